From an optimization exercise on the open Yosys and OpenROAD flow, aimed at small area; shortcuts taken in it are not production practice.
At most, simulation tests tie the RTL to the original design; equivalence was not proved.
The runs stand in the order in which they began. Some may have run side by side, so a run need not build on the results above it, and the first need not be the original design.
Some runs may be left out. An edit can pass the tests and still lose a function that they never use.
For run 1, only the layout was checked, not whether the RTL still works.

<file path="design/flow/constraint.sdc">
create_clock -name core_clock -period 10.0 [get_ports {clk}]
set_input_delay 2.0000 -clock core_clock [delete_from_list [all_inputs] [get_ports {clk}]]
set_output_delay 2.0000 -clock core_clock [all_outputs]
set_load 0.01 [all_outputs]
</file>
<file path="design/flow/config.mk">
export PLATFORM = sky130hd
export DESIGN_NAME = cnn_accel_top
export DESIGN_NICKNAME = cnn_accel_top
export VERILOG_FILES = /design/flow/design.v
export SDC_FILE = /design/flow/constraint.sdc
export NUM_CORES = 8
export LEC_CHECK = 0
export CAP_MARGIN = 20
export CORE_MARGIN = 2
export CORE_UTILIZATION = 40
export SLEW_MARGIN = 20
</file>
<file path="design/flow/run.sh">
#!/bin/bash
# synth_recipe.tcl (not shown) runs the flow's synth.tcl, then flattens the netlist and writes it again
# the make line also repeats each setting of config.mk as NAME=value (left out here)
make -C /OpenROAD-flow-scripts/flow DESIGN_CONFIG=/design/flow/config.mk WORK_HOME=/design/flow/orfs CLKGATE_MAP_FILE= SYNTH_SCRIPT=/design/flow/synth_recipe.tcl finish
</file>
<file path="design/flow/design.v">
`timescale 1ns/1ps
`default_nettype none
package cnn_pkg;
	localparam int PIX_BITS  = 8;
	localparam int W_BITS    = 8;
	localparam int ACC_BITS  = 20;
	localparam int BIAS_BITS = 16;
	localparam int MAX_W     = 16;
	localparam int MAX_H     = 16;
	localparam int DIM_BITS  = 5;
	localparam int FRAME_MAX = MAX_W * MAX_H;
	localparam int IDX_BITS  = 8;
	localparam int DEF_DIM   = 8;
	localparam int N_TAPS = 9;
	localparam int REG_IDX_BITS = 4;
	localparam logic [1:0] HTRANS_NONSEQ = 2'b10;
	localparam logic [1:0] HTRANS_SEQ    = 2'b11;
	typedef logic        [PIX_BITS-1:0] pix_t;
	typedef logic signed [W_BITS-1:0]   weight_t;
	typedef logic signed [ACC_BITS-1:0] acc_t;
	typedef logic        [DIM_BITS-1:0] dim_t;
	typedef logic        [IDX_BITS-1:0] idx_t;
	typedef enum logic [REG_IDX_BITS-1:0] {
		REG_WIDTH_HEIGHT = 4'd1,
		REG_LAYER_CONFIG = 4'd4,
		REG_INPUT_IMAGE  = 4'd5,
		REG_LAYER_START  = 4'd8,
		REG_LAYER_DONE   = 4'd9,
		REG_BIAS         = 4'd10,
		REG_WEIGHTS0     = 4'd11,
		REG_WEIGHTS1     = 4'd12,
		REG_WEIGHTS2     = 4'd13
	} reg_addr_e;
	typedef enum logic {ACT_RELU = 1'b0, ACT_LINEAR = 1'b1} act_e;
	typedef enum logic {SEQ_IDLE = 1'b0, SEQ_RUN = 1'b1} seq_state_e;
endpackage
`default_nettype wire
`timescale 1ns/1ps
`default_nettype none
module cnn_reg_bank (
	input  wire                                   clk,
	input  wire                                   rstn,
	input  wire                                   sl_hsel_i,
	input  wire                                   sl_hready_i,
	input  wire         [1:0]                     sl_htrans_i,
	input  wire                                   sl_hwrite_i,
	input  wire         [31:0]                    sl_haddr_i,
	input  wire         [31:0]                    sl_hwdata_i,
	input  wire                                   done_i,
	output logic        [31:0]                    sl_hrdata_o,
	output logic                                  img_we_o,
	output cnn_pkg::idx_t                         img_addr_o,
	output cnn_pkg::pix_t                         img_data_o,
	output logic                                  start_o,
	output cnn_pkg::dim_t                         width_o,
	output cnn_pkg::dim_t                         height_o,
	output cnn_pkg::act_e                         act_o,
	output logic        [2:0]                     act_shift_o,
	output logic signed [cnn_pkg::BIAS_BITS-1:0]  bias_o,
	output logic [cnn_pkg::N_TAPS-1:0][cnn_pkg::W_BITS-1:0] weights_o
);
	cnn_pkg::reg_addr_e reg_sel_q;
	cnn_pkg::idx_t      pix_idx_q;
	logic      wr_q;
	logic      xfer;
	logic      done_q;
	assign xfer = sl_hsel_i && sl_hready_i &&
		(sl_htrans_i == cnn_pkg::HTRANS_NONSEQ || sl_htrans_i == cnn_pkg::HTRANS_SEQ);
	always_ff @(posedge clk or negedge rstn) begin
		if (!rstn) begin
			reg_sel_q <= cnn_pkg::REG_WIDTH_HEIGHT;
			pix_idx_q <= '0;
			wr_q      <= 1'b0;
		end else if (xfer) begin
			reg_sel_q <= cnn_pkg::reg_addr_e'(sl_haddr_i[2 +: cnn_pkg::REG_IDX_BITS]);
			pix_idx_q <= sl_haddr_i[6 +: cnn_pkg::IDX_BITS];
			wr_q      <= sl_hwrite_i;
		end else begin
			wr_q <= 1'b0;
		end
	end
	always_ff @(posedge clk or negedge rstn) begin
		if (!rstn) begin
			width_o     <= cnn_pkg::dim_t'(cnn_pkg::DEF_DIM);
			height_o    <= cnn_pkg::dim_t'(cnn_pkg::DEF_DIM);
			act_o       <= cnn_pkg::ACT_RELU;
			act_shift_o <= '0;
			bias_o      <= '0;
			for (int k = 0; k < cnn_pkg::N_TAPS; k++) begin
				weights_o[k] <= '0;
			end
		end else if (wr_q) begin
			case (reg_sel_q)
				cnn_pkg::REG_WIDTH_HEIGHT: begin
					width_o  <= sl_hwdata_i[0 +: cnn_pkg::DIM_BITS];
					height_o <= sl_hwdata_i[16 +: cnn_pkg::DIM_BITS];
				end
				cnn_pkg::REG_LAYER_CONFIG: begin
					act_o       <= cnn_pkg::act_e'(sl_hwdata_i[3]);
					act_shift_o <= sl_hwdata_i[15:13];
				end
				cnn_pkg::REG_BIAS: bias_o <= sl_hwdata_i[cnn_pkg::BIAS_BITS-1:0];
				cnn_pkg::REG_WEIGHTS0: begin
					for (int k = 0; k < 4; k++) begin
						weights_o[k] <= sl_hwdata_i[8*k +: cnn_pkg::W_BITS];
					end
				end
				cnn_pkg::REG_WEIGHTS1: begin
					for (int k = 0; k < 4; k++) begin
						weights_o[4+k] <= sl_hwdata_i[8*k +: cnn_pkg::W_BITS];
					end
				end
				cnn_pkg::REG_WEIGHTS2: weights_o[8] <= sl_hwdata_i[cnn_pkg::W_BITS-1:0];
				default: ;
			endcase
		end
	end
	assign start_o    = wr_q && (reg_sel_q == cnn_pkg::REG_LAYER_START) && sl_hwdata_i[0];
	assign img_we_o   = wr_q && (reg_sel_q == cnn_pkg::REG_INPUT_IMAGE);
	assign img_addr_o = pix_idx_q;
	assign img_data_o = sl_hwdata_i[cnn_pkg::PIX_BITS-1:0];
	always_ff @(posedge clk or negedge rstn) begin
		if (!rstn) begin
			done_q <= 1'b0;
		end else if (start_o) begin
			done_q <= 1'b0;
		end else if (done_i) begin
			done_q <= 1'b1;
		end
	end
	always_comb begin
		case (reg_sel_q)
			cnn_pkg::REG_WIDTH_HEIGHT: sl_hrdata_o = {11'd0, height_o, 11'd0, width_o};
			cnn_pkg::REG_LAYER_CONFIG: sl_hrdata_o = {16'd0, act_shift_o, 9'd0, act_o, 3'd0};
			cnn_pkg::REG_LAYER_DONE:   sl_hrdata_o = {31'd0, done_q};
			cnn_pkg::REG_BIAS:         sl_hrdata_o = {16'd0, bias_o};
			cnn_pkg::REG_WEIGHTS0:     sl_hrdata_o = {weights_o[3], weights_o[2], weights_o[1], weights_o[0]};
			cnn_pkg::REG_WEIGHTS1:     sl_hrdata_o = {weights_o[7], weights_o[6], weights_o[5], weights_o[4]};
			cnn_pkg::REG_WEIGHTS2:     sl_hrdata_o = {24'd0, weights_o[8]};
			default:          sl_hrdata_o = 32'd0;
		endcase
	end
endmodule
`default_nettype wire
`timescale 1ns/1ps
`default_nettype none
module frame_sequencer (
	input  wire                clk,
	input  wire                rstn,
	input  wire                start_i,
	input  wire cnn_pkg::dim_t width_i,
	input  wire cnn_pkg::dim_t height_i,
	output logic               pos_vld_o,
	output cnn_pkg::dim_t      row_o,
	output cnn_pkg::dim_t      col_o,
	output logic               last_o
);
	cnn_pkg::seq_state_e state_q;
	cnn_pkg::dim_t       w_q;
	cnn_pkg::dim_t       h_q;
	cnn_pkg::dim_t       row_cnt;
	cnn_pkg::dim_t       col_cnt;
	logic       at_eol;
	logic       at_eof;
	assign at_eol = (col_cnt == w_q - cnn_pkg::dim_t'(1));
	assign at_eof = at_eol && (row_cnt == h_q - cnn_pkg::dim_t'(1));
	always_ff @(posedge clk or negedge rstn) begin
		if (!rstn) begin
			state_q <= cnn_pkg::SEQ_IDLE;
			w_q     <= '0;
			h_q     <= '0;
			row_cnt <= '0;
			col_cnt <= '0;
		end else begin
			case (state_q)
				cnn_pkg::SEQ_IDLE: begin
					if (start_i) begin
						state_q <= cnn_pkg::SEQ_RUN;
						w_q     <= width_i;
						h_q     <= height_i;
						row_cnt <= '0;
						col_cnt <= '0;
					end
				end
				cnn_pkg::SEQ_RUN: begin
					if (at_eol) begin
						col_cnt <= '0;
						row_cnt <= row_cnt + cnn_pkg::dim_t'(1);
					end else begin
						col_cnt <= col_cnt + cnn_pkg::dim_t'(1);
					end
					if (at_eof) begin
						state_q <= cnn_pkg::SEQ_IDLE;
					end
				end
				default: state_q <= cnn_pkg::SEQ_IDLE;
			endcase
		end
	end
	always_ff @(posedge clk or negedge rstn) begin
		if (!rstn) begin
			pos_vld_o <= 1'b0;
			last_o    <= 1'b0;
		end else begin
			pos_vld_o <= (state_q == cnn_pkg::SEQ_RUN);
			last_o    <= (state_q == cnn_pkg::SEQ_RUN) && at_eof;
		end
	end
	always_ff @(posedge clk) begin
		row_o <= row_cnt;
		col_o <= col_cnt;
	end
endmodule
`default_nettype wire
`timescale 1ns/1ps
`default_nettype none
module window_fetch (
	input  wire                clk,
	input  wire                rstn,
	input  wire                img_we_i,
	input  wire cnn_pkg::idx_t img_addr_i,
	input  wire cnn_pkg::pix_t img_data_i,
	input  wire cnn_pkg::dim_t width_i,
	input  wire cnn_pkg::dim_t height_i,
	input  wire                pos_vld_i,
	input  wire cnn_pkg::dim_t row_i,
	input  wire cnn_pkg::dim_t col_i,
	input  wire                last_i,
	output logic               win_vld_o,
	output logic               win_last_o,
	output logic [cnn_pkg::N_TAPS-1:0][cnn_pkg::PIX_BITS-1:0] taps_o
);
	cnn_pkg::pix_t img_mem [cnn_pkg::FRAME_MAX];
	logic first_row;
	logic last_row;
	logic first_col;
	logic last_col;
	cnn_pkg::idx_t center;
	logic [2:0][cnn_pkg::IDX_BITS-1:0] row_base;
	logic [2:0] row_ok;
	logic [2:0] col_ok;
	logic [cnn_pkg::N_TAPS-1:0][cnn_pkg::IDX_BITS-1:0] nbr_idx;
	logic [cnn_pkg::N_TAPS-1:0] nbr_ok;
	always_ff @(posedge clk) begin
		if (img_we_i) begin
			img_mem[img_addr_i] <= img_data_i;
		end
	end
	assign first_row = (row_i == '0);
	assign last_row  = (row_i == height_i - cnn_pkg::dim_t'(1));
	assign first_col = (col_i == '0);
	assign last_col  = (col_i == width_i - cnn_pkg::dim_t'(1));
	assign center = cnn_pkg::idx_t'(row_i) * cnn_pkg::idx_t'(width_i) + cnn_pkg::idx_t'(col_i);
	always_comb begin
		row_base[0] = center - cnn_pkg::idx_t'(width_i);
		row_base[1] = center;
		row_base[2] = center + cnn_pkg::idx_t'(width_i);
		row_ok[0]   = !first_row;
		row_ok[1]   = 1'b1;
		row_ok[2]   = !last_row;
		col_ok[0]   = !first_col;
		col_ok[1]   = 1'b1;
		col_ok[2]   = !last_col;
		for (int k = 0; k < cnn_pkg::N_TAPS; k++) begin
			nbr_idx[k] = row_base[k / 3] + cnn_pkg::idx_t'(k % 3) - cnn_pkg::idx_t'(1);
			nbr_ok[k]  = row_ok[k / 3] && col_ok[k % 3];
		end
	end
	always_ff @(posedge clk or negedge rstn) begin
		if (!rstn) begin
			win_vld_o  <= 1'b0;
			win_last_o <= 1'b0;
		end else begin
			win_vld_o  <= pos_vld_i;
			win_last_o <= pos_vld_i && last_i;
		end
	end
	always_ff @(posedge clk) begin
		for (int k = 0; k < cnn_pkg::N_TAPS; k++) begin
			taps_o[k] <= nbr_ok[k] ? img_mem[nbr_idx[k]] : '0;
		end
	end
endmodule
`default_nettype wire
`timescale 1ns/1ps
`default_nettype none
module mac_array (
	input  wire                   clk,
	input  wire                   rstn,
	input  wire                   win_vld_i,
	input  wire                   win_last_i,
	input  wire [cnn_pkg::N_TAPS-1:0][cnn_pkg::PIX_BITS-1:0] taps_i,
	input  wire [cnn_pkg::N_TAPS-1:0][cnn_pkg::W_BITS-1:0]   weights_i,
	output logic                  acc_vld_o,
	output logic                  acc_last_o,
	output cnn_pkg::acc_t         acc_o
);
	logic [cnn_pkg::N_TAPS-1:0][cnn_pkg::PIX_BITS+cnn_pkg::W_BITS:0] prod_q;
	logic                            prod_vld_q;
	logic                            prod_last_q;
	cnn_pkg::acc_t                            sum;
	always_ff @(posedge clk) begin
		for (int k = 0; k < cnn_pkg::N_TAPS; k++) begin
			prod_q[k] <= $signed({1'b0, taps_i[k]}) * $signed(weights_i[k]);
		end
	end
	always_comb begin
		sum = '0;
		for (int k = 0; k < cnn_pkg::N_TAPS; k++) begin
			sum = sum + cnn_pkg::acc_t'($signed(prod_q[k]));
		end
	end
	always_ff @(posedge clk) begin
		acc_o <= sum;
	end
	always_ff @(posedge clk or negedge rstn) begin
		if (!rstn) begin
			prod_vld_q  <= 1'b0;
			prod_last_q <= 1'b0;
			acc_vld_o   <= 1'b0;
			acc_last_o  <= 1'b0;
		end else begin
			prod_vld_q  <= win_vld_i;
			prod_last_q <= win_vld_i && win_last_i;
			acc_vld_o   <= prod_vld_q;
			acc_last_o  <= prod_last_q;
		end
	end
endmodule
`default_nettype wire
`timescale 1ns/1ps
`default_nettype none
module post_proc (
	input  wire                                  clk,
	input  wire                                  rstn,
	input  wire                                  acc_vld_i,
	input  wire                                  acc_last_i,
	input  wire cnn_pkg::acc_t                   acc_i,
	input  wire signed [cnn_pkg::BIAS_BITS-1:0]  bias_i,
	input  wire cnn_pkg::act_e                   act_i,
	input  wire        [2:0]                     act_shift_i,
	output logic                                 out_valid_o,
	output cnn_pkg::pix_t                        out_pixel_o,
	output logic                                 done_o
);
	logic signed [cnn_pkg::ACC_BITS:0] biased;
	logic signed [cnn_pkg::ACC_BITS:0] shifted;
	cnn_pkg::pix_t                     pix_next;
	always_comb begin
		biased  = {acc_i[cnn_pkg::ACC_BITS-1], acc_i} +
			{{(cnn_pkg::ACC_BITS+1-cnn_pkg::BIAS_BITS){bias_i[cnn_pkg::BIAS_BITS-1]}}, bias_i};
		shifted = biased >>> act_shift_i;
		if (act_i == cnn_pkg::ACT_RELU) begin
			if (shifted < 0) begin
				pix_next = '0;
			end else if (shifted > 255) begin
				pix_next = 8'hff;
			end else begin
				pix_next = shifted[cnn_pkg::PIX_BITS-1:0];
			end
		end else begin
			if (shifted < -128) begin
				pix_next = 8'h80;
			end else if (shifted > 127) begin
				pix_next = 8'h7f;
			end else begin
				pix_next = shifted[cnn_pkg::PIX_BITS-1:0];
			end
		end
	end
	always_ff @(posedge clk) begin
		out_pixel_o <= pix_next;
	end
	always_ff @(posedge clk or negedge rstn) begin
		if (!rstn) begin
			out_valid_o <= 1'b0;
			done_o      <= 1'b0;
		end else begin
			out_valid_o <= acc_vld_i;
			done_o      <= acc_vld_i && acc_last_i;
		end
	end
endmodule
`default_nettype wire
`timescale 1ns/1ps
`default_nettype none
module cnn_accel_top (
	input  wire                clk,
	input  wire                rstn,
	input  wire                sl_hsel_i,
	input  wire                sl_hready_i,
	input  wire         [1:0]  sl_htrans_i,
	input  wire                sl_hwrite_i,
	input  wire         [31:0] sl_haddr_i,
	input  wire         [31:0] sl_hwdata_i,
	output logic        [31:0] sl_hrdata_o,
	output cnn_pkg::pix_t      out_pixel_o,
	output logic               out_valid_o
);
	logic                  img_we;
	cnn_pkg::idx_t                  img_addr;
	cnn_pkg::pix_t                  img_data;
	logic                  start;
	cnn_pkg::dim_t                  width;
	cnn_pkg::dim_t                  height;
	cnn_pkg::act_e                  act;
	logic [2:0]            act_shift;
	logic signed [cnn_pkg::BIAS_BITS-1:0] bias;
	logic [cnn_pkg::N_TAPS-1:0][cnn_pkg::W_BITS-1:0] weights;
	logic                  pos_vld;
	cnn_pkg::dim_t                  row;
	cnn_pkg::dim_t                  col;
	logic                  pos_last;
	logic                  win_vld;
	logic                  win_last;
	logic [cnn_pkg::N_TAPS-1:0][cnn_pkg::PIX_BITS-1:0] taps;
	logic                  acc_vld;
	logic                  acc_last;
	cnn_pkg::acc_t                  acc;
	logic                  done;
	cnn_reg_bank u_reg_bank (
		.clk         (clk),
		.rstn        (rstn),
		.sl_hsel_i   (sl_hsel_i),
		.sl_hready_i (sl_hready_i),
		.sl_htrans_i (sl_htrans_i),
		.sl_hwrite_i (sl_hwrite_i),
		.sl_haddr_i  (sl_haddr_i),
		.sl_hwdata_i (sl_hwdata_i),
		.done_i      (done),
		.sl_hrdata_o (sl_hrdata_o),
		.img_we_o    (img_we),
		.img_addr_o  (img_addr),
		.img_data_o  (img_data),
		.start_o     (start),
		.width_o     (width),
		.height_o    (height),
		.act_o       (act),
		.act_shift_o (act_shift),
		.bias_o      (bias),
		.weights_o   (weights)
	);
	frame_sequencer u_seq (
		.clk       (clk),
		.rstn      (rstn),
		.start_i   (start),
		.width_i   (width),
		.height_i  (height),
		.pos_vld_o (pos_vld),
		.row_o     (row),
		.col_o     (col),
		.last_o    (pos_last)
	);
	window_fetch u_win (
		.clk        (clk),
		.rstn       (rstn),
		.img_we_i   (img_we),
		.img_addr_i (img_addr),
		.img_data_i (img_data),
		.width_i    (width),
		.height_i   (height),
		.pos_vld_i  (pos_vld),
		.row_i      (row),
		.col_i      (col),
		.last_i     (pos_last),
		.win_vld_o  (win_vld),
		.win_last_o (win_last),
		.taps_o     (taps)
	);
	mac_array u_mac (
		.clk        (clk),
		.rstn       (rstn),
		.win_vld_i  (win_vld),
		.win_last_i (win_last),
		.taps_i     (taps),
		.weights_i  (weights),
		.acc_vld_o  (acc_vld),
		.acc_last_o (acc_last),
		.acc_o      (acc)
	);
	post_proc u_post (
		.clk         (clk),
		.rstn        (rstn),
		.acc_vld_i   (acc_vld),
		.acc_last_i  (acc_last),
		.acc_i       (acc),
		.bias_i      (bias),
		.act_i       (act),
		.act_shift_i (act_shift),
		.out_valid_o (out_valid_o),
		.out_pixel_o (out_pixel_o),
		.done_o      (done)
	);
endmodule
`default_nettype wire
</file>
==> summary.txt, run 1 <==
Final Hold Fails: 0
die height: 757.6 microns
Layout Skew: 108.2 ps
Clock transition at path regs: 60 ps
pin count of the biggest net entering global routing: 154
Seq/Total Area, Yosys: 0.3101
Most used DFF post-synth: edfxtp_1
Initial Util: 0.4019
Skew-Pair Late Insertion Delay: 1090 ps
Final Slew Violations: 0
area grow syn2layout: 9.975%
max-cap viol count: 0
Yosys cell types: 90
CTS Root Cell: clkbuf_16
initial antenna violation count: 104
gr usage total: 0.3450
Syn Nets: 16480
Max clock buf depth: 4
TNS Setup: 0 ps
synth warn: 5
launch point of the worst path: u_reg_bank.width_o[0]
worst hold path startpoint: u_mac.prod_vld_q
worst-margin pin slew: 1462 ps
PostCTS Resize Cnt: 0
path depth of the worst reg2reg path: 22
Synth Cell Area: 227200 sq um
vias in the first global route: 163500
fin crit period: 9649 ps
Post-synth EDFFs: 2048
Synth Register Bits: 2458
CTS buffer count: 304
Setup Viol. Count Final: 0
Mapped Cells: 15470
post-synthesis xor/xnor area fraction: 0.009005
final std cells w/o fill: 22830
share of layout cells above drive strength 1: 0.3930
Critical Path AT: 10260 ps
DR iter-0 viols: 30700
RSZ-0062 raised after global routing: no
Syn Area/Cell: 14.68 sq um
Worst Hold Endpoint: u_mac.acc_vld_o
DR vias: 172300
Req. time, crit path: 10610 ps
Crit. End Element: register
most common cell after layout, fill and taps aside: mux4_2
Port Buf Inserts: 90
Die X: 757.6 microns
FFs w/ async S/R, synth: 0.05980
# rows: 276
# fillers: 49860
largest family of logic cells by synthesized area: multiplexers
hold depth: 0
# DRC: 0
clock sink count: 2458
final wirelength: 1007 mm
die area: 574000 sq um
worst rel slew slack: 0.02100
post-synthesis mux area share: 0.4813
post-route clock period utilization: 0.9649
global-route wire length before repair: 1376 mm
Multi-input gate area: 149900 sq um
routed vias/inst: 7.547
area of the core: 565300 sq um
post-synthesis compound-gate area fraction: 0.03905
gpl congestion: 1.079
reg-to-reg slack, setup: 350 ps
outcome: complete, no violations
min-delay worst type: reg -> reg
Worst R2R End: u_win.taps_o[56]
Worst Path Max Fanout: 70
first drt pass iteration count: 6
Worst R2R Start: u_reg_bank.width_o[0]
CTS hold repair buffers: 0
placed insts: 22180
Max H-tree Level: 5
Fmax achieved: 103.6 MHz
startpoint types: register
number of routed nets with antenna violations: 0
CTS tree: built
area fraction in and, or, nand and nor cells after synthesis: 0.05599
DR WL/cell: 44.11 microns
commonest non-fill, non-tap cells in the layout: mux4_2 (4193), edfxtp_1 (2048), mux2i_1 (1122), nand2_1 (1022), inv_1 (721)
gr ovfl total: 0
WS Path Type: reg -> reg
post-DP HPWL: 693.5 mm
adder-cell share of the synthesized area: 0.06676
register area: 70450 sq um
setup bufs post-CTS: 0
Boundary Pins: 112
Nets: 15990
==> area by class of cell <==
class | count | share of cell area
multi-input combinational | 10830 | 0.5999
sequential | 2458 | 0.2820
tap | 7506 | 0.03759
clock buffer | 362 | 0.03258
timing repair buffer | 660 | 0.02683
inverter | 725 | 0.01096
clock inverter | 192 | 0.009250
antenna | 93 | 0.0009315
==> worst max-delay path, stage by stage, from the launching register on <==
cell and delay, ps:
dfrtp_1 590, buf_4 260, nand2_1 90, fa_1 510
inv_1 40, ha_1 300, fa_1 520, inv_1 60
fa_4 1130, inv_1 240, ha_1 600, o21ai_0 330
nand2_4 470, buf_12 460, buf_4 370, mux4_2 340
mux2i_1 170, a32o_1 260, nor3_1 80, buf_4 200
a2111oi_2 1030, buf_4 270, nand4b_1 740
==> stage by stage <==
step | worst slack (ps) | utilization | hold slack (ps) | instance area (sq um)
6_report | 350.8 | 0.4420 | 349.1 | 249800
5_1_grt | 436.3 | 0.4417 | 354.2 | 249700
4_1_cts | 1005 | 0.4410 | 348.7 | 249300
3_5_place_dp | 1023 | 0.4225 | 335.5 | 238800
3_3_place_gp | 293.2 | 0.4220 | 331.9 | 238500
2_1_floorplan | 2714 | - | 331.2 | 227200
==> synth_stat cells, drive strengths merged, types with 30 or more instances <==
| cell | n | share of area |
|---|---|---|
| mux4 | 4193 | 0.42 |
| edfxtp | 2048 | 0.27 |
| mux2i | 1122 | 0.049 |
| nand2 | 1037 | 0.017 |
| clkbuf | 872 | 0.014 |
| inv | 724 | 0.012 |
| buf | 585 | 0.011 |
| nor2 | 578 | 0.0096 |
| and2 | 560 | 0.015 |
| ha | 481 | 0.026 |
| fa | 457 | 0.040 |
| a211oi | 333 | 0.011 |
| mux2 | 326 | 0.016 |
| dfxtp | 263 | 0.023 |
| a31oi | 228 | 0.0063 |
| o21ai | 196 | 0.0043 |
| a21oi | 182 | 0.0040 |
| xnor2 | 177 | 0.0071 |
| nor3 | 149 | 0.0033 |
| dfrtp | 144 | 0.016 |
| o22ai | 99 | 0.0027 |
| nand3 | 90 | 0.0020 |
| nor2b | 82 | 0.0023 |
| nand2b | 74 | 0.0020 |
| a21boi | 40 | 0.0013 |
| and3 | 30 | 0.00083 |
| xor2 | 30 | 0.0012 |
==> logic make-up (layout without fill, tap and decap cells) <==
family / after synthesis / count (layout)
DFF: 2458 / 2458
and+or+nand+nor: 2716 / 2716
xor gates and xnor gates: 214 / 214
other: 0 / 93
adders and majority gates: 938 / 938
muxes: 5641 / 5641
AOI/OAI and AO/OA: 1324 / 1324
buffers and inverters: 2182 / 1939
==> state kept, by name, summed over array words and instances, names as in the netlist, 5 cells and up <==
| signal | count |
|---|---|
| u_mac.acc_o | 20 |
| u_mac.prod_q | 153 |
| u_post.out_pixel_o | 8 |
| u_reg_bank.bias_o | 16 |
| u_reg_bank.height_o | 5 |
| u_reg_bank.pix_idx_q | 8 |
| u_reg_bank.weights_o | 72 |
| u_reg_bank.width_o | 5 |
| u_seq.col_cnt | 5 |
| u_seq.col_o | 5 |
| u_seq.h_q | 5 |
| u_seq.row_cnt | 5 |
| u_seq.row_o | 5 |
| u_seq.w_q | 5 |
| u_win.img_mem | 2048 |
| u_win.taps_o | 72 |
==> metal layers <==
metal	share of wire	vias to the layer above	global-route usage
met4	0.095	96	0.2588
li1	-	63340	-
met3	0.17	3415	0.1743
met5	0.00097	-	0.005839
met1	0.32	89430	0.4108
met2	0.41	16010	0.4753
==> worst max path at each step <==
stage / end / cells past startpoint
2_1_floorplan: u_win.taps_o[55] / 25
3_5_place_dp: u_win.taps_o[56] / 22
5_1_grt: u_win.taps_o[56] / 22
6_report: u_win.taps_o[56] / 22
3_3_place_gp: u_win.taps_o[56] / 22
4_1_cts: u_win.taps_o[56] / 22
Power of run 1 is left out: the tool's default activity adds up to more than one toggle a clock period on the data nets, which glitch-free logic cannot reach.
==> run 2: changes to the inputs <==
==> design/flow/design.v (replaced) <==
`timescale 1ns/1ps
`default_nettype none
package cnn_pkg;
	localparam int PIX_BITS  = 8;
	localparam int W_BITS    = 8;
	localparam int ACC_BITS  = 20;
	localparam int BIAS_BITS = 16;
	localparam int MAX_W     = 16;
	localparam int MAX_H     = 16;
	localparam int DIM_BITS  = 5;
	localparam int FRAME_MAX = MAX_W * MAX_H;
	localparam int IDX_BITS  = 8;
	localparam int DEF_DIM   = 8;
	localparam int N_TAPS = 9;
	localparam int REG_IDX_BITS = 4;
	localparam logic [1:0] HTRANS_NONSEQ = 2'b10;
	localparam logic [1:0] HTRANS_SEQ    = 2'b11;
	typedef logic        [PIX_BITS-1:0] pix_t;
	typedef logic signed [W_BITS-1:0]   weight_t;
	typedef logic signed [ACC_BITS-1:0] acc_t;
	typedef logic        [DIM_BITS-1:0] dim_t;
	typedef logic        [IDX_BITS-1:0] idx_t;
	typedef enum logic [REG_IDX_BITS-1:0] {
		REG_WIDTH_HEIGHT = 4'd1,
		REG_LAYER_CONFIG = 4'd4,
		REG_INPUT_IMAGE  = 4'd5,
		REG_LAYER_START  = 4'd8,
		REG_LAYER_DONE   = 4'd9,
		REG_BIAS         = 4'd10,
		REG_WEIGHTS0     = 4'd11,
		REG_WEIGHTS1     = 4'd12,
		REG_WEIGHTS2     = 4'd13
	} reg_addr_e;
	typedef enum logic {ACT_RELU = 1'b0, ACT_LINEAR = 1'b1} act_e;
	typedef enum logic {SEQ_IDLE = 1'b0, SEQ_RUN = 1'b1} seq_state_e;
endpackage
`default_nettype wire
`timescale 1ns/1ps
`default_nettype none
module cnn_reg_bank (
	input  wire                                   clk,
	input  wire                                   rstn,
	input  wire                                   sl_hsel_i,
	input  wire                                   sl_hready_i,
	input  wire         [1:0]                     sl_htrans_i,
	input  wire                                   sl_hwrite_i,
	input  wire         [31:0]                    sl_haddr_i,
	input  wire         [31:0]                    sl_hwdata_i,
	input  wire                                   done_set_i,
	output logic        [31:0]                    sl_hrdata_o,
	output logic                                  xfer_o,
	output logic                                  img_we_o,
	output logic                                  start_o,
	output cnn_pkg::dim_t                         width_o,
	output cnn_pkg::dim_t                         height_o,
	output cnn_pkg::act_e                         act_o,
	output logic        [2:0]                     act_shift_o,
	output logic signed [cnn_pkg::BIAS_BITS-1:0]  bias_o,
	output logic [cnn_pkg::N_TAPS-1:0][cnn_pkg::W_BITS-1:0] weights_o
);
	logic [3:0] reg_sel_q;
	logic       wr_q;
	logic       done_q;
	assign xfer_o = sl_hsel_i && sl_hready_i && sl_htrans_i[1];
	always_ff @(posedge clk) begin
		if (xfer_o) begin
			reg_sel_q <= sl_haddr_i[5:2];
		end
	end
	always_ff @(posedge clk or negedge rstn) begin
		if (!rstn) begin
			wr_q <= 1'b0;
		end else begin
			wr_q <= xfer_o && sl_hwrite_i;
		end
	end
	always_ff @(posedge clk or negedge rstn) begin
		if (!rstn) begin
			width_o     <= cnn_pkg::dim_t'(cnn_pkg::DEF_DIM);
			height_o    <= cnn_pkg::dim_t'(cnn_pkg::DEF_DIM);
			act_o       <= cnn_pkg::ACT_RELU;
			act_shift_o <= '0;
			bias_o      <= '0;
			weights_o   <= '0;
		end else if (wr_q) begin
			case (reg_sel_q)
				cnn_pkg::REG_WIDTH_HEIGHT: begin
					width_o  <= sl_hwdata_i[0 +: cnn_pkg::DIM_BITS];
					height_o <= sl_hwdata_i[16 +: cnn_pkg::DIM_BITS];
				end
				cnn_pkg::REG_LAYER_CONFIG: begin
					act_o       <= cnn_pkg::act_e'(sl_hwdata_i[3]);
					act_shift_o <= sl_hwdata_i[15:13];
				end
				cnn_pkg::REG_BIAS:     bias_o <= sl_hwdata_i[cnn_pkg::BIAS_BITS-1:0];
				cnn_pkg::REG_WEIGHTS0: weights_o[3:0] <= sl_hwdata_i;
				cnn_pkg::REG_WEIGHTS1: weights_o[7:4] <= sl_hwdata_i;
				cnn_pkg::REG_WEIGHTS2: weights_o[8]   <= sl_hwdata_i[cnn_pkg::W_BITS-1:0];
				default: ;
			endcase
		end
	end
	assign start_o  = wr_q && (reg_sel_q == cnn_pkg::REG_LAYER_START) && sl_hwdata_i[0];
	assign img_we_o = wr_q && (reg_sel_q == cnn_pkg::REG_INPUT_IMAGE);
	always_ff @(posedge clk or negedge rstn) begin
		if (!rstn) begin
			done_q <= 1'b0;
		end else if (wr_q && (reg_sel_q == cnn_pkg::REG_LAYER_START) && sl_hwdata_i[0]) begin
			done_q <= 1'b0;
		end else if (done_set_i) begin
			done_q <= 1'b1;
		end
	end
	always_comb begin
		case (reg_sel_q)
			cnn_pkg::REG_WIDTH_HEIGHT: sl_hrdata_o = {11'd0, height_o, 11'd0, width_o};
			cnn_pkg::REG_LAYER_CONFIG: sl_hrdata_o = {16'd0, act_shift_o, 9'd0, act_o, 3'd0};
			cnn_pkg::REG_LAYER_DONE:   sl_hrdata_o = {31'd0, done_q};
			cnn_pkg::REG_BIAS:         sl_hrdata_o = {16'd0, bias_o};
			cnn_pkg::REG_WEIGHTS0:     sl_hrdata_o = weights_o[3:0];
			cnn_pkg::REG_WEIGHTS1:     sl_hrdata_o = weights_o[7:4];
			cnn_pkg::REG_WEIGHTS2:     sl_hrdata_o = {24'd0, weights_o[8]};
			default:                   sl_hrdata_o = 32'd0;
		endcase
	end
endmodule
`default_nettype wire
`timescale 1ns/1ps
`default_nettype none
module frame_sequencer (
	input  wire                clk,
	input  wire                rstn,
	input  wire                start_i,
	input  wire cnn_pkg::dim_t width_i,
	input  wire cnn_pkg::dim_t height_i,
	output logic [4:0]         v_o
);
	logic       run_q;
	logic [3:0] row_q;
	logic [3:0] col_q;
	logic       at_eol;
	logic       at_eof;
	assign at_eol = (col_q == 4'(width_i - 5'd1));
	assign at_eof = at_eol && (row_q == 4'(height_i - 5'd1));
	always_ff @(posedge clk or negedge rstn) begin
		if (!rstn) begin
			run_q <= 1'b0;
			v_o   <= '0;
		end else begin
			if (!run_q) begin
				run_q <= start_i;
			end else if (at_eof) begin
				run_q <= 1'b0;
			end
			v_o <= {v_o[3:0], run_q};
		end
	end
	always_ff @(posedge clk) begin
		if (!run_q) begin
			row_q <= '0;
			col_q <= '0;
		end else if (at_eol) begin
			col_q <= '0;
			row_q <= row_q + 4'd1;
		end else begin
			col_q <= col_q + 4'd1;
		end
	end
endmodule
`default_nettype wire
`timescale 1ns/1ps
`default_nettype none
module window_fetch (
	input  wire                clk,
	input  wire                img_we_i,
	input  wire                xfer_i,
	input  wire [31:0]         haddr_i,
	input  wire cnn_pkg::pix_t img_data_i,
	input  wire cnn_pkg::dim_t width_i,
	input  wire cnn_pkg::dim_t height_i,
	input  wire [4:0]          v_i,
	output logic [cnn_pkg::N_TAPS-1:0][cnn_pkg::PIX_BITS-1:0] taps_o
);
	cnn_pkg::pix_t img_mem [cnn_pkg::FRAME_MAX];
	logic       rd_load;
	logic       rd_run;
	cnn_pkg::idx_t addr_q;
	logic [3:0] b_idx;
	logic       sel_b_q;
	cnn_pkg::pix_t a_rd;
	cnn_pkg::pix_t b_rd;
	cnn_pkg::pix_t m_in;
	logic [3:0] wm1;
	cnn_pkg::pix_t wt [3];
	cnn_pkg::pix_t wm [3];
	cnn_pkg::pix_t wb [3];
	cnn_pkg::pix_t lb [3:15];
	cnn_pkg::pix_t lm [3:15];
	cnn_pkg::pix_t tap_b [16];
	cnn_pkg::pix_t tap_m [16];
	logic [3:0] row_q;
	logic [3:0] col_q;
	logic       first_row;
	logic       last_row;
	logic       first_col;
	logic       last_col;
	assign rd_load = v_i[0] && !v_i[1];
	assign rd_run  = v_i[1] || v_i[2];
	assign wm1     = 4'(width_i - 5'd1);
	always_ff @(posedge clk) begin
		if (rd_load) begin
			addr_q <= cnn_pkg::idx_t'(width_i);
		end else if (rd_run) begin
			addr_q <= addr_q + 8'd1;
		end else if (xfer_i) begin
			addr_q <= haddr_i[6 +: cnn_pkg::IDX_BITS];
		end
	end
	always_ff @(posedge clk) begin
		if (img_we_i) begin
			img_mem[addr_q] <= img_data_i;
		end
	end
	assign b_idx = addr_q[3:0] - width_i[3:0];
	always_ff @(posedge clk) begin
		if (rd_load) begin
			sel_b_q <= 1'b1;
		end else if (b_idx == wm1) begin
			sel_b_q <= 1'b0;
		end
	end
	assign a_rd = img_mem[addr_q];
	assign b_rd = img_mem[{4'd0, b_idx}];
	always_comb begin
		tap_b[0] = wb[2];
		tap_b[1] = wb[1];
		tap_b[2] = wb[0];
		tap_m[0] = wm[2];
		tap_m[1] = wm[1];
		tap_m[2] = wm[0];
		for (int d = 3; d < 16; d++) begin
			tap_b[d] = lb[d];
			tap_m[d] = lm[d];
		end
	end
	assign m_in = sel_b_q ? b_rd : tap_b[wm1];
	always_ff @(posedge clk) begin
		wb[2] <= a_rd;
		wb[1] <= wb[2];
		wb[0] <= wb[1];
		wm[2] <= m_in;
		wm[1] <= wm[2];
		wm[0] <= wm[1];
		wt[2] <= tap_m[wm1];
		wt[1] <= wt[2];
		wt[0] <= wt[1];
		lb[3] <= wb[0];
		lm[3] <= wm[0];
		for (int d = 4; d < 16; d++) begin
			lb[d] <= lb[d-1];
			lm[d] <= lm[d-1];
		end
	end
	always_ff @(posedge clk) begin
		if (!v_i[3]) begin
			row_q <= '0;
			col_q <= '0;
		end else if (last_col) begin
			col_q <= '0;
			row_q <= row_q + 4'd1;
		end else begin
			col_q <= col_q + 4'd1;
		end
	end
	assign first_row = (row_q == 4'd0);
	assign last_row  = (row_q == 4'(height_i - 5'd1));
	assign first_col = (col_q == 4'd0);
	assign last_col  = (col_q == wm1);
	always_comb begin
		taps_o[0] = (first_row || first_col) ? '0 : wt[0];
		taps_o[1] = first_row                ? '0 : wt[1];
		taps_o[2] = (first_row || last_col)  ? '0 : wt[2];
		taps_o[3] = first_col                ? '0 : wm[0];
		taps_o[4] = wm[1];
		taps_o[5] = last_col                 ? '0 : wm[2];
		taps_o[6] = (last_row || first_col)  ? '0 : wb[0];
		taps_o[7] = last_row                 ? '0 : wb[1];
		taps_o[8] = (last_row || last_col)   ? '0 : wb[2];
	end
endmodule
`default_nettype wire
`timescale 1ns/1ps
`default_nettype none
module mac_array (
	input  wire [cnn_pkg::N_TAPS-1:0][cnn_pkg::PIX_BITS-1:0] taps_i,
	input  wire [cnn_pkg::N_TAPS-1:0][cnn_pkg::W_BITS-1:0]   weights_i,
	input  wire signed [cnn_pkg::BIAS_BITS-1:0]              bias_i,
	output logic signed [cnn_pkg::ACC_BITS-1:0]              acc_o
);
	always_comb begin
		acc_o = cnn_pkg::acc_t'(bias_i);
		for (int k = 0; k < cnn_pkg::N_TAPS; k++) begin
			acc_o = acc_o + cnn_pkg::acc_t'($signed({1'b0, taps_i[k]}) * $signed(weights_i[k]));
		end
	end
endmodule
`default_nettype wire
`timescale 1ns/1ps
`default_nettype none
module post_proc (
	input  wire                                  clk,
	input  wire signed [cnn_pkg::ACC_BITS-1:0]   acc_i,
	input  wire cnn_pkg::act_e                   act_i,
	input  wire        [2:0]                     act_shift_i,
	output cnn_pkg::pix_t                        out_pixel_o
);
	logic signed [cnn_pkg::ACC_BITS-1:0] shifted;
	cnn_pkg::pix_t                       pix_next;
	always_comb begin
		shifted = acc_i >>> act_shift_i;
		if (act_i == cnn_pkg::ACT_RELU) begin
			if (shifted < 0) begin
				pix_next = '0;
			end else if (shifted > 255) begin
				pix_next = 8'hff;
			end else begin
				pix_next = shifted[cnn_pkg::PIX_BITS-1:0];
			end
		end else begin
			if (shifted < -128) begin
				pix_next = 8'h80;
			end else if (shifted > 127) begin
				pix_next = 8'h7f;
			end else begin
				pix_next = shifted[cnn_pkg::PIX_BITS-1:0];
			end
		end
	end
	always_ff @(posedge clk) begin
		out_pixel_o <= pix_next;
	end
endmodule
`default_nettype wire
`timescale 1ns/1ps
`default_nettype none
module cnn_accel_top (
	input  wire                clk,
	input  wire                rstn,
	input  wire                sl_hsel_i,
	input  wire                sl_hready_i,
	input  wire         [1:0]  sl_htrans_i,
	input  wire                sl_hwrite_i,
	input  wire         [31:0] sl_haddr_i,
	input  wire         [31:0] sl_hwdata_i,
	output logic        [31:0] sl_hrdata_o,
	output cnn_pkg::pix_t      out_pixel_o,
	output logic               out_valid_o
);
	logic                  xfer;
	logic                  img_we;
	logic                  start;
	cnn_pkg::dim_t         width;
	cnn_pkg::dim_t         height;
	cnn_pkg::act_e         act;
	logic [2:0]            act_shift;
	logic signed [cnn_pkg::BIAS_BITS-1:0] bias;
	logic [cnn_pkg::N_TAPS-1:0][cnn_pkg::W_BITS-1:0] weights;
	logic [4:0]            v;
	logic [cnn_pkg::N_TAPS-1:0][cnn_pkg::PIX_BITS-1:0] taps;
	logic signed [cnn_pkg::ACC_BITS-1:0] acc;
	logic                  done_set;
	assign out_valid_o = v[4];
	assign done_set    = v[4] && !v[3];
	cnn_reg_bank u_reg_bank (
		.clk         (clk),
		.rstn        (rstn),
		.sl_hsel_i   (sl_hsel_i),
		.sl_hready_i (sl_hready_i),
		.sl_htrans_i (sl_htrans_i),
		.sl_hwrite_i (sl_hwrite_i),
		.sl_haddr_i  (sl_haddr_i),
		.sl_hwdata_i (sl_hwdata_i),
		.done_set_i  (done_set),
		.sl_hrdata_o (sl_hrdata_o),
		.xfer_o      (xfer),
		.img_we_o    (img_we),
		.start_o     (start),
		.width_o     (width),
		.height_o    (height),
		.act_o       (act),
		.act_shift_o (act_shift),
		.bias_o      (bias),
		.weights_o   (weights)
	);
	frame_sequencer u_seq (
		.clk      (clk),
		.rstn     (rstn),
		.start_i  (start),
		.width_i  (width),
		.height_i (height),
		.v_o      (v)
	);
	window_fetch u_win (
		.clk        (clk),
		.img_we_i   (img_we),
		.xfer_i     (xfer),
		.haddr_i    (sl_haddr_i),
		.img_data_i (sl_hwdata_i[cnn_pkg::PIX_BITS-1:0]),
		.width_i    (width),
		.height_i   (height),
		.v_i        (v),
		.taps_o     (taps)
	);
	mac_array u_mac (
		.taps_i    (taps),
		.weights_i (weights),
		.bias_i    (bias),
		.acc_o     (acc)
	);
	post_proc u_post (
		.clk         (clk),
		.acc_i       (acc),
		.act_i       (act),
		.act_shift_i (act_shift),
		.out_pixel_o (out_pixel_o)
	);
endmodule
`default_nettype wire
==> summary.txt, run 2 <==
initial antenna violation count: 17
Max clock buf depth: 4
Die X: 547.5 microns
area grow syn2layout: 15.14%
area of the core: 293800 sq um
Crit. End Element: register
post-DP HPWL: 213.5 mm
max FFs per register: 2048
final worst slack: -477.0 ps
Port Buf Inserts: 90
Synth top cells by count: edfxtp_1 (2057), mux4_2 (688), inv_1 (649)
post-synthesis mux area share: 0.1453
count leader, synth: edfxtp_1
Critical Path AT: 11270 ps
Setup Viol. Count Final: 8
final std cells w/o fill: 11830
startpoint types: register
# fillers: 25240
Synth top area share: 0.5228
Critical Path Slowest Stage Cell: fa_2
adder-cell share of the synthesized area: 0.1255
clock sink count: 2475
pin count of the biggest net entering global routing: 171
Layout Skew: 83.08 ps
vias in the first global route: 68670
most common cell after layout, fill and taps aside: edfxtp_1
biggest regs: u_win.img_mem: 2048 flops, u_win.lb: 104 flops, u_win.lm: 104 flops
synth warn: 12
Final Slew Violations: 0
post-synthesis compound-gate area fraction: 0.03279
worst-margin pin slew: 1097 ps
Skew-Pair Late Insertion Delay: 900 ps
CTS buffer count: 270
placed insts: 11320
# DRC: 0
gr usage total: 0.2118
final wirelength: 319.5 mm
share of layout cells above drive strength 1: 0.2331
DR iter-0 viols: 7142
Syn Area/Cell: 16.40 sq um
largest family of logic cells by synthesized area: multiplexers
Biggest register: u_win.img_mem
routed vias/inst: 5.625
Req. time, crit path: 10790 ps
area fraction in and, or, nand and nor cells after synthesis: 0.05328
Hold WS: 339.2 ps
FFs w/ async S/R, synth: 0.04444
RSZ-0062 raised after global routing: yes
Synth Register Bits: 2475
Mapped Cells: 7205
Nets: 8669
Clock transition at path regs: 60 ps
Crit path largest cell delay: 610 ps
first drt pass iteration count: 27
post-synthesis xor/xnor area fraction: 0.01187
Violated Checks: negative setup slack
Seq/Total Area, Yosys: 0.5983
post-route clock period utilization: 1.048
CTS Root Cell: clkbuf_16
Post-Place Worst Slack: -793.8 ps
Fmax achieved: 95.45 MHz
outcome: failed layout checks
reg-to-reg slack, setup: -480 ps
worst rel slew slack: 0.2683
WS Path Type: reg -> reg
gr ovfl total: 0
Final Hold Fails: 0
gpl congestion: 0.8831
cell taking the most area after synthesis: edfxtp_1
Yosys cell types: 80
Syn Nets: 8178
die height: 547.5 microns
Most used DFF post-synth: edfxtp_1
Synth Cell Area: 118100 sq um
Initial Util: 0.4021
commonest non-fill, non-tap cells in the layout: edfxtp_1 (2057), mux4_2 (688), inv_1 (637), fa_1 (462), buf_4 (457)
Max H-tree Level: 5
Worst Path Max Fanout: 7
cell mode on critical path: fa_1
min-delay worst type: reg -> reg
DR vias: 66550
Boundary Pins: 112
fin crit period: 10480 ps
global-route wire length before repair: 467.7 mm
# rows: 199
top cells by area, synth: edfxtp_1 (52%), mux4_2 (13%), fa_1 (8.0%)
CTS tree: built
die area: 299700 sq um
number of routed nets with antenna violations: 0
Post-synth EDFFs: 2057
DR WL/cell: 27.01 microns
max-cap viol count: 0
## run 2: cell count changes after synthesis, moves of 208 or more
cell      before  now
nand2_1     1037  159
mux2i_1     1122   27
a31oi_1      228    1
a211oi_1     332    8
nor2_1       575  367
and3_1        30  358
and2_1       554   69
buf_2        285   33
mux4_2      4193  688
clkbuf_1     872  238
## run 2: logic make-up (layout without fill, tap and decap cells)
family	count (synthesis)	count (layout)
AOI/OAI and AO/OA	562	562
buffers and inverters	1021	1720
muxes	840	840
DFF	2475	2475
xor gates and xnor gates	158	158
other	0	7
adders and majority gates	902	902
and+or+nand+nor	1247	1248
## run 2: path summary, 6_finish.rpt
check	from	endpoint	depth (start not counted)
min in group asynchronous	rstn	u_reg_bank.weights_o[59]	1
worst max-delay path	u_reg_bank.height_o[0]	u_post.out_pixel_o[1]	42
max in group asynchronous	rstn	u_reg_bank.width_o[1]	2
worst max register to register	u_reg_bank.height_o[0]	u_post.out_pixel_o[1]	42
worst min-delay path	u_win.lm[14][5]	u_win.lm[15][5]	0
worst min register to register	u_win.lm[14][5]	u_win.lm[15][5]	0
## run 2: through the flow
step	setup TNS, ps	cell area (sq um)	util
floorplan	-1363	118400	-
global placement	-6529	126500	0.4306
detailed placement	-6102	126500	0.4306
CTS	-3934	135700	0.4618
global route	-7027	136000	0.4630
finish	-3613	136000	0.4630
## run 2: metal layers
| layer | vias up | share of wire | global-route usage |
|---|---|---|---|
| met4 | 2 | 0.027 | 0.05873 |
| li1 | 28310 | - | - |
| met2 | 2563 | 0.47 | 0.3369 |
| met1 | 35220 | 0.42 | 0.2984 |
| met3 | 447 | 0.081 | 0.03968 |
| met5 | - | 0.000041 | 0 |
## run 2: worst max-delay path: cells and delay by family, from the launching register on
family | cells | cell delay [ps]
adder cells (fa/ha/maj) | 10 | 4680
AND/OR/NAND/NOR | 10 | 1800
AO/OA/AOI/OAI | 10 | 1780
XOR/XNOR | 3 | 860
buffers and inverters | 9 | 850
flip-flops | 1 | 420
## run 2: timing repair
item                       4_1_cts  5_1_grt
setup endpoints to repair        8        8
hold buffers                     0        0
hold endpoints to repair         0        0
pin swaps                       51       33
gates cloned                     2        3
resized for setup               62       40
setup buffers                   13       11
## run 2: final cells by class
class,instances,area (sq um),area share
Sequential cell,2475,70690,0.5197
Multi-Input combinational cell,3710,44200,0.3249
Clock buffer,338,7191,0.05286
Timing Repair Buffer,580,4975,0.03657
Tap cell,3919,4903,0.03605
Inverter,659,2479,0.01822
Clock inverter,143,1572,0.01155
Antenna cell,7,17.52,0.0001288
Power of run 2 is left out for the same reason.
==> run 3: too many edits to list; what changed since run 2 <==
design/flow/design.v: 428 -> 5061 lines; modules unchanged: 3
  window_fetch: edited, 118 -> 120 lines
  mac_array: edited, 13 -> 4640 lines, shown in part
  post_proc: edited, 33 -> 37 lines
==> module window_fetch, changes in run 3 <==
@@ -91,7 +91,9 @@
 	end
+	logic at_eol;
+	assign at_eol = (col_q == wm1);
 	always_ff @(posedge clk) begin
-		if (!v_i[3]) begin
+		if (!v_i[2]) begin
 			row_q <= '0;
 			col_q <= '0;
-		end else if (last_col) begin
+		end else if (at_eol) begin
 			col_q <= '0;
@@ -101,7 +103,7 @@
 		end
+		first_row <= (row_q == 4'd0);
+		last_row  <= (row_q == 4'(height_i - 5'd1));
+		first_col <= (col_q == 4'd0);
+		last_col  <= at_eol;
 	end
-	assign first_row = (row_q == 4'd0);
-	assign last_row  = (row_q == 4'(height_i - 5'd1));
-	assign first_col = (col_q == 4'd0);
-	assign last_col  = (col_q == wm1);
 	always_comb begin
==> module mac_array, changes in run 3, first 100 of 4642 lines <==
@@ -6,8 +6,4635 @@
 );
-	always_comb begin
-		acc_o = cnn_pkg::acc_t'(bias_i);
-		for (int k = 0; k < cnn_pkg::N_TAPS; k++) begin
-			acc_o = acc_o + cnn_pkg::acc_t'($signed({1'b0, taps_i[k]}) * $signed(weights_i[k]));
-		end
-	end
+	logic pp0_0_0;
+	logic pp0_0_1;
+	logic pp0_0_2;
+	logic pp0_0_3;
+	logic pp0_0_4;
+	logic pp0_0_5;
+	logic pp0_0_6;
+	logic pp0_0_7;
+	logic pp0_1_0;
+	logic pp0_1_1;
+	logic pp0_1_2;
+	logic pp0_1_3;
+	logic pp0_1_4;
+	logic pp0_1_5;
+	logic pp0_1_6;
+	logic pp0_1_7;
+	logic pp0_2_0;
+	logic pp0_2_1;
+	logic pp0_2_2;
+	logic pp0_2_3;
+	logic pp0_2_4;
+	logic pp0_2_5;
+	logic pp0_2_6;
+	logic pp0_2_7;
+	logic pp0_3_0;
+	logic pp0_3_1;
+	logic pp0_3_2;
+	logic pp0_3_3;
+	logic pp0_3_4;
+	logic pp0_3_5;
+	logic pp0_3_6;
+	logic pp0_3_7;
+	logic pp0_4_0;
+	logic pp0_4_1;
+	logic pp0_4_2;
+	logic pp0_4_3;
+	logic pp0_4_4;
+	logic pp0_4_5;
+	logic pp0_4_6;
+	logic pp0_4_7;
+	logic pp0_5_0;
+	logic pp0_5_1;
+	logic pp0_5_2;
+	logic pp0_5_3;
+	logic pp0_5_4;
+	logic pp0_5_5;
+	logic pp0_5_6;
+	logic pp0_5_7;
+	logic pp0_6_0;
+	logic pp0_6_1;
+	logic pp0_6_2;
+	logic pp0_6_3;
+	logic pp0_6_4;
+	logic pp0_6_5;
+	logic pp0_6_6;
+	logic pp0_6_7;
+	logic pp0_7_0;
+	logic pp0_7_1;
+	logic pp0_7_2;
+	logic pp0_7_3;
+	logic pp0_7_4;
+	logic pp0_7_5;
+	logic pp0_7_6;
+	logic pp0_7_7;
+	logic pp1_0_0;
+	logic pp1_0_1;
+	logic pp1_0_2;
+	logic pp1_0_3;
+	logic pp1_0_4;
+	logic pp1_0_5;
+	logic pp1_0_6;
+	logic pp1_0_7;
+	logic pp1_1_0;
+	logic pp1_1_1;
+	logic pp1_1_2;
+	logic pp1_1_3;
+	logic pp1_1_4;
+	logic pp1_1_5;
+	logic pp1_1_6;
+	logic pp1_1_7;
+	logic pp1_2_0;
+	logic pp1_2_1;
+	logic pp1_2_2;
+	logic pp1_2_3;
+	logic pp1_2_4;
+	logic pp1_2_5;
+	logic pp1_2_6;
+	logic pp1_2_7;
+	logic pp1_3_0;
+	logic pp1_3_1;
+	logic pp1_3_2;
+	logic pp1_3_3;
==> module post_proc as of run 3 <==
module post_proc (
	input  wire                                  clk,
	input  wire signed [cnn_pkg::ACC_BITS-1:0]   acc_i,
	input  wire cnn_pkg::act_e                   act_i,
	input  wire        [2:0]                     act_shift_i,
	output cnn_pkg::pix_t                        out_pixel_o
);
	logic signed [cnn_pkg::ACC_BITS-1:0] acc_q;
	logic        [11:0]                  hi;
	logic        [11:0]                  m_lin;
	logic        [11:0]                  m_relu;
	logic                                sign;
	logic                                ovf_lin;
	logic                                ovf_relu;
	cnn_pkg::pix_t                       byte_v;
	always_ff @(posedge clk) begin
		acc_q <= acc_i;
	end
	assign sign = acc_q[cnn_pkg::ACC_BITS-1];
	assign hi   = acc_q[18:7];
	always_comb begin
		for (int i = 0; i < 12; i++) begin
			m_lin[i]  = (i >= int'(act_shift_i));
			m_relu[i] = (i > int'(act_shift_i));
		end
	end
	assign ovf_lin  = |((hi ^ {12{sign}}) & m_lin);
	assign ovf_relu = |(hi & m_relu);
	assign byte_v   = cnn_pkg::pix_t'(acc_q[14:0] >> act_shift_i);
	always_comb begin
		if (act_i == cnn_pkg::ACT_RELU) begin
			out_pixel_o = sign ? 8'h00 : (ovf_relu ? 8'hff : byte_v);
		end else begin
			out_pixel_o = ovf_lin ? (sign ? 8'h80 : 8'h7f) : byte_v;
		end
	end
endmodule
--- a/design/flow/config.mk
+++ b/design/flow/config.mk
@@ -9,3 +9,4 @@
 export CORE_MARGIN = 2
-export CORE_UTILIZATION = 40
+export CORE_UTILIZATION = 70
+export CTS_BUF_LIST = sky130_fd_sc_hd__clkbuf_8
 export SLEW_MARGIN = 20
==> summary.txt, run 3 <==
outcome: complete, no violations
PostCTS Resize Cnt: 0
Synth top area share: 0.5547
launch point of the worst path: u_win.first_row
Port Buf Inserts: 90
synth warn: 11
CTS buffer count: 391
post-DP HPWL: 208.9 mm
fin crit period: 8842 ps
Layout Skew: 99.52 ps
CTS hold repair buffers: 0
Final Slew Violations: 0
wire length on met3: 32.50 mm
Post-synth EDFFs: 2057
TNS Setup: 0 ps
vias in the first global route: 63240
# fillers: 8778
die area: 162300 sq um
Setup Viol. Count Final: 0
commonest non-fill, non-tap cells in the layout: edfxtp_1 (2057), mux4_2 (598), fa_1 (557), clkbuf_8 (424), nor2_1 (328)
DR vias: 62290
CTS tree: built
Boundary Pins: 112
DR top layer: met5
CTS Root Cell: clkbuf_8
cell taking the most area after synthesis: edfxtp_1
most common cell after layout, fill and taps aside: edfxtp_1
initial antenna violation count: 18
RSZ-0062 raised after global routing: no
Yosys cell types: 72
register area: 71010 sq um
WS Path Type: reg -> reg
DR WL/cell: 35.34 microns
min-delay worst type: reg -> reg
max-cap viol count: 0
Crit. End Element: register
worst hold path startpoint: u_win.lm[6][0]
Hold WS: 320.7 ps
Max clock buf depth: 4
FFs w/ async S/R, synth: 0.04416
biggest regs: u_win.img_mem: 2048 flops, u_win.lb: 104 flops, u_win.lm: 104 flops
Die X: 402.9 microns
Mapped Cells: 6183
Worst R2R Start: u_win.first_row
share of layout cells above drive strength 1: 0.2005
Nets: 7145
Final Hold Fails: 0
area grow syn2layout: 9.166%
max FFs per register: 2048
Synth Cell Area: 111400 sq um
worst rel slew slack: 0.1320
gr ovfl total: 0
Synth Register Bits: 2491
Initial Util: 0.7039
# DRC: 0
routed vias/inst: 7.041
area of the core: 158200 sq um
Req. time, crit path: 10920 ps
Worst Path Max Fanout: 51
worst-margin pin slew: 1299 ps
Biggest register: u_win.img_mem
startpoint types: register
gpl congestion: 0.9966
Critical Path AT: 9760 ps
Fmax achieved: 113.1 MHz
final wirelength: 312.6 mm
Skew-Pair Late Insertion Delay: 1080 ps
# rows: 146
Most used DFF post-synth: edfxtp_1
count leader, synth: edfxtp_1
Synth top cells by count: edfxtp_1 (2057), mux4_2 (598), fa_1 (557)
WL met2: 148.9 mm
first drt pass iteration count: 8
global-route wire length before repair: 445.5 mm
setup bufs post-CTS: 0
met1 WL: 106.3 mm
number of routed nets with antenna violations: 0
Syn Nets: 6875
top cells by area, synth: edfxtp_1 (55%), mux4_2 (12%), fa_1 (10%)
die height: 402.9 microns
Seq/Total Area, Yosys: 0.6377
Multi-input gate area: 38500 sq um
post-route clock period utilization: 0.8842
Syn Area/Cell: 18.01 sq um
pin count of the biggest net entering global routing: 152
gr usage total: 0.3938
clock sink count: 2491
fin util: 0.7685
Clock transition at path regs: 90 ps
DR iter-0 viols: 9036
Max H-tree Level: 5
[run 3: per-layer routing]
metal | GRT usage | vias to the layer above
met5 | 0 | -
met4 | 0.2612 | 8
met3 | 0.08914 | 1033
met2 | 0.6086 | 4271
met1 | 0.5114 | 32330
li1 | - | 24640
[run 3: per-stage QoR]
stage	setup WS, ps	std cells	cell area (sq um)
5_1_grt	914.9	8836	121500
3_3_place_gp	1527	8130	114400
4_1_cts	1320	8828	121500
2_1_floorplan	2469	6183	111400
3_5_place_dp	1413	8131	114400
6_report	1158	8846	121600
[run 3: cell type report]
type	count	share of cell area
sequential	2491	0.5841
multi-input combinational	3235	0.3167
clock buffer	416	0.04710
tap	2072	0.02133
timing repair buffer	197	0.01496
clock inverter	281	0.01121
inverter	137	0.004230
antenna	17	0.0003499
[run 3: path summary, 6_finish.rpt]
check | to | slack, ps | cells past startpoint
max | u_post.acc_q[19] | 1160 | 22
min | u_win.lm[7][0] | 320 | 0
max reg2reg | u_post.acc_q[19] | 1160 | 22
min reg2reg | u_win.lm[7][0] | 320 | 0
max in group asynchronous | u_reg_bank.weights_o[24] | 7510 | 2
min in group asynchronous | u_reg_bank.act_o | 1020 | 1
[run 3: cells by family after synthesis]
logic type,Yosys count,share of synthesized area
AOI/OAI and AO/OA,468,0.03155
adders and majority gates,621,0.1073
xor gates and xnor gates,53,0.004168
buffers and inverters,457,0.01770
DFF,2491,0.6377
muxes,824,0.1426
and+or+nand+nor,1269,0.05904
[run 3: worst max-delay path, stage by stage (launching register included)]
cell and delay [ps]:
dfxtp_1 540, nor2_2 620, buf_4 510, nand3_1 160, fa_1 420, fa_1 510
inv_1 50, fa_1 360, inv_1 80, fa_1 480, fa_1 530, fa_1 530
fa_1 470, fa_1 520, fa_1 520, fa_1 600, ha_1 410, o21a_1 190
o21ai_0 220, nand4bb_1 210, a31oi_1 180, a221o_1 390, a21oi_1 170
Power of run 3 is left out for the same reason.
==> run 4: changes to the inputs <==
--- a/design/flow/design.v
+++ b/design/flow/design.v
@@ -231,3 +231,21 @@
 	end
-	assign a_rd = img_mem[addr_q];
+	logic [15:0] sel_lo;
+	logic [15:0] sel_hi;
+	cnn_pkg::pix_t grp_rd [16];
+	always_comb begin
+		for (int k = 0; k < 16; k++) begin
+			sel_lo[k] = (addr_q[3:0] == 4'(k));
+			sel_hi[k] = (addr_q[7:4] == 4'(k));
+		end
+		for (int g = 0; g < 16; g++) begin
+			grp_rd[g] = '0;
+			for (int k = 0; k < 16; k++) begin
+				grp_rd[g] = grp_rd[g] | (img_mem[16*g + k] & {8{sel_lo[k]}});
+			end
+		end
+		a_rd = '0;
+		for (int g = 0; g < 16; g++) begin
+			a_rd = a_rd | (grp_rd[g] & {8{sel_hi[g]}});
+		end
+	end
 	assign b_rd = img_mem[{4'd0, b_idx}];
==> design/flow/flow/run.sh (new file) <==
#!/bin/bash
# Own layout flow: the standard ORFS flow (same config, same make targets), with
# two changes:
#  - the final ABC technology mapping in synthesis uses an area-oriented script
#    (flow/abc_area.script). Flip-flops are mapped by dfflibmap before ABC runs, so the
#    registers (names, count, cell types) are those of the standard synthesis.
#  - extra ORFS variables from flow/knobs.mk, if present, are passed to make.
# Each tool's output goes to a log file in this folder; ORFS keeps its per-step logs
# under orfs/logs.
set -euo pipefail
W=$(pwd)
F=$W/flow
RES=$W/orfs/results/${FLOW_PLATFORM:-sky130hd}/cnn_accel_top/base

# the synthesis script: synth_recipe.tcl with the abc command redirected
{
  head -n 1 synth_recipe.tcl
  cat "$F/abc_override.tcl"
  tail -n +2 synth_recipe.tcl
} > "$W/own_synth.tcl"
export OWN_ABC_SCRIPT="$F/abc_area.script"

KNOBS=()
if [[ -f "$F/knobs.txt" ]]; then
  while IFS= read -r line; do
    [[ -z "$line" || "$line" == \#* ]] && continue
    KNOBS+=("$line")
  done < "$F/knobs.txt"
fi

make -C "$FLOW_HOME" DESIGN_CONFIG="$W/config.mk" WORK_HOME="$W/orfs" CLKGATE_MAP_FILE= \
  SYNTH_SCRIPT="$W/own_synth.tcl" "${KNOBS[@]}" finish > "$W/make_finish.log" 2>&1

: # left out here: write the final layout as DEF
==> design/flow/flow/abc_area.script (new file) <==
&get -n
&st
&dch
&nf -R 1000
&put
topo
stime -c
==> design/flow/flow/abc_override.tcl (new file) <==
# Route the final abc call to the area-oriented script; every other argument
# (liberty, dont_use list, constraints, delay target) is kept.
proc abc {args} {
  set i [lsearch -exact $args -script]
  if { $i >= 0 } { set args [lreplace $args $i [expr {$i + 1}]] }
  yosys abc -script $::env(OWN_ABC_SCRIPT) {*}$args
}
==> design/flow/flow/knobs.txt (new file) <==
# extra ORFS make variables, one per line
CTS_ARGS=-sink_clustering_enable -repair_clock_nets -dont_use_dummy_load -buf_list sky130_fd_sc_hd__clkbuf_8
==> design/flow/standard.sh (new file) <==
#!/bin/bash
# synth_recipe.tcl (not shown) runs the flow's synth.tcl, then flattens the netlist and writes it again
# the make line also repeats each setting of config.mk as NAME=value (left out here)
make -C /OpenROAD-flow-scripts/flow DESIGN_CONFIG=/design/flow/config.mk WORK_HOME=/design/flow/orfs CLKGATE_MAP_FILE= SYNTH_SCRIPT=/design/flow/synth_recipe.tcl "${@:-finish}"
removed: design/flow/run.sh
==> summary.txt, run 4 <==
biggest regs: u_win.img_mem: 2048 flops, u_win.lb: 104 flops, u_win.lm: 104 flops
Skew-Pair Late Insertion Delay: 1110 ps
Clock transition at path regs: 60 ps
DR vias: 65550
Most used DFF post-synth: edfxtp_1
Layout Skew: 124.1 ps
TNS Setup: 0 ps
Initial Util: 0.7051
Biggest register: u_win.img_mem
CTS tree: built
Synth top area share: 0.5926
Syn Nets: 7044
Port Buf Inserts: 90
Max H-tree Level: 5
number of routed nets with antenna violations: 0
vias in the first global route: 64930
CTS buffer count: 390
gpl congestion: 1.009
post-route clock period utilization: 0.8937
first drt pass iteration count: 13
CTS Root Cell: clkbuf_8
Post-synth EDFFs: 2057
area of the core: 147800 sq um
Seq/Total Area, Yosys: 0.6812
RSZ-0062 raised after global routing: no
Die X: 389.9 microns
area grow syn2layout: 9.436%
final wirelength: 308.2 mm
setup bufs post-CTS: 0
Synth Cell Area: 104200 sq um
Final Hold Fails: 0
outcome: complete, no violations
commonest non-fill, non-tap cells in the layout: edfxtp_1 (2057), fa_1 (557), clkbuf_8 (396), nand2_1 (384), nor2_1 (355)
Worst Path Max Fanout: 28
clock sink count: 2491
Critical Path AT: 9810 ps
startpoint types: register
share of layout cells above drive strength 1: 0.08442
Synth Register Bits: 2491
max FFs per register: 2048
fin crit period: 8937 ps
cell taking the most area after synthesis: edfxtp_1
Boundary Pins: 112
max-cap viol count: 0
Multi-input gate area: 32820 sq um
Yosys cell types: 51
gr ovfl total: 0
Final Slew Violations: 0
top cells by area, synth: edfxtp_1 (59%), fa_1 (11%), dfxtp_1 (6.2%)
die area: 152000 sq um
WS Path Type: reg -> reg
post-DP HPWL: 198.5 mm
Mapped Cells: 6352
Synth top cells by count: edfxtp_1 (2057), fa_1 (557), nand2_1 (389)
count leader, synth: edfxtp_1
global-route wire length before repair: 443.0 mm
# DRC: 0
Fmax achieved: 111.9 MHz
initial antenna violation count: 19
Req. time, crit path: 10870 ps
pin count of the biggest net entering global routing: 140
Crit. End Element: register
DR WL/cell: 34.65 microns
DR iter-0 viols: 11050
Nets: 7647
CTS hold repair buffers: 0
FFs w/ async S/R, synth: 0.04416
worst rel slew slack: 0.1862
routed vias/inst: 7.368
Max clock buf depth: 4
# fillers: 8541
most common cell after layout, fill and taps aside: edfxtp_1
min-delay worst type: reg -> reg
# rows: 141
die height: 389.9 microns
register area: 71010 sq um
worst-margin pin slew: 1216 ps
PostCTS Resize Cnt: 0
synth warn: 12
Setup Viol. Count Final: 0
Syn Area/Cell: 16.41 sq um
gr usage total: 0.4101
-- run 4: area by class of cell --
type / count / area share
Antenna cell: 13 / 0.0002852
Clock buffer: 390 / 0.04705
Inverter: 140 / 0.004607
Multi-Input combinational cell: 3721 / 0.2877
Sequential cell: 2491 / 0.6225
Tap cell: 1930 / 0.02117
Timing Repair Buffer: 211 / 0.01668
-- run 4: layer usage --
metal  vias up  global-route usage  wire, microns
li1      26380                   -              -
met1     32930              0.5390         104000
met2      5150              0.6305         144400
met3      1074             0.08865          35960
met4         8              0.2657          23800
met5         -                   0             56
-- run 4: path summary, 6_finish.rpt --
| check | startpoint | to | slack [ps] | cells after the start |
|---|---|---|---|---|
| min in group asynchronous | rstn | u_reg_bank.bias_o[5] | 1050 | 1 |
| max in group asynchronous | rstn | u_reg_bank.weights_o[36] | 7480 | 2 |
| max reg2reg | u_win.first_row | u_post.acc_q[16] | 1060 | 20 |
| min reg2reg | u_win.lb[4][7] | u_win.lb[5][7] | 330 | 0 |
| max | u_win.first_row | u_post.acc_q[16] | 1060 | 20 |
| min | u_win.lb[4][7] | u_win.lb[5][7] | 330 | 0 |
-- run 4: critical path: stages (launching register included) --
cell	delay [ps]
dfxtp_1	560
nor2_2	920
buf_4	310
buf_4	250
and3_1	200
fa_1	450
fa_1	610
fa_1	540
fa_1	530
fa_1	520
fa_1	460
fa_1	530
fa_1	520
fa_1	550
ha_1	380
nand2_1	70
o21ai_0	310
a31oi_1	180
o21ai_0	470
a21boi_0	220
xnor2_1	160
-- run 4: through the flow --
step / hold WS [ps] / cell area, sq um / instances / util / worst slack, ps
floorplan: 323.5 / 104200 / 6352 / - / 1670
global placement: 332.6 / 108600 / 8490 / 0.7349 / 1331
detailed placement: 328.8 / 108700 / 8491 / 0.7349 / 1284
CTS: 330.9 / 114000 / 8881 / 0.7712 / 1181
global route: 330.1 / 114000 / 8885 / 0.7714 / 792.3
finish: 327.9 / 114100 / 8896 / 0.7716 / 1063
-- run 4: cell families after synthesis --
kind of cell | Yosys count | share of synthesized area
AND/OR/NAND/NOR | 1687 | 0.08124
buffers and inverters | 140 | 0.005041
adder cells (fa/ha/maj) | 621 | 0.1147
XOR/XNOR | 55 | 0.004621
multiplexers | 140 | 0.01844
flip-flops | 2491 | 0.6812
AO/OA/AOI/OAI | 1218 | 0.09477
Power of run 4 is left out for the same reason.
==> run 5: changes to the inputs <==
--- a/design/flow/design.v
+++ b/design/flow/design.v
@@ -58,3 +58,3 @@
 	output logic signed [cnn_pkg::BIAS_BITS-1:0]  bias_o,
-	output logic [cnn_pkg::N_TAPS-1:0][cnn_pkg::W_BITS-1:0] weights_o
+	output logic [cnn_pkg::N_TAPS-1:0][cnn_pkg::W_BITS-1:0] weights_n_o
 );
@@ -83,3 +83,3 @@
 			bias_o      <= '0;
-			weights_o   <= '0;
+			weights_n_o <= '1;
 		end else if (wr_q) begin
@@ -95,5 +95,5 @@
 				cnn_pkg::REG_BIAS:     bias_o <= sl_hwdata_i[cnn_pkg::BIAS_BITS-1:0];
-				cnn_pkg::REG_WEIGHTS0: weights_o[3:0] <= sl_hwdata_i;
-				cnn_pkg::REG_WEIGHTS1: weights_o[7:4] <= sl_hwdata_i;
-				cnn_pkg::REG_WEIGHTS2: weights_o[8]   <= sl_hwdata_i[cnn_pkg::W_BITS-1:0];
+				cnn_pkg::REG_WEIGHTS0: weights_n_o[3:0] <= ~sl_hwdata_i;
+				cnn_pkg::REG_WEIGHTS1: weights_n_o[7:4] <= ~sl_hwdata_i;
+				cnn_pkg::REG_WEIGHTS2: weights_n_o[8]   <= ~sl_hwdata_i[cnn_pkg::W_BITS-1:0];
 				default: ;
@@ -119,5 +119,5 @@
 			cnn_pkg::REG_BIAS:         sl_hrdata_o = {16'd0, bias_o};
-			cnn_pkg::REG_WEIGHTS0:     sl_hrdata_o = weights_o[3:0];
-			cnn_pkg::REG_WEIGHTS1:     sl_hrdata_o = weights_o[7:4];
-			cnn_pkg::REG_WEIGHTS2:     sl_hrdata_o = {24'd0, weights_o[8]};
+			cnn_pkg::REG_WEIGHTS0:     sl_hrdata_o = ~weights_n_o[3:0];
+			cnn_pkg::REG_WEIGHTS1:     sl_hrdata_o = ~weights_n_o[7:4];
+			cnn_pkg::REG_WEIGHTS2:     sl_hrdata_o = {24'd0, ~weights_n_o[8]};
 			default:                   sl_hrdata_o = 32'd0;
@@ -181,3 +181,3 @@
 	input  wire [4:0]          v_i,
-	output logic [cnn_pkg::N_TAPS-1:0][cnn_pkg::PIX_BITS-1:0] taps_o
+	output logic [cnn_pkg::N_TAPS-1:0][cnn_pkg::PIX_BITS-1:0] taps_n_o
 );
@@ -220,3 +220,3 @@
 		if (img_we_i) begin
-			img_mem[addr_q] <= img_data_i;
+			img_mem[addr_q] <= ~img_data_i;
 		end
@@ -299,11 +299,11 @@
 	always_comb begin
-		taps_o[0] = (first_row || first_col) ? '0 : wt[0];
-		taps_o[1] = first_row                ? '0 : wt[1];
-		taps_o[2] = (first_row || last_col)  ? '0 : wt[2];
-		taps_o[3] = first_col                ? '0 : wm[0];
-		taps_o[4] = wm[1];
-		taps_o[5] = last_col                 ? '0 : wm[2];
-		taps_o[6] = (last_row || first_col)  ? '0 : wb[0];
-		taps_o[7] = last_row                 ? '0 : wb[1];
-		taps_o[8] = (last_row || last_col)   ? '0 : wb[2];
+		taps_n_o[0] = (first_row || first_col) ? '1 : wt[0];
+		taps_n_o[1] = first_row                ? '1 : wt[1];
+		taps_n_o[2] = (first_row || last_col)  ? '1 : wt[2];
+		taps_n_o[3] = first_col                ? '1 : wm[0];
+		taps_n_o[4] = wm[1];
+		taps_n_o[5] = last_col                 ? '1 : wm[2];
+		taps_n_o[6] = (last_row || first_col)  ? '1 : wb[0];
+		taps_n_o[7] = last_row                 ? '1 : wb[1];
+		taps_n_o[8] = (last_row || last_col)   ? '1 : wb[2];
 	end
@@ -314,4 +314,4 @@
 module mac_array (
-	input  wire [cnn_pkg::N_TAPS-1:0][cnn_pkg::PIX_BITS-1:0] taps_i,
-	input  wire [cnn_pkg::N_TAPS-1:0][cnn_pkg::W_BITS-1:0]   weights_i,
+	input  wire [cnn_pkg::N_TAPS-1:0][cnn_pkg::PIX_BITS-1:0] taps_n_i,
+	input  wire [cnn_pkg::N_TAPS-1:0][cnn_pkg::W_BITS-1:0]   weights_n_i,
 	input  wire signed [cnn_pkg::BIAS_BITS-1:0]              bias_i,
@@ -319,2 +319,6 @@
 );
+	logic [cnn_pkg::N_TAPS-1:0][cnn_pkg::PIX_BITS-1:0] taps_i;
+	logic [cnn_pkg::N_TAPS-1:0][cnn_pkg::W_BITS-1:0]   weights_i;
+	assign taps_i    = ~taps_n_i;
+	assign weights_i = ~weights_n_i;
 	logic pp0_0_0;
@@ -5017,5 +5021,5 @@
 	logic signed [cnn_pkg::BIAS_BITS-1:0] bias;
-	logic [cnn_pkg::N_TAPS-1:0][cnn_pkg::W_BITS-1:0] weights;
+	logic [cnn_pkg::N_TAPS-1:0][cnn_pkg::W_BITS-1:0] weights_n;
 	logic [4:0]            v;
-	logic [cnn_pkg::N_TAPS-1:0][cnn_pkg::PIX_BITS-1:0] taps;
+	logic [cnn_pkg::N_TAPS-1:0][cnn_pkg::PIX_BITS-1:0] taps_n;
 	logic signed [cnn_pkg::ACC_BITS-1:0] acc;
@@ -5043,3 +5047,3 @@
 		.bias_o      (bias),
-		.weights_o   (weights)
+		.weights_n_o (weights_n)
 	);
@@ -5062,9 +5066,9 @@
 		.v_i        (v),
-		.taps_o     (taps)
+		.taps_n_o   (taps_n)
 	);
 	mac_array u_mac (
-		.taps_i    (taps),
-		.weights_i (weights),
-		.bias_i    (bias),
-		.acc_o     (acc)
+		.taps_n_i    (taps_n),
+		.weights_n_i (weights_n),
+		.bias_i      (bias),
+		.acc_o       (acc)
 	);
==> design/flow/flow/knobs.txt (replaced) <==
CTS_ARGS=-sink_clustering_enable -repair_clock_nets -dont_use_dummy_load -buf_list sky130_fd_sc_hd__clkbuf_4 -sink_clustering_size 9 -sink_clustering_max_diameter 40
BUFFER_PORTS_ARGS=-buffer_cell sky130_fd_sc_hd__buf_1
==> summary.txt, run 5 <==
outcome: complete, no violations
PostCTS Resize Cnt: 0
area grow syn2layout: 6.254%
Biggest register: u_win.img_mem
wire length on met3: 41.27 mm
Hold WS: 323.8 ps
biggest regs: u_win.img_mem: 2048 flops, u_win.lb: 104 flops, u_win.lm: 104 flops
max-cap viol count: 0
Post-synth EDFFs: 2057
WL met2: 134.4 mm
clock sink count: 2491
routed vias/inst: 7.335
count leader, synth: edfxtp_1
min-delay worst type: reg -> reg
Worst Path Max Fanout: 24
Synth top area share: 0.5990
CTS buffer count: 346
Fmax achieved: 111.1 MHz
vias in the first global route: 64240
gr usage total: 0.4017
Max clock buf depth: 4
Req. time, crit path: 11230 ps
worst-margin pin slew: 1232 ps
gr ovfl total: 0
gpl congestion: 1.024
Final Hold Fails: 0
Die X: 387.8 microns
most common cell after layout, fill and taps aside: edfxtp_1
Synth top cells by count: edfxtp_1 (2057), nor2_1 (915), fa_1 (557)
Nets: 7640
pin count of the biggest net entering global routing: 182
max FFs per register: 2048
Seq/Total Area, Yosys: 0.6895
Boundary Pins: 112
Mapped Cells: 6408
FFs w/ async S/R, synth: 0.04416
placed insts: 8516
DR top layer: met4
final wirelength: 299.1 mm
initial antenna violation count: 8
post-DP HPWL: 195.5 mm
Skew-Pair Late Insertion Delay: 1400 ps
RSZ-0062 raised after global routing: no
Final Slew Violations: 0
commonest non-fill, non-tap cells in the layout: edfxtp_1 (2057), nor2_1 (912), fa_1 (556), a222oi_1 (375), clkbuf_4 (347)
Initial Util: 0.7067
Worst R2R Start: u_win.first_col
launch point of the worst path: u_win.first_col
CTS Root Cell: clkbuf_4
DR iter-0 viols: 10510
met1 WL: 104.0 mm
fin crit period: 9004 ps
WS Path Type: reg -> reg
Syn Nets: 7100
Max H-tree Level: 5
Yosys cell types: 50
placed inst area: 106900 sq um
# rows: 140
Synth Register Bits: 2491
area of the core: 145900 sq um
CTS hold repair buffers: 0
synth warn: 12
Clock transition at path regs: 100 ps
Crit. End Element: register
Setup Viol. Count Final: 0
Finished Cell Area: 109600 sq um
worst hold path startpoint: u_win.wm[0][4]
TNS Setup: 0 ps
Layout Skew: 154.7 ps
worst rel slew slack: 0.1722
top cells by area, synth: edfxtp_1 (60%), fa_1 (11%), dfxtp_1 (6.3%)
cell taking the most area after synthesis: edfxtp_1
post-route clock period utilization: 0.9004
Critical Path AT: 10230 ps
share of layout cells above drive strength 1: 0.08595
final std cells w/o fill: 8875
Port Buf Inserts: 90
DR WL/cell: 33.70 microns
setup bufs post-CTS: 0
global-route wire length before repair: 433.5 mm
DR vias: 65100
die area: 150400 sq um
first drt pass iteration count: 10
startpoint types: register
Syn Area/Cell: 16.09 sq um
die height: 387.8 microns
# DRC: 0
Synth Cell Area: 103100 sq um
Most used DFF post-synth: edfxtp_1
number of routed nets with antenna violations: 0
CTS tree: built
[run 5: cell count changes after synthesis, moves of 72 or more]
cell     change
and2_0     -280
mux2_1      -82
dfstp_2     +72
a21oi_1     +93
nand2_1     -80
and3_1     -211
nor2_1     +552
dfrtp_1     -72
[run 5: worst max-delay path, stage by stage (launching register included)]
cell,delay [ps]
dfxtp_1,1030
buf_4,400
or2_0,610
nor2_1,140
fa_1,510
fa_1,470
fa_1,480
fa_1,540
fa_1,520
fa_1,460
fa_1,510
fa_1,520
fa_1,570
ha_1,380
a21oi_1,240
o21ai_0,180
a21oi_1,510
o21ai_0,270
a31oi_1,340
o21bai_1,90
a21oi_1,140
[run 5: path summary, 6_finish.rpt]
path / endpoint / slack, ps / cells after the start
worst min-delay path: u_win.lm[3][4] / 320 / 0
min in group asynchronous: u_reg_bank.height_o[4] / 780 / 1
worst max register to register: u_post.acc_q[19] / 1000 / 20
max in group asynchronous: u_reg_bank.act_shift_o[2] / 7860 / 2
worst min register to register: u_win.lm[3][4] / 320 / 0
worst max-delay path: u_post.acc_q[19] / 1000 / 20
[run 5: cells by family after synthesis]
kind of cell               Yosys count  share of synthesized area
and+or+nand+nor                   1711                    0.07287
buffers and inverters              144                   0.005242
AOI/OAI and AO/OA                 1324                     0.1017
muxes                               64                    0.01027
adders and majority gates          621                     0.1159
DFF                               2491                     0.6895
xor gates and xnor gates            53                   0.004502
[run 5: area by class of cell]
type | instances | area [sq um]
Antenna cell | 12 | 30.03
Multi-Input combinational cell | 3773 | 31610
Tap cell | 1917 | 2399
Inverter | 144 | 600.6
Sequential cell | 2491 | 71100
Clock buffer | 346 | 2597
Timing Repair Buffer | 192 | 1225
Fill cell | 9061 | 36350
[run 5: metrics by stage]
step	setup slack [ps]	util
finish	996.0	0.7509
global placement	1370	0.7323
global route	724.8	0.7508
CTS	1300	0.7504
detailed placement	1323	0.7326
floorplan	2499	-
[run 5: layer usage]
metal  vias up  track usage
met5         -            0
met3       848       0.1099
met4         0       0.2194
li1      26490            -
met2      5083       0.5915
met1     32680       0.5547
Power of run 5 is not shown: the default activity estimate is doubtful for this run.
==> run 6: changes to the inputs <==
--- a/design/flow/design.v
+++ b/design/flow/design.v
@@ -250,3 +250,14 @@
 	end
-	assign b_rd = img_mem[{4'd0, b_idx}];
+	logic [15:0] sel_b;
+	logic [15:0] sel_w;
+	always_comb begin
+		for (int k = 0; k < 16; k++) begin
+			sel_b[k] = (b_idx == 4'(k));
+			sel_w[k] = (wm1 == 4'(k));
+		end
+		b_rd = '0;
+		for (int k = 0; k < 16; k++) begin
+			b_rd = b_rd | (img_mem[k] & {8{sel_b[k]}});
+		end
+	end
 	always_comb begin
@@ -263,3 +274,13 @@
 	end
-	assign m_in = sel_b_q ? b_rd : tap_b[wm1];
+	cnn_pkg::pix_t tap_b_w;
+	cnn_pkg::pix_t tap_m_w;
+	always_comb begin
+		tap_b_w = '0;
+		tap_m_w = '0;
+		for (int d = 0; d < 16; d++) begin
+			tap_b_w = tap_b_w | (tap_b[d] & {8{sel_w[d]}});
+			tap_m_w = tap_m_w | (tap_m[d] & {8{sel_w[d]}});
+		end
+	end
+	assign m_in = sel_b_q ? b_rd : tap_b_w;
 	always_ff @(posedge clk) begin
@@ -271,3 +292,3 @@
 		wm[0] <= wm[1];
-		wt[2] <= tap_m[wm1];
+		wt[2] <= tap_m_w;
 		wt[1] <= wt[2];
--- a/design/flow/flow/run.sh
+++ b/design/flow/flow/run.sh
@@ -1,10 +1,12 @@
 #!/bin/bash
-# Own layout flow: the standard ORFS flow (same config, same make targets), with
-# two changes:
+# Own layout flow: the standard ORFS flow (the same config.mk and make targets,
+# the same floorplan, power grid, tap cells, placement and routing), with these changes:
 #  - the final ABC technology mapping in synthesis uses an area-oriented script
-#    (flow/abc_area.script). Flip-flops are mapped by dfflibmap before ABC runs, so the
-#    registers (names, count, cell types) are those of the standard synthesis.
-#  - extra ORFS variables from flow/knobs.mk, if present, are passed to make.
-# Each tool's output goes to a log file in this folder; ORFS keeps its per-step logs
-# under orfs/logs.
+#    (flow/abc_area.script, via flow/abc_override.tcl). Flip-flops are mapped by
+#    dfflibmap before ABC runs, so the registers (names, count, cell types) are those
+#    of the standard synthesis;
+#  - the ORFS variables in flow/knobs.txt are passed to make (clock tree options,
+#    port buffer cell, adder architecture).
+# Each tool's output goes to a log file in this folder (make_finish.log,
+# write_def.log); ORFS keeps its per-step logs under orfs/logs.
 set -euo pipefail
==> design/flow/flow/knobs.txt (replaced) <==
# Extra ORFS make variables that flow/run.sh passes to make, one per line.
# Clock tree: small clock buffers in small clusters, and no dummy loads.
CTS_ARGS=-sink_clustering_enable -repair_clock_nets -dont_use_dummy_load -buf_list sky130_fd_sc_hd__clkbuf_4 -sink_clustering_size 9 -sink_clustering_max_diameter 40
# Port buffers: the smallest buffer (every port still gets one).
BUFFER_PORTS_ARGS=-buffer_cell sky130_fd_sc_hd__buf_1
# Any non-empty value drops ORFS's Kogge-Stone adder map, so Yosys's default
# (Brent-Kung) adders are used; -nofsm is already on every synth call.
SYNTH_OPERATIONS_ARGS=-nofsm
--- a/design/flow/config.mk
+++ b/design/flow/config.mk
@@ -10,3 +10,2 @@
 export CORE_UTILIZATION = 70
-export CTS_BUF_LIST = sky130_fd_sc_hd__clkbuf_8
 export SLEW_MARGIN = 20
==> summary.txt, run 6 <==
Nets: 7628
Critical Path Sink: u_post.acc_q[18]
startpoint types: register
launch point of the worst path: u_win.first_row
Final Slew Violations: 0
top cells by area, synth: edfxtp_1 (60%), fa_1 (11%), dfxtp_1 (6.3%)
Final Hold Fails: 0
TNS Setup: 0 ps
area of the core: 145600 sq um
Initial Util: 0.7045
Seq/Total Area, Yosys: 0.6933
biggest regs: u_win.img_mem: 2048 flops, u_win.lb: 104 flops, u_win.lm: 104 flops
die height: 386.8 microns
CTS tree: built
routed vias/inst: 7.336
Synth top area share: 0.6023
Critical Path Slowest Stage Cell: dfxtp_1
gr ovfl total: 0
DR vias: 64950
Syn Area/Cell: 16.12 sq um
most common cell after layout, fill and taps aside: edfxtp_1
Yosys cell types: 50
final wirelength: 300.3 mm
gr usage total: 0.4036
area grow syn2layout: 6.415%
Port Buf Inserts: 90
Most used DFF post-synth: edfxtp_1
max-cap viol count: 0
global-route wire length before repair: 432.1 mm
reg-to-reg slack, setup: 1190 ps
# DRC: 0
WP depth: 27
Critical Path AT: 10040 ps
Boundary Pins: 112
share of layout cells above drive strength 1: 0.08368
gpl congestion: 1.037
pin count of the biggest net entering global routing: 186
DR WL/cell: 33.91 microns
FFs w/ async S/R, synth: 0.04416
CTS Root Cell: clkbuf_4
Max H-tree Level: 5
Req. time, crit path: 11230 ps
Crit path largest cell delay: 1000 ps
Clock transition at path regs: 90 ps
DR iter-0 viols: 10570
synth warn: 12
first drt pass iteration count: 13
# rows: 140
max FFs per register: 2048
post-route clock period utilization: 0.8808
CP top delay family: adder cells
RSZ-0062 raised after global routing: no
Synth top cells by count: edfxtp_1 (2057), nor2_1 (910), fa_1 (567)
CTS hold repair buffers: 0
min-delay worst type: reg -> reg
Skew-Pair Late Insertion Delay: 1370 ps
Mapped Cells: 6362
die area: 149600 sq um
PostCTS Resize Cnt: 0
Worst R2R Start: u_win.first_row
Worst R2R End: u_post.acc_q[18]
post-DP HPWL: 199.0 mm
Syn Nets: 7069
Layout Skew: 120.8 ps
vias in the first global route: 63760
Die X: 386.8 microns
fin crit period: 8808 ps
cell taking the most area after synthesis: edfxtp_1
clock sink count: 2491
outcome: complete, no violations
commonest non-fill, non-tap cells in the layout: edfxtp_1 (2057), nor2_1 (908), fa_1 (567), a222oi_1 (476), clkbuf_4 (352)
worst rel slew slack: 0.2073
Synth Register Bits: 2491
Fmax achieved: 113.5 MHz
CTS buffer count: 350
Synth Cell Area: 102600 sq um
path depth of the worst reg2reg path: 27
Biggest register: u_win.img_mem
worst-margin pin slew: 1180 ps
crit path buf inv count: 6
initial antenna violation count: 15
setup bufs post-CTS: 0
Setup Viol. Count Final: 0
Max clock buf depth: 4
number of routed nets with antenna violations: 0
count leader, synth: edfxtp_1
WS Path Type: reg -> reg
Worst Path Max Fanout: 35
cell mode on critical path: fa_1
Crit. End Element: register
Post-synth EDFFs: 2057
==> run 6: cell types whose count changed in the layout (fill, tap and decap cells not counted), moves of 21 or more <==
cell and delta:
a222oi_1 +101, clkinv_1 +28, a21oi_1 -80, and3_1 +21, mux4_2 -32, nand3_1 +26
nand4_1 -21, o21ai_0 +27, a22o_1 -70
==> run 6: worst min path at each step <==
stage	startpoint	end	slack, ps	cells past startpoint
after floorplan	u_win.wt[2][3]	u_win.wt[1][3]	320	0
after global placement	u_win.lm[8][4]	u_win.lm[9][4]	330	0
after detailed placement	u_win.lm[8][0]	u_win.lm[9][0]	340	0
after CTS	u_win.lm[13][5]	u_win.lm[14][5]	280	0
after global routing	u_win.lm[4][6]	u_win.lm[5][6]	290	0
final	u_win.lm[13][5]	u_win.lm[14][5]	300	0
==> run 6: final cells by class <==
cell class | count | area [sq um]
Clock buffer | 350 | 2628
Antenna cell | 18 | 45.04
Sequential cell | 2491 | 71100
Inverter | 172 | 705.7
Fill cell | 8952 | 36430
Multi-Input combinational cell | 3699 | 30900
Timing Repair Buffer | 207 | 1351
Tap cell | 1917 | 2399
==> run 6: worst reg2reg max path, cell delays in order, from the launching register on <==
cell and delay, ps:
dfxtp_1 1000, or3_1 480, nor2_1 120, fa_1 490
fa_1 530, clkinv_1 70, fa_1 360, clkinv_1 90
fa_1 460, fa_1 530, fa_1 540, fa_1 470
fa_1 530, fa_1 550, clkinv_1 80, fa_1 540
clkinv_1 110, ha_1 310, nand2_1 100, nor2_1 50
a211oi_1 220, o31ai_1 100, buf_4 190, nand2_1 70
nand3_1 140, a31oi_1 240, fa_1 440, clkinv_1 60
==> run 6: per-stage QoR <==
stage | util | cell area (sq um) | cells | hold WS, ps | worst slack (ps)
after floorplan | - | 102600 | 6362 | 323.0 | 2045
after global placement | 0.7308 | 106400 | 8482 | 332.7 | 1156
after detailed placement | 0.7308 | 106400 | 8482 | 335.3 | 1093
after CTS | 0.7488 | 109000 | 8832 | 284.8 | 1225
after global routing | 0.7496 | 109100 | 8847 | 294.0 | 807.8
final | 0.7497 | 109100 | 8854 | 297.8 | 1192
==> run 6: logic make-up after synthesis <==
family / share of synthesized area
flops: 0.6933
simple gates: 0.07501
compound gates: 0.1012
fa+ha+maj: 0.1191
buf+inv: 0.006295
xor+xnor: 0.002904
mux: 0.002208
==> run 6: routing by layer <==
metal	global-route usage	part of all wire
met5	0.0003190	0.000053
met4	0.2169	0.063
met3	0.1041	0.13
met2	0.6104	0.46
met1	0.5484	0.34
Power of run 6 is not shown: the default activity estimate is doubtful for this run.
==> run 7: changes to the inputs <==
--- a/design/flow/design.v
+++ b/design/flow/design.v
@@ -233,3 +233,3 @@
 	logic [15:0] sel_hi;
-	cnn_pkg::pix_t grp_rd [16];
+	logic [cnn_pkg::PIX_BITS-1:0][15:0] grp_rd;
 	always_comb begin
@@ -239,12 +239,12 @@
 		end
-		for (int g = 0; g < 16; g++) begin
-			grp_rd[g] = '0;
-			for (int k = 0; k < 16; k++) begin
-				grp_rd[g] = grp_rd[g] | (img_mem[16*g + k] & {8{sel_lo[k]}});
+	end
+	for (genvar b = 0; b < cnn_pkg::PIX_BITS; b++) begin : g_rd
+		for (genvar g = 0; g < 16; g++) begin : g_grp
+			logic [15:0] d;
+			for (genvar k = 0; k < 16; k++) begin : g_w
+				assign d[k] = img_mem[16*g + k][b];
 			end
+			sel16 u_lo (.d_i(d), .s_i(sel_lo), .y_o(grp_rd[b][g]));
 		end
-		a_rd = '0;
-		for (int g = 0; g < 16; g++) begin
-			a_rd = a_rd | (grp_rd[g] & {8{sel_hi[g]}});
-		end
+		sel16 u_hi (.d_i(grp_rd[b]), .s_i(sel_hi), .y_o(a_rd[b]));
 	end
@@ -252,2 +252,4 @@
 	logic [15:0] sel_w;
+	cnn_pkg::pix_t tap_b_w;
+	cnn_pkg::pix_t tap_m_w;
 	always_comb begin
@@ -257,6 +259,2 @@
 		end
-		b_rd = '0;
-		for (int k = 0; k < 16; k++) begin
-			b_rd = b_rd | (img_mem[k] & {8{sel_b[k]}});
-		end
 	end
@@ -274,11 +272,14 @@
 	end
-	cnn_pkg::pix_t tap_b_w;
-	cnn_pkg::pix_t tap_m_w;
-	always_comb begin
-		tap_b_w = '0;
-		tap_m_w = '0;
-		for (int d = 0; d < 16; d++) begin
-			tap_b_w = tap_b_w | (tap_b[d] & {8{sel_w[d]}});
-			tap_m_w = tap_m_w | (tap_m[d] & {8{sel_w[d]}});
-		end
+	for (genvar b = 0; b < cnn_pkg::PIX_BITS; b++) begin : g_sel
+		logic [15:0] db;
+		logic [15:0] dtb;
+		logic [15:0] dtm;
+		for (genvar k = 0; k < 16; k++) begin : g_w
+			assign db[k]  = img_mem[k][b];
+			assign dtb[k] = tap_b[k][b];
+			assign dtm[k] = tap_m[k][b];
+		end
+		sel16 u_b  (.d_i(db),  .s_i(sel_b), .y_o(b_rd[b]));
+		sel16 u_tb (.d_i(dtb), .s_i(sel_w), .y_o(tap_b_w[b]));
+		sel16 u_tm (.d_i(dtm), .s_i(sel_w), .y_o(tap_m_w[b]));
 	end
@@ -331,2 +332,32 @@
 endmodule
+module sel16 (
+	input  wire [15:0] d_i,
+	input  wire [15:0] s_i,
+	output logic       y_o
+);
+	logic [4:0] y;
+	for (genvar i = 0; i < 5; i++) begin : g_aoi
+		rd_aoi222 u_aoi (
+			.a1 (d_i[3*i]),
+			.a2 (s_i[3*i]),
+			.b1 (d_i[3*i + 1]),
+			.b2 (s_i[3*i + 1]),
+			.c1 (d_i[3*i + 2]),
+			.c2 (s_i[3*i + 2]),
+			.y  (y[i])
+		);
+	end
+	assign y_o = ~(&y) | (d_i[15] & s_i[15]);
+endmodule
+module rd_aoi222 (
+	input  wire  a1,
+	input  wire  a2,
+	input  wire  b1,
+	input  wire  b2,
+	input  wire  c1,
+	input  wire  c2,
+	output logic y
+);
+	assign y = ~((a1 & a2) | (b1 & b2) | (c1 & c2));
+endmodule
 `default_nettype wire
--- a/design/flow/flow/run.sh
+++ b/design/flow/flow/run.sh
@@ -3,6 +3,7 @@
 # the same floorplan, power grid, tap cells, placement and routing), with these changes:
-#  - the final ABC technology mapping in synthesis uses an area-oriented script
-#    (flow/abc_area.script, via flow/abc_override.tcl). Flip-flops are mapped by
-#    dfflibmap before ABC runs, so the registers (names, count, cell types) are those
-#    of the standard synthesis;
+#  - synthesis (flow/synth_override.tcl) maps the image buffer's read-port gates
+#    (rd_aoi222) straight to the library's a222oi cell (flow/cells_map.v), and the
+#    final ABC technology mapping uses an area-oriented script (flow/abc_area.script).
+#    Flip-flops are mapped by dfflibmap as in the standard synthesis, so the
+#    registers (names, count, cell types) are those of the standard synthesis;
 #  - the ORFS variables in flow/knobs.txt are passed to make (clock tree options,
@@ -16,6 +17,6 @@
 
-# the synthesis script: synth_recipe.tcl with the abc command redirected
+# the synthesis script: synth_recipe.tcl with the synth and abc commands redefined
 {
   head -n 1 synth_recipe.tcl
-  cat "$F/abc_override.tcl"
+  cat "$F/synth_override.tcl"
   tail -n +2 synth_recipe.tcl
@@ -23,2 +24,3 @@
 export OWN_ABC_SCRIPT="$F/abc_area.script"
+export OWN_CELLS_MAP="$F/cells_map.v"
 
==> design/flow/flow/cells_map.v (new file) <==
// techmap file for flow/run.sh: the design's rd_aoi222 gate as the library cell
module rd_aoi222 (input wire a1, input wire a2, input wire b1, input wire b2,
                  input wire c1, input wire c2, output wire y);
  sky130_fd_sc_hd__a222oi_1 _TECHMAP_REPLACE_ (
    .A1(a1), .A2(a2), .B1(b1), .B2(b2), .C1(c1), .C2(c2), .Y(y));
endmodule
==> design/flow/flow/synth_override.tcl (new file) <==
# Redefinitions for the synthesis script (inserted after the first line of
# synth_recipe.tcl, so they replace its synth proc):
#  - before the first synth call, the design's rd_aoi222 gates (the image
#    buffer's read port) are mapped straight to the library's a222oi cell,
#    which ABC would otherwise rebuild from smaller gates;
#  - synth keeps the standard flow's -nofsm -noshare;
#  - the final abc call uses the area-oriented script; every other argument
#    (liberty, dont_use list, constraints, delay target) is kept.
set ::own_premapped 0
proc synth {args} {
  if { !$::own_premapped } {
    set ::own_premapped 1
    yosys techmap -map $::env(OWN_CELLS_MAP)
  }
  yosys synth -nofsm -noshare {*}$args
}
proc abc {args} {
  set i [lsearch -exact $args -script]
  if { $i >= 0 } { set args [lreplace $args $i [expr {$i + 1}]] }
  yosys abc -script $::env(OWN_ABC_SCRIPT) {*}$args
}
removed: design/flow/flow/abc_override.tcl
==> summary.txt, run 7 <==
WS Path Type: reg -> reg
CP top delay family: adder cells
Seq/Total Area, Yosys: 0.6989
Biggest register: u_win.img_mem
top cells by area, synth: edfxtp_1 (61%), fa_1 (11%), a222oi_1 (7.9%)
max FFs per register: 2048
worst-margin pin slew: 1162 ps
Req. time, crit path: 11240 ps
# rows: 139
launch point of the worst path: u_win.last_col
min-delay worst type: reg -> reg
Crit path largest cell delay: 940 ps
met1 WL: 101.6 mm
Critical Path AT: 10080 ps
commonest non-fill, non-tap cells in the layout: edfxtp_1 (2057), nor2_1 (894), a222oi_1 (800), fa_1 (567), clkbuf_4 (347)
Crit. End Element: register
Post-Place Worst Slack: 1400 ps
DR WL/cell: 33.82 microns
Mapped Cells: 6131
startpoint types: register
cell mode on critical path: fa_1
DR iter-0 viols: 12430
FFs w/ async S/R, synth: 0.04416
clock sink count: 2491
Layout Skew: 146.4 ps
Syn Area/Cell: 16.59 sq um
CTS tree: built
DR top layer: met5
gr usage total: 0.3954
Yosys cell types: 45
Fmax achieved: 113.1 MHz
gpl congestion: 0.9991
Port Buf Inserts: 90
TNS Setup: 0 ps
die height: 385.2 microns
wire length on met3: 41.86 mm
final wirelength: 290.5 mm
Die X: 385.2 microns
Post-synth EDFFs: 2057
area grow syn2layout: 6.380%
post-DP HPWL: 185.7 mm
global-route wire length before repair: 418.4 mm
Most used DFF post-synth: edfxtp_1
Synth top area share: 0.6072
# fillers: 8742
Max H-tree Level: 5
cell taking the most area after synthesis: edfxtp_1
Skew-Pair Late Insertion Delay: 1300 ps
worst hold path startpoint: u_win.lb[11][6]
pin count of the biggest net entering global routing: 157
Max clock buf depth: 4
worst rel slew slack: 0.2252
biggest regs: u_win.img_mem: 2048 flops, u_win.lb: 104 flops, u_win.lm: 104 flops
CTS hold repair buffers: 0
post-route clock period utilization: 0.8844
max-cap viol count: 0
WL met2: 131.9 mm
Synth top cells by count: edfxtp_1 (2057), nor2_1 (896), a222oi_1 (800)
Syn Nets: 6837
register area: 71100 sq um
gr ovfl total: 0
outcome: complete, no violations
Boundary Pins: 112
Final Hold Fails: 0
vias in the first global route: 62680
number of routed nets with antenna violations: 0
setup bufs post-CTS: 0
routed vias/inst: 7.473
DR vias: 64210
CTS buffer count: 346
Cell Chain, Critical Path: buf_4 -> or2_0 -> nor2_1 -> fa_1 -> fa_1 -> fa_1 -> fa_1 -> fa_1 -> fa_1 -> fa_1 -> fa_1 -> clkinv_1 -> fa_1 -> clkinv_1 -> ha_1 -> a21oi_1 -> nor2_1 -> a211oi_1 -> o31ai_1 -> buf_4 -> a21o_1 -> a31oi_1 -> fa_1 -> clkinv_1
most common cell after layout, fill and taps aside: edfxtp_1
Setup Viol. Count Final: 0
reg-to-reg slack, setup: 1160 ps
share of layout cells above drive strength 1: 0.08658
Nets: 7384
Multi-input gate area: 30030 sq um
Critical Path Slowest Stage Cell: dfxtp_1
RSZ-0062 raised after global routing: no
count leader, synth: edfxtp_1
synth warn: 11
CTS Root Cell: clkbuf_4
area of the core: 144000 sq um
final worst slack: 1156 ps
first drt pass iteration count: 10
Synth Cell Area: 101700 sq um
Worst Path Max Fanout: 18
Initial Util: 0.7064
Clock transition at path regs: 100 ps
crit path buf inv count: 5
Worst R2R Start: u_win.last_col
Final Slew Violations: 0
Synth Register Bits: 2491
fin crit period: 8844 ps
PostCTS Resize Cnt: 0
die area: 148400 sq um
# DRC: 0
initial antenna violation count: 17
==> run 7: kinds of logic after synthesis <==
kind of cell    count (synthesis)  synth area share
simple gates                 1657           0.07302
fa+ha+maj                     635            0.1199
compound gates               1105           0.09584
flops                        2491            0.6989
xor+xnor                       37          0.003185
buf+inv                       184          0.006789
mux                            22          0.002312
==> run 7: worst reg2reg max path: cells and delay by family, from the launching register on <==
| family | cells | cell delay [ps] |
|---|---|---|
| fa+ha+maj | 11 | 5200 |
| buf+inv | 5 | 770 |
| compound gates | 5 | 1000 |
| simple gates | 3 | 870 |
| flops | 1 | 940 |
==> run 7: worst paths after layout <==
| check | end | depth (start not counted) |
|---|---|---|
| hold reg to reg | u_win.lb[12][6] | 0 |
| min in group asynchronous | u_reg_bank.done_q | 1 |
| setup / recovery | u_post.acc_q[18] | 24 |
| setup reg to reg | u_post.acc_q[18] | 24 |
| max in group asynchronous | u_reg_bank.bias_o[12] | 2 |
| hold / removal | u_win.lb[12][6] | 0 |
==> run 7: metrics by stage <==
step	hold WS (ps)	instances	utilization	area, sq um
global route	290.7	8583	0.7514	108200
finish	270.2	8592	0.7515	108200
detailed placement	330.8	8232	0.7330	105600
global placement	327.9	8232	0.7330	105600
CTS	276.3	8578	0.7510	108200
floorplan	323.0	6131	-	101700
==> run 7: area by class of cell <==
type / count / area share
Sequential cell: 2491 / 0.6570
Tap cell: 1903 / 0.02200
Antenna cell: 13 / 0.0003006
Inverter: 184 / 0.007307
Multi-Input combinational cell: 3456 / 0.2775
Timing Repair Buffer: 199 / 0.01187
Clock buffer: 346 / 0.02400
==> run 7: metal layers <==
metal,up-vias,global-route usage
li1,25910,-
met3,816,0.1165
met4,12,0.1808
met2,5340,0.5919
met1,32130,0.5466
met5,-,0
Power of run 7 is not shown: the default activity estimate is doubtful for this run.
--- run 8: outline of the changes from run 7 ---
design/flow/design.v: 5135 -> 3466 lines; modules unchanged: 7
  mac_array: edited, 4644 -> 2956 lines, shown in part
  mac_fa: new, 10 lines
  mac_ha: new, 9 lines
==> module mac_array as of run 8, first 92 of 2956 lines <==
module mac_array (
	input  wire [cnn_pkg::N_TAPS-1:0][cnn_pkg::PIX_BITS-1:0] taps_n_i,
	input  wire [cnn_pkg::N_TAPS-1:0][cnn_pkg::W_BITS-1:0]   weights_n_i,
	input  wire signed [cnn_pkg::BIAS_BITS-1:0]              bias_i,
	output logic signed [cnn_pkg::ACC_BITS-1:0]              acc_o
);
	logic [cnn_pkg::N_TAPS-1:0][cnn_pkg::PIX_BITS-1:0] taps_i;
	logic [cnn_pkg::N_TAPS-1:0][cnn_pkg::W_BITS-1:0]   weights_i;
	assign taps_i    = ~taps_n_i;
	assign weights_i = ~weights_n_i;
	logic pp0_0_0;
	logic pp0_0_1;
	logic pp0_0_2;
	logic pp0_0_3;
	logic pp0_0_4;
	logic pp0_0_5;
	logic pp0_0_6;
	logic pp0_0_7;
	logic pp0_1_0;
	logic pp0_1_1;
	logic pp0_1_2;
	logic pp0_1_3;
	logic pp0_1_4;
	logic pp0_1_5;
	logic pp0_1_6;
	logic pp0_1_7;
	logic pp0_2_0;
	logic pp0_2_1;
	logic pp0_2_2;
	logic pp0_2_3;
	logic pp0_2_4;
	logic pp0_2_5;
	logic pp0_2_6;
	logic pp0_2_7;
	logic pp0_3_0;
	logic pp0_3_1;
	logic pp0_3_2;
	logic pp0_3_3;
	logic pp0_3_4;
	logic pp0_3_5;
	logic pp0_3_6;
	logic pp0_3_7;
	logic pp0_4_0;
	logic pp0_4_1;
	logic pp0_4_2;
	logic pp0_4_3;
	logic pp0_4_4;
	logic pp0_4_5;
	logic pp0_4_6;
	logic pp0_4_7;
	logic pp0_5_0;
	logic pp0_5_1;
	logic pp0_5_2;
	logic pp0_5_3;
	logic pp0_5_4;
	logic pp0_5_5;
	logic pp0_5_6;
	logic pp0_5_7;
	logic pp0_6_0;
	logic pp0_6_1;
	logic pp0_6_2;
	logic pp0_6_3;
	logic pp0_6_4;
	logic pp0_6_5;
	logic pp0_6_6;
	logic pp0_6_7;
	logic pp0_7_0;
	logic pp0_7_1;
	logic pp0_7_2;
	logic pp0_7_3;
	logic pp0_7_4;
	logic pp0_7_5;
	logic pp0_7_6;
	logic pp0_7_7;
	logic pp1_0_0;
	logic pp1_0_1;
	logic pp1_0_2;
	logic pp1_0_3;
	logic pp1_0_4;
	logic pp1_0_5;
	logic pp1_0_6;
	logic pp1_0_7;
	logic pp1_1_0;
	logic pp1_1_1;
	logic pp1_1_2;
	logic pp1_1_3;
	logic pp1_1_4;
	logic pp1_1_5;
	logic pp1_1_6;
	logic pp1_1_7;
	logic pp1_2_0;
	logic pp1_2_1;
==> module mac_fa as of run 8 <==
module mac_fa (
	input  wire  a,
	input  wire  b,
	input  wire  c,
	output logic s,
	output logic co
);
	assign s  = a ^ b ^ c;
	assign co = (a & b) | (a & c) | (b & c);
endmodule
==> module mac_ha as of run 8 <==
module mac_ha (
	input  wire  a,
	input  wire  b,
	output logic s,
	output logic co
);
	assign s  = a ^ b;
	assign co = a & b;
endmodule
==> design/flow/flow/cells_map.v (replaced) <==
// techmap file for flow/run.sh: gates of the design mapped straight to library cells
module rd_aoi222 (input wire a1, input wire a2, input wire b1, input wire b2,
                  input wire c1, input wire c2, output wire y);
  sky130_fd_sc_hd__a222oi_1 _TECHMAP_REPLACE_ (
    .A1(a1), .A2(a2), .B1(b1), .B2(b2), .C1(c1), .C2(c2), .Y(y));
endmodule

// the multiplier tree's full and half adders as the library cells
module mac_fa (input wire a, input wire b, input wire c, output wire s, output wire co);
  sky130_fd_sc_hd__fa_1 _TECHMAP_REPLACE_ (.A(a), .B(b), .CIN(c), .SUM(s), .COUT(co));
endmodule

module mac_ha (input wire a, input wire b, output wire s, output wire co);
  sky130_fd_sc_hd__ha_1 _TECHMAP_REPLACE_ (.A(a), .B(b), .SUM(s), .COUT(co));
endmodule
==> summary.txt, run 8 <==
GRT Max-Usage Layer: met2
area of the core: 143700 sq um
CTS buffer count: 346
Post-synth EDFFs: 2057
Syn Area/Cell: 16.81 sq um
share of layout cells above drive strength 1: 0.08515
initial antenna violation count: 7
setup bufs post-CTS: 0
FFs w/ async S/R, synth: 0.04416
Setup Viol. Count Final: 0
final wirelength: 283.3 mm
final worst slack: 1223 ps
startpoint types: register
CP top delay family: adder cells
Fmax achieved: 113.9 MHz
# fillers: 8767
Synth Cell Area: 101300 sq um
Synth Register Bits: 2491
cell mode on critical path: fa_1
Initial Util: 0.7052
WP depth: 21
Req. time, crit path: 11160 ps
Synth top area share: 0.6098
Yosys cell types: 46
gr ovfl total: 0
RSZ-0062 raised after global routing: no
placed inst area: 104900 sq um
Most used DFF post-synth: edfxtp_1
Seq/Total Area, Yosys: 0.7019
CTS Root Cell: clkbuf_4
post-DP HPWL: 184.0 mm
Mapped Cells: 6025
Synth top cells by count: edfxtp_1 (2057), nor2_1 (911), a222oi_1 (800)
die height: 384.4 microns
Post-Place Worst Slack: 1234 ps
met3 Use GR: 0.1100
clock sink count: 2491
Syn Nets: 6731
DR WL/cell: 33.46 microns
area grow syn2layout: 6.189%
Boundary Pins: 112
worst rel slew slack: 0.1573
Max H-tree Level: 5
CTS hold repair buffers: 0
Layout Skew: 145.7 ps
post-route clock period utilization: 0.8777
first drt pass iteration count: 19
count leader, synth: edfxtp_1
Skew-Pair Late Insertion Delay: 1380 ps
Die X: 384.4 microns
Biggest register: u_win.img_mem
Worst Path Max Fanout: 17
met2 Use GR: 0.5799
Clock transition at path regs: 90 ps
Finished Cell Area: 107600 sq um
hold depth: 0
vias in the first global route: 61660
pin count of the biggest net entering global routing: 167
path depth of the worst reg2reg path: 21
Nets: 7261
Final Slew Violations: 0
synth warn: 11
WS Path Type: reg -> reg
TNS Setup: 0 ps
PostCTS Resize Cnt: 0
Critical Path AT: 9930 ps
max FFs per register: 2048
DR vias: 63170
min-delay worst type: reg -> reg
outcome: complete, no violations
fin crit period: 8777 ps
Cell Chain, Critical Path: or3_1 -> or2_0 -> fa_1 -> ha_1 -> fa_1 -> fa_1 -> fa_1 -> fa_1 -> fa_1 -> fa_1 -> fa_1 -> fa_1 -> ha_1 -> nand2_1 -> o31ai_1 -> buf_4 -> clkinv_1 -> o31ai_1 -> a31oi_1 -> fa_1 -> clkinv_1
gr usage total: 0.3875
Critical Path Slowest Stage Cell: or3_1
commonest non-fill, non-tap cells in the layout: edfxtp_1 (2057), nor2_1 (909), a222oi_1 (800), fa_1 (567), clkbuf_4 (349)
global-route wire length before repair: 409.8 mm
worst-margin pin slew: 1264 ps
# DRC: 0
top cells by area, synth: edfxtp_1 (61%), fa_1 (11%), a222oi_1 (7.9%)
max-cap viol count: 0
DR iter-0 viols: 12150
Max clock buf depth: 4
most common cell after layout, fill and taps aside: edfxtp_1
die area: 147800 sq um
Port Buf Inserts: 90
cell taking the most area after synthesis: edfxtp_1
gpl congestion: 1.018
# rows: 139
routed vias/inst: 7.461
CTS tree: built
Crit. End Element: register
Crit path largest cell delay: 660 ps
number of routed nets with antenna violations: 0
biggest regs: u_win.img_mem: 2048 flops, u_win.lb: 104 flops, u_win.lm: 104 flops
met1 Usage GRT: 0.5560
crit path buf inv count: 3
Final Hold Fails: 0
## run 8: cell count changes in the layout (fill, tap and decap cells not counted), moves of 8 or more
| cell | before | now |
|---|---|---|
| clkinv_1 | 160 | 55 |
| a21oi_1 | 172 | 192 |
| nor2_1 | 894 | 909 |
| and3_1 | 101 | 88 |
| buf_4 | 99 | 86 |
| nand2_1 | 240 | 232 |
| nor3_1 | 38 | 30 |
| or3_1 | 75 | 67 |
## run 8: metrics by stage
| stage | utilization | std cells | hold WS [ps] |
|---|---|---|---|
| finish | 0.7488 | 8466 | 314.3 |
| global route | 0.7487 | 8462 | 312.0 |
| CTS | 0.7484 | 8454 | 302.6 |
| detailed placement | 0.7304 | 8108 | 335.8 |
| global placement | 0.7303 | 8107 | 331.8 |
| floorplan | - | 6025 | 323.0 |
## run 8: logic make-up after synthesis
kind of cell               synth area share
DFF                                  0.7019
and+or+nand+nor                     0.07197
AOI/OAI and AO/OA                   0.09697
adders and majority gates            0.1205
buffers and inverters              0.002927
xor gates and xnor gates           0.003372
muxes                              0.002421
## run 8: area by class of cell
type	count	area [sq um]	share of cell area
repair buffers	182	1074	0.009980
flip-flops and latches	2491	71100	0.6610
diodes	10	25.02	0.0002326
clock buffers	346	2597	0.02415
well taps	1903	2381	0.02213
inverters	79	396.6	0.003687
multi-input cells	3455	30000	0.2788
## run 8: per-layer routing
metal	routed length, microns	vias to the layer above
met5	9	-
met4	10990	2
met3	41220	677
met2	130000	4890
met1	101000	31980
li1	-	25620
## run 8: worst paths after layout
path / start / slack [ps] / to
worst max-delay path: u_win.first_col / 1220 / u_post.acc_q[18]
worst min-delay path: u_win.lb[12][5] / 310 / u_win.lb[13][5]
worst max register to register: u_win.first_col / 1220 / u_post.acc_q[18]
worst min register to register: u_win.lb[12][5] / 310 / u_win.lb[13][5]
max in group asynchronous: rstn / 7810 / u_reg_bank.bias_o[5]
min in group asynchronous: rstn / 840 / u_reg_bank.bias_o[13]
## run 8: worst reg2reg max path: cells and delay by family (launching register included)
| kind | cells | cell delay, ps |
|---|---|---|
| AOI/OAI and AO/OA | 3 | 930 |
| buffers and inverters | 3 | 370 |
| adders and majority gates | 12 | 5690 |
| DFF | 1 | 620 |
| and+or+nand+nor | 3 | 1080 |
Power of run 8 is not shown: the default activity estimate is doubtful for this run.

separate check: timing with driven ports:
How much do the figures lean on ideal ports? The routed layouts below were timed once more, with nothing changed but the port constraints. Step 1: set_driving_cell puts a clkbuf_16 on clk and a buf_2 on each other input, an assumption about the parent block. Step 2, shift: input delay + t, output delay - t, t = (earliest + latest rising clock arrival at the registers) / 2. This alone moves slack from input paths to output paths. Slacks: no drivers / after step 1 / after step 2; pairs: no drivers / after step 1.
run	t, ns	setup slack, ns	worst register clock-pin slew, ns	worst data-port slew with drivers (ns)	cell pins on the clock port's net
run 1	1.168	0.351 / 0.351 / 0.351	0.08 / 0.08	0.26	1
run 2	0.945	-0.477 / -0.477 / -0.477	0.07 / 0.07	0.07	1
run 3	1.123	1.158 / 1.158 / 1.158	0.09 / 0.09	0.05	1
run 4	1.123	1.063 / 1.063 / 1.063	0.07 / 0.07	0.07	1
run 5	1.386	0.996 / 0.996 / 0.996	0.11 / 0.11	0.09	1
run 6	1.353	1.192 / 1.192 / 1.192	0.11 / 0.11	0.14	1
run 7	1.333	1.156 / 1.156 / 1.156	0.11 / 0.11	0.15	1
run 8	1.372	1.223 / 1.223 / 1.223	0.11 / 0.11	0.13	1
